What follows belongs to an exercise in optimizing a design on an open flow for small area; a production flow would make more cautious choices.
Where RTL was checked, it was by simulation tests only, not by an equivalence proof against the original.
Runs are listed by start time; runs that overlapped did not see each other's results, and the first one shown may already differ from the original design.
Some runs may be left out. An edit can pass the tests and still lose a function that they never use.
For run 1, only the layout was checked, not whether the RTL still works.
No activity file was given, so power comes from the tool's default toggle rates.

==> design.v <==
module reg_file_sb #(
    parameter  int XLEN = 32,
    parameter  int NREG = 32,
    parameter  int NRD  = 2,
    localparam int AW   = $clog2(NREG)
) (
    input  logic                 clk,
    input  logic                 rst,
    input  logic [NRD*AW-1:0]    ra,
    output logic [NRD*XLEN-1:0]  rd,
    output logic [NRD-1:0]       rbusy,
    input  logic                 we0,
    input  logic                 we1,
    input  logic [AW-1:0]        wa0,
    input  logic [AW-1:0]        wa1,
    input  logic [XLEN-1:0]      wd0,
    input  logic [XLEN-1:0]      wd1,
    input  logic                 rsv_en,
    input  logic [AW-1:0]        rsv_addr,
    input  logic                 flush,
    output logic                 rsv_conflict
);
    logic [XLEN-1:0] r_regs [NREG];
    logic [NREG-1:0] r_busy;
    logic [NREG-1:0] w_busy_nxt;
    logic            r_rsv_conflict;
    logic            w_rsv_nz;
    logic            w_rsv_wr;
    logic            w_conflict_nxt;
    assign r_regs[0]     = {XLEN{1'b0}};
    assign w_busy_nxt[0] = 1'b0;
    genvar g;
    generate
        for (g = 1; g < NREG; g++) begin : g_reg
            logic w_wr0_hit;
            logic w_wr1_hit;
            logic w_rsv_hit;
            assign w_wr0_hit = we0 && (wa0 == AW'(g));
            assign w_wr1_hit = we1 && (wa1 == AW'(g));
            assign w_rsv_hit = rsv_en && (rsv_addr == AW'(g));
            assign w_busy_nxt[g] = flush     ? 1'b0 :
                                   w_rsv_hit ? 1'b1 :
                                   (w_wr0_hit || w_wr1_hit) ? 1'b0 : r_busy[g];
            always_ff @(posedge clk or posedge rst) begin
                if (rst) begin
                    r_regs[g] <= {XLEN{1'b0}};
                end else if (w_wr1_hit) begin
                    r_regs[g] <= wd1;
                end else if (w_wr0_hit) begin
                    r_regs[g] <= wd0;
                end else begin
                    r_regs[g] <= r_regs[g];
                end
            end
        end
    endgenerate
    assign w_rsv_nz       = rsv_en && (rsv_addr != {AW{1'b0}});
    assign w_rsv_wr       = (we0 && (wa0 == rsv_addr)) || (we1 && (wa1 == rsv_addr));
    assign w_conflict_nxt = w_rsv_nz && r_busy[rsv_addr] && !w_rsv_wr && !flush;
    always_ff @(posedge clk or posedge rst) begin
        if (rst) begin
            r_busy         <= {NREG{1'b0}};
            r_rsv_conflict <= 1'b0;
        end else begin
            r_busy         <= w_busy_nxt;
            r_rsv_conflict <= w_conflict_nxt;
        end
    end
    assign rsv_conflict = r_rsv_conflict;
    genvar p;
    generate
        for (p = 0; p < NRD; p++) begin : g_rd
            logic [AW-1:0] w_ra;
            assign w_ra = ra[p*AW +: AW];
            assign rd[p*XLEN +: XLEN] = r_regs[w_ra];
            assign rbusy[p]           = r_busy[w_ra];
        end
    endgenerate
endmodule
==> run.sh <==
#!/bin/bash
# synth_recipe.tcl (not shown) runs the flow's synth.tcl, then flattens the netlist and writes it again
# the make line also repeats each setting of config.mk as NAME=value (left out here)
make -C /OpenROAD-flow-scripts/flow DESIGN_CONFIG=/design/flow/config.mk WORK_HOME=/design/flow/orfs CLKGATE_MAP_FILE= SYNTH_SCRIPT=/design/flow/synth_recipe.tcl finish
==> config.mk <==
export PLATFORM = sky130hd
export DESIGN_NAME = reg_file_sb
export DESIGN_NICKNAME = reg_file_sb
export VERILOG_FILES = /design/flow/design.v
export SDC_FILE = /design/flow/constraint.sdc
export NUM_CORES = 4
export LEC_CHECK = 0
export CAP_MARGIN = 20
export CORE_MARGIN = 2
export CORE_UTILIZATION = 40
export SETUP_SLACK_MARGIN = 0.3
export SLEW_MARGIN = 20
==> constraint.sdc <==
create_clock -name core_clock -period 8.0 [get_ports {clk}]
set_input_delay 1.6000 -clock core_clock [delete_from_list [all_inputs] [get_ports {clk}]]
set_output_delay 1.6000 -clock core_clock [all_outputs]
set_load 0.01 [all_outputs]
==> summary.txt, run 1 <==
status=timing/DRC/antenna clean; Hold Fails Final Rpt=0; Buf/Inv on CP=3; fin crit share=a little over nine tenths; fin crit period=between 7 and 8 ns; Clk Latency, worst-skew pair=between 0.7 and 0.8 ns; Avg Vias per Cell=between 7 and 8; via count=about 64000; Iter 0 DRT Violations=around 14000; layout cell share with drive strength beyond 1=a little under a tenth; Power Total=17.3 mW; Syn. warnings=2; vias in the first global route=approximately 57000; crit path to=rd[14]; max_cap viols=0; worst reg2reg startpoint=r_busy[14]; max-slew violation count=0; ys async rst share=between 90% and 100%; Tot GR Track Use=41.6%; crit-path max FO=32; VDD IR max=186 uV; DRC violations left=0; power density over the cells=250 nW/um^2; placed instance count=between 8000 and 9000; endpoint type of the worst setup path=output port; startpoint types=input pin; Mapped Area=~62000 sq um; Initial Util=between 40% and 50%; R2R setup slack=~6.4 ns; Port Buffer Count=around 160; post-CTS setup buffer count=0; Layout Nets=around 6700; CP delay by family, top=buffers and inverters; P_leak=30.5 nW; Fin Setup TNS=0 ns; TritonRoute pass-1 iters=16; Critical Path Most Common Cell=clkdlybuf4s50_1; DP Worst Slack=roughly 0.84 ns; CTS Buf Count=roughly 120; CP arrival=5.96 ns; fin util=45.0%; highest clock rate=between 100 and 150 MHz; Final ANT Viol Nets=0; cell with the most instances after synthesis=dfrtp_1; Die ar.=about 160000 sq um; Synth Flop Type=dfrtp_1; first-pass GRT wire length=roughly 460 mm; post-synth top area share=41.6%; Cells after Synth=6913; DP HPWL=roughly 200 mm; Setup Skew=0.0167 ns; die height=397 um; # setup viols final=0; synth-to-layout area growth=12.1%; post_cts resized=0; post-route non-filler standard cell count=roughly 8800; Worst Tran Pin Value=around 1.4 ns; I/O Pins=162; routed len/inst=~39 um; net count after synthesis=between 7000 and 8000; Yosys reg bits=roughly 1000; FF-to-FF End=r_rsv_conflict; CTS tree=built; synth cell count leaders=dfrtp_1 (1024), mux2i_1 (1004), nor2_1 (823); total grt overflow=0; HP Class=reg -> reg; DIE WIDTH=~400 um; antenna violations before repair=38; root buf cell=clkbuf_16; CP max stage cell=clkdlybuf4s50_1; Final GP Congestion=approximately 1.0; Row Count=approximately 140; CP cell instances=clkdlybuf4s50_1, and3_4, and2_1, buf_4, a222oi_1, and3_1, nand4_1, clkdlybuf4s50_1; WL final=around 340 mm; sequential area share after synthesis=41.6%; CP startpoint=ra[3]; CTS H-tree lvls=3; FF-to-FF path depth=4; pin count of the biggest net entering global routing=~160; top cell type by total area after synthesis=dfrtp_1; Avg Inst Size Synth=approximately 8.9 sq um; Max Buffers Root-to-Sink=3; Post-synth EDFFs=0; hold buffers post-CTS=0; RSZ-0062 raised after global routing=false; slowest stage delay, CP=1.19 ns; synth unique cells=between 60 and 70; Fillers=around 15000; Slew headroom=5.88%; Crit. path cell count=8; Worst Path Required=~6.4 ns; leading post-synthesis cells by cell area=dfrtp_1 (42%), mux2i_1 (16%), a21oi_1 (6.4%), a22oi_1 (5.3%), nor2_1 (5.0%); final worst slack=between 0.4 and 0.5 ns; CTS Sinks=approximately 1000; core area=around 150000 sq um; Crit Path Category=in -> out; Clock Pin Slew Worst Setup and Hold Paths=0.06 ns
==> worst register-to-register path: stages (launching register included) <==
cell	delay [ns]
dfrtp_1	0.44
mux4_2	0.48
mux2_2	0.27
nor3b_1	0.18
a311oi_1	0.08
==> metrics by stage <==
| step | hold slack, ns | cell area, sq um |
|---|---|---|
| detailed placement | 0.568 | 65000 |
| finish | 0.591 | 69100 |
| floorplan | 0.519 | 61700 |
| CTS | 0.589 | 69100 |
| global placement | 0.563 | 65000 |
| global route | 0.618 | 69100 |
==> state kept, by name, summed over array words and instances (netlist names) <==
signal          flops
r_rsv_conflict      1
r_regs            992
r_busy             31
==> layout by cell type (no fill, tap or decap), types with 12 or more instances in the layout <==
cell type / count
a2111oi_0: 78
a21oi_1: 792
a221oi_1: 35
a222oi_1: 44
a22o_1: 62
a22oi_1: 434
a32oi_1: 70
and2_1: 17
and2_2: 32
and2_4: 15
and3_1: 267
buf_12: 16
buf_2: 43
buf_4: 213
bufinv_16: 15
clkbuf_1: 14
clkbuf_16: 119
clkbuf_8: 30
clkdlybuf4s50_1: 117
clkinv_2: 28
dfrtp_1: 1024
diode_2: 25
mux2i_1: 1004
mux4_2: 19
nand2_1: 291
nand2_4: 23
nand3_1: 424
nand3b_1: 19
nand4_1: 165
nor2_1: 810
nor2_4: 12
nor2b_1: 16
nor3_1: 18
nor4_1: 19
o21ai_0: 231
or4_1: 41
==> power by group <==
group	leakage [nW]	switching (mW)	internal (mW)	total, mW
Clock	2.06	2.48	3.47	5.95
Combinational	16.1	1.80	1.40	3.20
Sequential	12.3	1.58	6.55	8.13
Total	30.5	5.86	11.4	17.3
==> how the worst min path moves through the flow <==
stage,from,end,slack [ns],cells after the start
final,r_busy[26],r_busy[26],0.59,2
after global placement,r_busy[26],r_busy[26],0.56,2
after global routing,r_busy[30],r_busy[30],0.62,2
after CTS,r_busy[3],r_busy[3],0.59,2
after detailed placement,r_busy[3],r_busy[3],0.57,2
after floorplan,r_busy[3],r_busy[3],0.52,2
==> cell families after synthesis <==
kind of cell | synth area share [%]
AND/OR/NAND/NOR | 17.5
AO/OA/AOI/OAI | 18.1
multiplexers | 17.2
flip-flops | 41.6
buffers and inverters | 5.51
XOR/XNOR | 0.142
==> routing by layer <==
layer	GRT usage, %	wire length (um)	share of wire, %	up-vias
met5	0.677	471	0.14	-
met3	19.2	57600	17	1909
met2	55.3	130000	38	6561
li1	-	-	-	24700
met4	28.2	30000	8.9	46
met1	53.0	121000	36	30400
==> final cells by class <==
class	instances	area, sq um	area share, %
Timing Repair Buffer	394	3430	4.96
Inverter	5	22.5	0.0326
Clock buffer	163	3440	4.98
Multi-Input combinational cell	5052	33300	48.1
Sequential cell	1024	25600	37.1
Antenna cell	25	62.6	0.0905
Tap cell	2044	2560	3.70
Clock inverter	53	703	1.02
==> run 2, diff against run 1 <==
--- a/design.v
+++ b/design.v
@@ -1,2 +1,43 @@
+module reg_file_sb_aoi222 (
+    input  logic a1, a2, b1, b2, c1, c2,
+    output logic y
+);
+    assign y = ~((a1 & a2) | (b1 & b2) | (c1 & c2));
+endmodule
+module reg_file_sb_oai22 (
+    input  logic a1, a2, b1, b2,
+    output logic y
+);
+    assign y = ~((a1 | a2) & (b1 | b2));
+endmodule
+module reg_file_sb_or4 (
+    input  logic a, b, c, d,
+    output logic y
+);
+    assign y = a | b | c | d;
+endmodule
+module reg_file_sb_rbit (
+    input  logic [31:1] seln,
+    input  logic [31:1] q,
+    output logic        y
+);
+    logic [15:0] w_h;
+    logic [3:0]  w_g;
+    for (genvar k = 0; k < 15; k++) begin : g_oai
+        reg_file_sb_oai22 u_oai (
+            .a1(seln[2*k+1]), .a2(q[2*k+1]),
+            .b1(seln[2*k+2]), .b2(q[2*k+2]),
+            .y (w_h[k])
+        );
+    end
+    assign w_h[15] = ~(seln[31] | q[31]);
+    for (genvar j = 0; j < 4; j++) begin : g_or
+        reg_file_sb_or4 u_or (
+            .a(w_h[4*j]), .b(w_h[4*j+1]), .c(w_h[4*j+2]), .d(w_h[4*j+3]),
+            .y(w_g[j])
+        );
+    end
+    reg_file_sb_or4 u_or (.a(w_g[0]), .b(w_g[1]), .c(w_g[2]), .d(w_g[3]), .y(y));
+endmodule
 module reg_file_sb #(
     parameter  int XLEN = 32,
@@ -21,13 +62,27 @@
     output logic                 rsv_conflict
 );
-    logic [XLEN-1:0] r_regs [NREG];
+    logic [XLEN-1:0] r_data [NREG];
+    logic [XLEN-1:0] w_d    [NREG];
+    logic [NREG-1:0] r_vld;
     logic [NREG-1:0] r_busy;
     logic [NREG-1:0] w_busy_nxt;
+    logic [XLEN-1:0] w_wd0p;
+    logic [XLEN-1:0] w_wd1p;
+    logic            r_phase;
     logic            r_rsv_conflict;
     logic            w_rsv_nz;
     logic            w_rsv_wr;
     logic            w_conflict_nxt;
-    assign r_regs[0]     = {XLEN{1'b0}};
+    assign r_data[0]     = {XLEN{1'b0}};
+    assign w_d[0]        = {XLEN{1'b0}};
+    assign r_vld[0]      = 1'b0;
+    assign r_busy[0]     = 1'b0;
     assign w_busy_nxt[0] = 1'b0;
+    always_ff @(posedge clk or posedge rst) begin
+        if (rst) r_phase <= 1'b0;
+        else     r_phase <= ~r_phase;
+    end
+    assign w_wd0p = wd0 ^ {XLEN{r_phase}};
+    assign w_wd1p = wd1 ^ {XLEN{r_phase}};
     genvar g;
     generate
@@ -36,4 +91,7 @@
             logic w_wr1_hit;
             logic w_rsv_hit;
+            logic w_sel1;
+            logic w_sel0;
+            logic w_hold;
             assign w_wr0_hit = we0 && (wa0 == AW'(g));
             assign w_wr1_hit = we1 && (wa1 == AW'(g));
@@ -42,13 +100,25 @@
                                    w_rsv_hit ? 1'b1 :
                                    (w_wr0_hit || w_wr1_hit) ? 1'b0 : r_busy[g];
+            assign w_sel1 = w_wr1_hit;
+            assign w_sel0 = w_wr0_hit && !w_wr1_hit;
+            assign w_hold = !(w_wr0_hit || w_wr1_hit);
+            for (genvar i = 0; i < XLEN; i++) begin : g_bit
+                reg_file_sb_aoi222 u_wr (
+                    .a1(w_sel1), .a2(w_wd1p[i]),
+                    .b1(w_sel0), .b2(w_wd0p[i]),
+                    .c1(w_hold), .c2(r_data[g][i]),
+                    .y (w_d[g][i])
+                );
+            end
+            always_ff @(posedge clk) begin
+                r_data[g] <= w_d[g];
+            end
             always_ff @(posedge clk or posedge rst) begin
                 if (rst) begin
-                    r_regs[g] <= {XLEN{1'b0}};
-                end else if (w_wr1_hit) begin
-                    r_regs[g] <= wd1;
-                end else if (w_wr0_hit) begin
-                    r_regs[g] <= wd0;
+                    r_vld[g]  <= 1'b0;
+                    r_busy[g] <= 1'b0;
                 end else begin
-                    r_regs[g] <= r_regs[g];
+                    r_vld[g]  <= r_vld[g] | w_wr0_hit | w_wr1_hit;
+                    r_busy[g] <= w_busy_nxt[g];
                 end
             end
@@ -59,11 +129,6 @@
     assign w_conflict_nxt = w_rsv_nz && r_busy[rsv_addr] && !w_rsv_wr && !flush;
     always_ff @(posedge clk or posedge rst) begin
-        if (rst) begin
-            r_busy         <= {NREG{1'b0}};
-            r_rsv_conflict <= 1'b0;
-        end else begin
-            r_busy         <= w_busy_nxt;
-            r_rsv_conflict <= w_conflict_nxt;
-        end
+        if (rst) r_rsv_conflict <= 1'b0;
+        else     r_rsv_conflict <= w_conflict_nxt;
     end
     assign rsv_conflict = r_rsv_conflict;
@@ -71,8 +136,26 @@
     generate
         for (p = 0; p < NRD; p++) begin : g_rd
-            logic [AW-1:0] w_ra;
+            logic [AW-1:0]   w_ra;
+            logic [NREG-1:1] w_sel;
+            logic [NREG-1:1] w_seln;
+            logic            w_any;
+            logic            w_flip;
             assign w_ra = ra[p*AW +: AW];
-            assign rd[p*XLEN +: XLEN] = r_regs[w_ra];
-            assign rbusy[p]           = r_busy[w_ra];
+            for (genvar r = 1; r < NREG; r++) begin : g_dec
+                assign w_sel[r]  = (w_ra == AW'(r)) & r_vld[r];
+                assign w_seln[r] = ~w_sel[r];
+            end
+            assign w_any  = |w_sel;
+            assign w_flip = w_any & ~r_phase;
+            for (genvar i = 0; i < XLEN; i++) begin : g_bit
+                logic            w_y;
+                logic [NREG-1:1] w_q;
+                for (genvar r = 1; r < NREG; r++) begin : g_q
+                    assign w_q[r] = r_data[r][i];
+                end
+                reg_file_sb_rbit u_rbit (.seln(w_seln), .q(w_q), .y(w_y));
+                assign rd[p*XLEN + i] = w_y ^ w_flip;
+            end
+            assign rbusy[p] = r_busy[w_ra];
         end
     endgenerate
==> flow/run.sh (new file) <==
#!/bin/bash
# Standard ORFS layout (standard.sh, standard synthesis unchanged) with:
#  - ports buffered with the smallest buffer instead of the resizer's pick;
#  - clock tree built from clkbuf_16 leaf clusters of up to 25 sinks within
#    80 um, without dummy balancing loads.
# Each ORFS step writes its full log under orfs/logs/; make's output goes to
# standard.log.
set -euo pipefail
export BUFFER_PORTS_ARGS="-buffer_cell sky130_fd_sc_hd__buf_1"
export CTS_ARGS="-sink_clustering_enable -repair_clock_nets -dont_use_dummy_load -buf_list sky130_fd_sc_hd__clkbuf_16 -sink_clustering_size 25 -sink_clustering_max_diameter 80"
bash standard.sh > standard.log 2>&1
==> standard.sh (new file) <==
#!/bin/bash
# synth_recipe.tcl (not shown) runs the flow's synth.tcl, then flattens the netlist and writes it again
# the make line also repeats each setting of config.mk as NAME=value (left out here)
make -C /OpenROAD-flow-scripts/flow DESIGN_CONFIG=/design/flow/config.mk WORK_HOME=/design/flow/orfs CLKGATE_MAP_FILE= SYNTH_SCRIPT=/design/flow/synth_recipe.tcl "${@:-finish}"
--- a/config.mk
+++ b/config.mk
@@ -6,7 +6,11 @@
 export NUM_CORES = 4
 export LEC_CHECK = 0
-export CAP_MARGIN = 20
+export CAP_MARGIN = 10
+export CELL_PAD_IN_SITES_DETAIL_PLACEMENT = 2
+export CELL_PAD_IN_SITES_GLOBAL_PLACEMENT = 2
 export CORE_MARGIN = 2
 export CORE_UTILIZATION = 40
+export PLACE_DENSITY = 0.5
 export SETUP_SLACK_MARGIN = 0.3
-export SLEW_MARGIN = 20
+export SLEW_MARGIN = 10
+export SYNTH_HIERARCHICAL = 1
removed: run.sh
==> run 2 against run 1 <==
  * Power decreased by 16%
  * First-iteration DRC count up 14%
  * Clock power shrank 46%
  * Area after synthesis is 28% lower
  * Non-clock buffer count grew 39
  * Die area fell by 27%
  * Sequential share of layout area increased by 4.0 points
  * Global-route usage grew 12 points
==> summary.txt, run 2 <==
status=timing/DRC/antenna clean; total grt overflow=0 (unchanged); power density over the cells=276 nW/um^2 (+11%); Clock power frac=22.3% (-12 points); WL met2=124 mm (-4.9%); root buf cell=clkbuf_16; Crit Path Category=in -> out; startpoint types=input pin; Final GP Congestion=1.02 (-0.34%); top cell type by total area after synthesis=dfxtp_1; Port Buffer Count=161 (unchanged); Setup Skew=0.0483 ns (+0.0316 ns); Die ar.=114000 sq um (-27%); CP delay by family, top=simple AND/OR/NAND/NOR gates; Initial Util=40.3% (+0.11 points); antenna violations before repair=33 (-13%); Syn. warnings=11 (+9); Worst Path Required=6.40 ns (about the same); core area=111000 sq um (-28%); synth cell count leaders=a222oi_1 (992), dfxtp_1 (992), o22ai_1 (961); Psw=4.87 mW (-17%); Critical Path Most Common Cell=buf_1; CP startpoint=ra[2]; Avg Inst Size Synth=11.0 sq um (+23%); Avg Vias per Cell=9.23 (+27%); ys async rst share=6.06% (-94 points); DP HPWL=195 mm (-0.22%); Clk Latency, worst-skew pair=0.79 ns (about the same); Tot GR Track Use=53.6% (+12 points); first-pass GRT wire length=431 mm (-6.9%); CTS tree=built; routed len/inst=52.9 um (+37%); DIE WIDTH=338 um (-15%); Final ANT Viol Nets=0 (unchanged); Max Buffers Root-to-Sink=3 (unchanged); Cells after Synth=4056 (-41%); hold buffers post-CTS=0 (unchanged); synth-to-layout area growth=17.3%; fin crit period=7.87 ns (+0.310 ns); DP Worst Slack=0.698 ns (-0.139 ns); P_leak=18.7 nW (-39%); VDD IR max=190 uV (+2.5%); synth unique cells=50 (-28%); Comb power frac=20.3% (+1.8 points); leading post-synthesis cells by cell area=dfxtp_1 (45%), a222oi_1 (22%), o22ai_1 (13%), or4_1 (5.4%), dfrtp_1 (3.6%); hold_sp=r_data[26][22]; CTS H-tree lvls=2 (-1); CTS Sinks=1056 (+3.1%); fin util=47.2% (+2.2 points); CP cell instances=buf_1, nor3b_1, nand3_2, nand4_1, nor4_2, a21oi_4, buf_4, xor2_2, buf_1; Final Cell Area=52300 sq um (-24%); worst reg2reg startpoint=r_phase; final worst slack=0.130 ns (-0.310 ns); vias in the first global route=53600 (-6.6%); TritonRoute pass-1 iters=17 (+1); slowest stage delay, CP=1.07 ns (-0.12 ns); Synth Flop Type=dfxtp_1; Worst Tran Pin Value=1.32 ns (-0.0869 ns); crit-path max FO=15 (-53%); post-CTS setup buffer count=0 (unchanged); WL met3=56.1 mm (-2.6%); sequential share of power=57.5% (+10 points); Hold Fails Final Rpt=0 (unchanged); # setup viols final=0 (unchanged); die height=338 um (-15%); Yosys reg bits=1056 (+3.1%); CP max stage cell=nor3b_1; CTS Buf Count=58 (-50%); Mapped Area=44600 sq um (-28%); Slew headroom=11.5% (+5.6 points); Reg with most FFs=r_data; layout cell share with drive strength beyond 1=13.3% (+3.8 points); area of the multi-input gates=24500 sq um (-26%); Sw Ratio=33.7% (-0.16 points); sequential area share after synthesis=48.1% (+6.6 points); most frequent cells in the layout=a222oi_1 (992), dfxtp_1 (992), o22ai_1 (961); highest clock rate=127 MHz (-3.9%); WL met1=109 mm (-9.3%); via count=55400 (-13%); CP arrival=6.27 ns (+0.31 ns); net count after synthesis=4151 (-41%); max-slew violation count=0 (unchanged); Iter 0 DRT Violations=15900 (+14%); post_cts resized=0 (unchanged); Fillers=11400 (-22%); Largest register FFs=992 (unchanged); max_cap viols=0 (unchanged); WL final=317 mm (-6.3%); pin count of the biggest net entering global routing=65 (-58%); I/O Pins=162 (unchanged); RSZ-0062 raised after global routing=false; post-synth top area share=44.5% (+3.0 points); Row Count=122 (-15%); DRC violations left=0 (unchanged); HP Class=reg -> reg; fin crit share=98.4% (+3.9 points); endpoint type of the worst setup path=output port; Buf/Inv on CP=3 (unchanged); Layout Nets=4590 (-31%); Largest regs=r_data (992), r_busy (31), r_vld (31); area post-placement=50700 sq um (-22%); Fin Setup TNS=0 ns (unchanged); Seq. cell area=21500 sq um (-16%); DR top layer=met5; Clock Pin Slew Worst Setup and Hold Paths=0.09 ns (+0.03 ns); Post-synth EDFFs=0 (unchanged); Int Power=9.57 mW (-16%)
## run 2: logic make-up after synthesis
group                  synth area share, %
AO/OA/AOI/OAI                         37.1
XOR/XNOR                              2.71
buffers and inverters                0.682
flip-flops                            48.1
multiplexers                          1.82
AND/OR/NAND/NOR                       9.55
## run 2: area by class of cell
cell class	count	share of cell area, %
Sequential cell	1056	41.1
Timing Repair Buffer	433	5.57
Inverter	3	0.0215
Multi-Input combinational cell	2943	46.9
Antenna cell	24	0.115
Tap cell	1488	3.56
Clock buffer	58	2.78
## run 2: final timing paths
path                       slack (ns)  cells past startpoint        endpoint
setup / recovery                 0.13                      9           rd[2]
hold / removal                   0.49                      1  r_data[26][22]
setup reg to reg                 4.09                      4  r_data[19][22]
hold reg to reg                  0.49                      1  r_data[26][22]
max in group asynchronous        6.16                      3         r_phase
min in group asynchronous        1.10                      3       r_vld[12]
## run 2: layer usage
| metal | GRT usage [%] | vias to the layer above |
|---|---|---|
| li1 | - | 20000 |
| met1 | 65.1 | 27800 |
| met2 | 72.5 | 5922 |
| met3 | 26.6 | 1687 |
| met4 | 39.2 | 38 |
| met5 | 1.02 | - |
## run 2: power by group through the flow
stage                     clock network (mW)  logic, mW  registers [mW]
final                                   3.22       2.92            8.30
after floorplan                            0       1.88            7.88
after global placement                     0       2.67            8.23
after CTS                               3.17       2.80            8.22
after detailed placement                   0       2.79            8.32
after global routing                    3.36       3.04            8.47
## run 2: modules after synthesis, one instance, submodules excluded
module / flops+latches / area, sq um
reg_file_sb_rbit: 0 / 3.75
reg_file_sb_aoi222: 0 / 10.0
reg_file_sb: 1056 / 26000
reg_file_sb_or4: 0 / 7.51
reg_file_sb_oai22: 0 / 6.26
## run 2: metrics by stage
stage	total power, mW	hold WS, ns	instances
after floorplan	9.75	0.456	4056
after global placement	10.9	0.466	5923
after detailed placement	11.1	0.479	5923
after CTS	14.2	0.492	5981
after global routing	14.9	0.506	5985
final	14.4	0.490	6005
==> run 3, diff against run 2 <==
--- a/config.mk
+++ b/config.mk
@@ -10,5 +10,5 @@
 export CELL_PAD_IN_SITES_GLOBAL_PLACEMENT = 2
 export CORE_MARGIN = 2
-export CORE_UTILIZATION = 40
+export CORE_UTILIZATION = 30
 export PLACE_DENSITY = 0.5
 export SETUP_SLACK_MARGIN = 0.3
==> run 3 against run 2 <==
  * Still clean on timing, DRC and antenna
  * First-iteration DRC count decreased by 23%
  * Flip-flop and latch count unchanged
  * Setup slack improved by 0.36 ns
  * Non-clock buffer count increased by 24
  * Worst hold slack got worse by 0.0012 ns
  * Combinational power about the same
  * Sequential power about the same
  * Power increased by 4.6%
  * Clock skew increased by 0.0033 ns
  * Critical path depth decreased by 1
  * Critical path type unchanged
  * Highest routed layer unchanged
==> summary.txt, run 3 <==
# setup viols final=0 (unchanged); Final Cell Area=53500 sq um (+2.3%); Largest regs=r_data (992), r_busy (31), r_vld (31); Mapped Area=44600 sq um (unchanged); Syn. warnings=11 (unchanged); CTS H-tree lvls=3 (+1); final worst slack=0.495 ns (+0.365 ns); most frequent cells in the layout=a222oi_1 (992), dfxtp_1 (992), o22ai_1 (961); Crit Path Category=in -> out; TritonRoute pass-1 iters=13 (-4); status=timing/DRC/antenna clean; hold_sp=r_data[2][17]; ys async rst share=6.06% (unchanged); pin count of the biggest net entering global routing=65 (unchanged); DIE WIDTH=389 um (+15%); power density over the cells=282 nW/um^2 (+2.2%); DRC violations left=0 (unchanged); CP arrival=5.91 ns (-0.36 ns); via count=53800 (-2.9%); crit-path max FO=20 (+5); Setup Skew=0.0516 ns (+0.00331 ns); CP startpoint=ra[0]; max_cap viols=0 (unchanged); top cell type by total area after synthesis=dfxtp_1; FF-to-FF path depth=4 (unchanged); synth unique cells=50 (unchanged); main combinational cell family by area after synthesis=compound AO/OA/AOI/OAI gates; I/O Pins=162 (unchanged); root buf cell=clkbuf_16; Max Buffers Root-to-Sink=3 (unchanged); Worst Tran Pin Value=1.30 ns (-0.0213 ns); Clk Latency, worst-skew pair=0.75 ns (-0.04 ns); Port Buffer Count=161 (unchanged); fin util=36.2% (-11 points); Avg Vias per Cell=8.29 (-10%); post-CTS setup buffer count=0 (unchanged); R2R setup slack=4.58 ns (+0.49 ns); CTS Sinks=1056 (unchanged); core area=148000 sq um (+33%); Power Total=15.1 mW (+4.6%); synth cell count leaders=a222oi_1 (992), dfxtp_1 (992), o22ai_1 (961); Cells after Synth=4056 (unchanged); VDD IR max=151 uV (-21%); vias in the first global route=52000 (-3.0%); Avg Inst Size Synth=11.0 sq um (unchanged); highest clock rate=133 MHz (+4.9%); Tot GR Track Use=44.1% (-9.5 points); Largest register FFs=992 (unchanged); adder-cell share of the synthesized area=0% (unchanged); Fin Setup TNS=0 ns (unchanged); hold depth=1 (unchanged); endpoint type of the worst setup path=output port; routed len/inst=53.9 um (+1.9%); fin crit period=7.51 ns (-0.365 ns); Initial Util=30.2% (-10 points); P_leak=19.0 nW (+1.6%); net count after synthesis=4151 (unchanged); leading post-synthesis cells by cell area=dfxtp_1 (45%), a222oi_1 (22%), o22ai_1 (13%), or4_1 (5.4%), dfrtp_1 (3.6%); Worst Path Required=6.40 ns (about the same); Layout Nets=4637 (+1.0%); Iter 0 DRT Violations=12300 (-23%); post-synthesis xor/xnor area fraction=2.71% (unchanged); Yosys reg bits=1056 (unchanged); DP Worst Slack=0.750 ns (+0.0519 ns); Slew headroom=12.9% (+1.4 points); Final GP Congestion=0.934 (-8.6%); startpoint types=input pin; worst reg2reg startpoint=r_phase; Die ar.=152000 sq um (+33%); max-slew violation count=0 (unchanged); area post-placement=51400 sq um (+1.4%); worst hold slack=0.488 ns (-0.00124 ns); compound-cell area share of the yosys netlist=37.1% (unchanged); layout cell share with drive strength beyond 1=14.1% (+0.85 points); hold endpoint=r_data[2][17]; Reg with most FFs=r_data; post_cts resized=0 (unchanged); RSZ-0062 raised after global routing=false; Clock Pin Slew Worst Setup and Hold Paths=0.05 ns (-0.04 ns); fin crit share=93.8% (-4.6 points); die height=389 um (+15%); CTS tree=built; Synth Flop Type=dfxtp_1; post-synthesis simple-gate area fraction=9.55% (unchanged); hold buffers post-CTS=0 (unchanged); Post-synth EDFFs=0 (unchanged); placed instance count=6389 (+7.9%); WL final=349 mm (+10%); Hold Fails Final Rpt=0 (unchanged); HP Class=reg -> reg; Row Count=141 (+16%); DP HPWL=219 mm (+12%); post-synth top area share=44.5% (unchanged); Final ANT Viol Nets=0 (unchanged); FF-to-FF End=r_data[10][3]; synth-to-layout area growth=20.0%; sequential area share after synthesis=48.1% (unchanged); first-pass GRT wire length=464 mm (+7.7%); antenna violations before repair=40 (+21%); post-route non-filler standard cell count=6482 (+7.9%); CTS Buf Count=81 (+40%); total grt overflow=0 (unchanged); mux contribution to synthesized area=1.82% (unchanged)
==> run 3: cell count changes in the layout (fill, tap and decap cells not counted), moves of 12 or more <==
| cell | before | now |
|---|---|---|
| diode_2 | 24 | 12 |
| buf_12 | 21 | 5 |
| xor2_4 | 5 | 19 |
| xor2_2 | 60 | 45 |
| buf_4 | 251 | 291 |
| clkbuf_16 | 58 | 81 |
==> run 3: modules after synthesis (local to each module, per instance) <==
module / times used / cells inside / cell area [sq um] / flops+latches
reg_file_sb: 1 / 1720 / 26000 / 1056
reg_file_sb_aoi222: 992 / 1 / 10.0 / 0
reg_file_sb_oai22: 960 / 1 / 6.26 / 0
reg_file_sb_or4: 320 / 1 / 7.51 / 0
reg_file_sb_rbit: 64 / 1 / 3.75 / 0
==> run 3: power breakdown <==
group	internal (mW)	total [mW]	leakage [nW]	switching (mW)
clock network	1.79	3.91	0.998	2.12
logic	1.40	2.93	8.87	1.53
registers	6.89	8.27	9.18	1.39
total	10.1	15.1	19.0	5.03
==> run 3: cell families after synthesis <==
| kind of cell | count (synthesis) |
|---|---|
| AO/OA/AOI/OAI | 2043 |
| XOR/XNOR | 138 |
| buffers and inverters | 57 |
| flip-flops | 1056 |
| multiplexers | 46 |
| AND/OR/NAND/NOR | 716 |
==> run 3: how the worst max path moves through the flow <==
stage	to	slack [ns]	cells past startpoint
CTS	rd[28]	0.73	8
global route	rd[28]	0.44	8
floorplan	rd[32]	2.17	8
global placement	rd[28]	0.77	8
finish	rd[28]	0.49	8
detailed placement	rd[12]	0.75	9
==> run 3: worst max-delay path, cell delays in order <==
cell	delay, ns
buf_1	0.55
nor2_1	0.39
nand3_2	0.95
o22ai_1	0.13
or4_1	0.58
or4_1	0.61
xor2_1	0.82
buf_1	0.24
==> run 3: per-layer routing <==
| layer | up-vias | part of all wire, % | global-route usage, % |
|---|---|---|---|
| li1 | 20100 | - | - |
| met5 | - | 0.097 | 0.638 |
| met3 | 1110 | 12 | 13.5 |
| met4 | 34 | 7.3 | 28.6 |
| met2 | 4285 | 42 | 65.0 |
| met1 | 28300 | 38 | 55.7 |
==> run 3: cell type report <==
class / count / area [sq um]
fillers: 15700 / 94200
well taps: 1930 / 2410
repair buffers: 457 / 2890
inverters: 3 / 11.3
flip-flops and latches: 1056 / 21500
clock buffers: 81 / 2030
diodes: 12 / 30.0
multi-input cells: 2943 / 24700
==> run 4, diff against run 3 <==
--- a/design.v
+++ b/design.v
@@ -5,38 +5,42 @@
     assign y = ~((a1 & a2) | (b1 & b2) | (c1 & c2));
 endmodule
-module reg_file_sb_oai22 (
-    input  logic a1, a2, b1, b2,
-    output logic y
-);
-    assign y = ~((a1 | a2) & (b1 | b2));
-endmodule
-module reg_file_sb_or4 (
+module reg_file_sb_nand4 (
     input  logic a, b, c, d,
     output logic y
 );
-    assign y = a | b | c | d;
+    assign y = ~(a & b & c & d);
+endmodule
+module reg_file_sb_nand3 (
+    input  logic a, b, c,
+    output logic y
+);
+    assign y = ~(a & b & c);
+endmodule
+module reg_file_sb_or3 (
+    input  logic a, b, c,
+    output logic y
+);
+    assign y = a | b | c;
 endmodule
 module reg_file_sb_rbit (
-    input  logic [31:1] seln,
+    input  logic [31:1] sel,
     input  logic [31:1] q,
     output logic        y
 );
-    logic [15:0] w_h;
-    logic [3:0]  w_g;
-    for (genvar k = 0; k < 15; k++) begin : g_oai
-        reg_file_sb_oai22 u_oai (
-            .a1(seln[2*k+1]), .a2(q[2*k+1]),
-            .b1(seln[2*k+2]), .b2(q[2*k+2]),
-            .y (w_h[k])
+    logic [10:0] w_l;
+    logic [2:0]  w_h;
+    for (genvar k = 0; k < 10; k++) begin : g_aoi
+        reg_file_sb_aoi222 u_aoi (
+            .a1(sel[3*k+1]), .a2(q[3*k+1]),
+            .b1(sel[3*k+2]), .b2(q[3*k+2]),
+            .c1(sel[3*k+3]), .c2(q[3*k+3]),
+            .y (w_l[k])
         );
     end
-    assign w_h[15] = ~(seln[31] | q[31]);
-    for (genvar j = 0; j < 4; j++) begin : g_or
-        reg_file_sb_or4 u_or (
-            .a(w_h[4*j]), .b(w_h[4*j+1]), .c(w_h[4*j+2]), .d(w_h[4*j+3]),
-            .y(w_g[j])
-        );
-    end
-    reg_file_sb_or4 u_or (.a(w_g[0]), .b(w_g[1]), .c(w_g[2]), .d(w_g[3]), .y(y));
+    assign w_l[10] = ~(sel[31] & q[31]);
+    reg_file_sb_nand4 u_n0 (.a(w_l[0]), .b(w_l[1]), .c(w_l[2]),  .d(w_l[3]), .y(w_h[0]));
+    reg_file_sb_nand4 u_n1 (.a(w_l[4]), .b(w_l[5]), .c(w_l[6]),  .d(w_l[7]), .y(w_h[1]));
+    reg_file_sb_nand3 u_n2 (.a(w_l[8]), .b(w_l[9]), .c(w_l[10]),             .y(w_h[2]));
+    reg_file_sb_or3   u_o  (.a(w_h[0]), .b(w_h[1]), .c(w_h[2]), .y(y));
 endmodule
 module reg_file_sb #(
@@ -138,14 +142,12 @@
             logic [AW-1:0]   w_ra;
             logic [NREG-1:1] w_sel;
-            logic [NREG-1:1] w_seln;
             logic            w_any;
             logic            w_flip;
             assign w_ra = ra[p*AW +: AW];
             for (genvar r = 1; r < NREG; r++) begin : g_dec
-                assign w_sel[r]  = (w_ra == AW'(r)) & r_vld[r];
-                assign w_seln[r] = ~w_sel[r];
+                assign w_sel[r] = (w_ra == AW'(r)) & r_vld[r];
             end
             assign w_any  = |w_sel;
-            assign w_flip = w_any & ~r_phase;
+            assign w_flip = w_any & r_phase;
             for (genvar i = 0; i < XLEN; i++) begin : g_bit
                 logic            w_y;
@@ -154,5 +156,5 @@
                     assign w_q[r] = r_data[r][i];
                 end
-                reg_file_sb_rbit u_rbit (.seln(w_seln), .q(w_q), .y(w_y));
+                reg_file_sb_rbit u_rbit (.sel(w_sel), .q(w_q), .y(w_y));
                 assign rd[p*XLEN + i] = w_y ^ w_flip;
             end
--- a/config.mk
+++ b/config.mk
@@ -6,11 +6,10 @@
 export NUM_CORES = 4
 export LEC_CHECK = 0
-export CAP_MARGIN = 10
+export CAP_MARGIN = 20
 export CELL_PAD_IN_SITES_DETAIL_PLACEMENT = 2
 export CELL_PAD_IN_SITES_GLOBAL_PLACEMENT = 2
 export CORE_MARGIN = 2
-export CORE_UTILIZATION = 30
-export PLACE_DENSITY = 0.5
+export CORE_UTILIZATION = 40
 export SETUP_SLACK_MARGIN = 0.3
-export SLEW_MARGIN = 10
+export SLEW_MARGIN = 20
 export SYNTH_HIERARCHICAL = 1
==> run 4 against run 3 <==
  * Synthesized cell count is 9.8% lower
  * Register-to-register slack better by 0.44 ns
  * Maximum frequency is 5.3% higher
  * Clock-buffer cell count is 24 lower
  * Sequential share of layout area is 2.0 points higher
  * Critical endpoint is now rd[50]
==> summary.txt, run 4 <==
status=timing/DRC/antenna clean; DIE WIDTH=336 um (-14%); Avg Vias per Cell=9.62 (+16%); top cell type by total area after synthesis=dfxtp_1; Psw=5.04 mW (+0.20%); net count after synthesis=3753 (-9.6%); routed len/inst=53.8 um (about the same); CP startpoint=ra[6]; Layout Nets=4150 (-11%); TritonRoute pass-1 iters=22 (+9); total grt overflow=0 (unchanged); Avg Inst Size Synth=12.0 sq um (+9.5%); synth cell count leaders=a222oi_1 (1632), dfxtp_1 (992), nand4_1 (130); Fillers=10800 (-31%); Final GP Congestion=0.967 (+3.5%); Int Power=9.60 mW (-4.7%); hold buffers post-CTS=0 (unchanged); startpoint types=input pin; max-slew violation count=0 (unchanged); DRC violations left=0 (unchanged); ys async rst share=6.06% (unchanged); WL final=295 mm (-16%); core area=109000 sq um (-26%); Die ar.=113000 sq um (-26%); VDD IR max=177 uV (+17%); R2R setup slack=5.02 ns (+0.44 ns); die height=336 um (-14%); highest clock rate=140 MHz (+5.3%); slowest stage delay, CP=0.76 ns (-0.19 ns); Crit Path Category=in -> out; pin count of the biggest net entering global routing=65 (unchanged); Clock power frac=21.6% (-4.3 points); Comb power frac=21.9% (+2.5 points); main combinational cell family by area after synthesis=compound AO/OA/AOI/OAI gates; I/O Pins=162 (unchanged); post-synth top area share=45.1% (+0.56 points); sequential share of power=56.5% (+1.8 points); Iter 0 DRT Violations=16700 (+36%); hold_sp=r_data[26][25]; adder-cell share of the synthesized area=0% (unchanged); sequential area share after synthesis=48.7% (+0.60 points); via count=52700 (-1.9%); Cells after Synth=3658 (-9.8%); power density over the cells=287 nW/um^2 (+1.6%); endpoint type of the worst setup path=output port; post-CTS setup buffer count=0 (unchanged); P_leak=17.1 nW (-10%); CTS H-tree lvls=2 (-1); most frequent cells in the layout=a222oi_1 (1632), dfxtp_1 (992), buf_4 (219); CP arrival=5.52 ns (-0.39 ns); Slew headroom=12.2% (-0.67 points); Largest regs=r_data (992), r_busy (31), r_vld (31); Largest register FFs=992 (unchanged); Setup Skew=0.0601 ns (+0.00848 ns); vias in the first global route=53500 (+2.8%); Fin Setup TNS=0 ns (unchanged); Final ANT Viol Nets=0 (unchanged); cell with the most instances after synthesis=a222oi_1; Post-synth EDFFs=0 (unchanged); layout cell share with drive strength beyond 1=13.6% (-0.50 points); worst reg2reg startpoint=r_phase; mux contribution to synthesized area=1.63% (-0.19 points); HP Class=reg -> reg; CP cell instances=buf_1, nor2b_1, and3_2, a222oi_1, nand4_1, or3_1, xnor2_1, buf_1; Clk Latency, worst-skew pair=0.75 ns (about the same); Clock Pin Slew Worst Setup and Hold Paths=0.06 ns (about the same); Seq. cell area=21500 sq um (unchanged); Reg with most FFs=r_data; post_cts resized=0 (unchanged); Worst Tran Pin Value=1.32 ns (+0.0130 ns); Power Total=14.6 mW (-3.1%); CTS Buf Count=57 (-30%); # setup viols final=0 (unchanged); Row Count=121 (-14%); max_cap viols=0 (unchanged); Syn. warnings=11 (unchanged); area of the multi-input gates=23800 sq um (-3.6%); worst hold slack=0.492 ns (+0.00395 ns); synth unique cells=44 (-12%); post-synthesis simple-gate area fraction=7.92% (-1.6 points); crit-path max FO=32 (+60%); fin crit period=7.12 ns (-0.380 ns); RSZ-0062 raised after global routing=false; Worst Path Required=6.40 ns (about the same); first-pass GRT wire length=407 mm (-12%); Max Buffers Root-to-Sink=3 (unchanged); DP HPWL=170 mm (-23%); Initial Util=40.4% (+10 points); synth-to-layout area growth=15.9%; Critical Path Most Common Cell=buf_1; compound-cell area share of the yosys netlist=38.4% (+1.3 points); root buf cell=clkbuf_16; Synth Flop Type=dfxtp_1; Sw Ratio=34.4% (+1.1 points); post-synthesis xor/xnor area fraction=2.75% (+0.034 points); Yosys reg bits=1056 (unchanged); leading post-synthesis cells by cell area=dfxtp_1 (45%), a222oi_1 (37%), dfrtp_1 (3.6%), nand4_1 (1.8%), xor2_1 (1.4%); Port Buffer Count=161 (unchanged); Hold Fails Final Rpt=0 (unchanged); Tot GR Track Use=50.1% (+6.0 points); most common cell after layout, fill and taps aside=a222oi_1; CP max stage cell=a222oi_1; antenna violations before repair=25 (-38%); fin crit share=89.1% (-4.8 points); Mapped Area=44000 sq um (-1.2%); CTS Sinks=1056 (unchanged); CTS tree=built
run 4: path summary, 6_finish.rpt:
| path | to | depth (start not counted) |
|---|---|---|
| worst max-delay path | rd[50] | 8 |
| worst max register to register | r_data[22][0] | 3 |
| worst min register to register | r_data[26][25] | 1 |
| worst min-delay path | r_data[26][25] | 1 |
| min in group asynchronous | r_busy[5] | 3 |
| max in group asynchronous | r_phase | 3 |
run 4: per-stage QoR:
step                      setup slack [ns]  cells  utilization, %  area (sq um)
after detailed placement             0.994   5408            45.4         49500
after floorplan                      0.825   3658               -         44000
final                                0.875   5479            46.8         51000
after global routing                 0.972   5468            46.8         51000
after CTS                            0.975   5465            46.7         50900
after global placement                1.11   5399            45.2         49300
run 4: cells by family (layout without fill, tap and decap cells):
family,after synthesis,count (layout)
AO/OA/AOI/OAI,1715,1715
flip-flops,1056,1056
AND/OR/NAND/NOR,656,656
XOR/XNOR,138,138
buffers and inverters,56,451
multiplexers,37,37
other,0,12
run 4: modules after synthesis (local to each module, per instance):
| module | times used | cells |
|---|---|---|
| reg_file_sb | 1 | 1706 |
| reg_file_sb_aoi222 | 1632 | 1 |
| reg_file_sb_nand3 | 64 | 1 |
| reg_file_sb_nand4 | 128 | 1 |
| reg_file_sb_or3 | 64 | 1 |
| reg_file_sb_rbit | 64 | 1 |
run 4: routing by layer:
layer	track usage [%]	share of wire, %	vias to the layer above
li1	-	-	19000
met1	60.5	34	26700
met2	70.8	40	5463
met3	23.1	18	1508
met4	34.1	8.0	24
met5	0.170	0.081	-
run 4: layout make-up:
class                           instances  area share (%)
Inverter                                2          0.0147
Antenna cell                           12          0.0589
Timing Repair Buffer                  392            5.00
Sequential cell                      1056            42.1
Tap cell                             1414            3.47
Clock buffer                           57            2.80
Multi-Input combinational cell       2546            46.6
run 4: worst max-delay path, delay by kind of cell:
family                 cells  cell delay, ns
XOR/XNOR                   1            0.21
AND/OR/NAND/NOR            4            2.17
AO/OA/AOI/OAI              1            0.76
buffers and inverters      2            0.69
run 4: power by group through the flow:
stage / Clock [mW] / Sequential [mW] / Combinational (mW)
detailed placement: 0 / 8.29 / 3.05
floorplan: 0 / 7.84 / 2.02
global placement: 0 / 8.07 / 2.88
CTS: 3.15 / 8.18 / 3.07
finish: 3.17 / 8.27 / 3.20
global route: 3.35 / 8.43 / 3.35
==> run 5, diff against run 4 <==
--- a/design.v
+++ b/design.v
@@ -4,4 +4,10 @@
 );
     assign y = ~((a1 & a2) | (b1 & b2) | (c1 & c2));
+endmodule
+module reg_file_sb_inv (
+    input  logic a,
+    output logic y
+);
+    assign y = ~a;
 endmodule
 module reg_file_sb_nand4 (
@@ -87,6 +93,8 @@
         else     r_phase <= ~r_phase;
     end
-    assign w_wd0p = wd0 ^ {XLEN{r_phase}};
-    assign w_wd1p = wd1 ^ {XLEN{r_phase}};
+    for (genvar i = 0; i < XLEN; i++) begin : g_wdp
+        reg_file_sb_inv u_wd0p (.a(~(wd0[i] ^ r_phase)), .y(w_wd0p[i]));
+        reg_file_sb_inv u_wd1p (.a(~(wd1[i] ^ r_phase)), .y(w_wd1p[i]));
+    end
     genvar g;
     generate
@@ -104,7 +112,7 @@
                                    w_rsv_hit ? 1'b1 :
                                    (w_wr0_hit || w_wr1_hit) ? 1'b0 : r_busy[g];
-            assign w_sel1 = w_wr1_hit;
-            assign w_sel0 = w_wr0_hit && !w_wr1_hit;
-            assign w_hold = !(w_wr0_hit || w_wr1_hit);
+            reg_file_sb_inv u_sel1 (.a(!w_wr1_hit),                  .y(w_sel1));
+            reg_file_sb_inv u_sel0 (.a(!(w_wr0_hit && !w_wr1_hit)), .y(w_sel0));
+            reg_file_sb_inv u_hold (.a(w_wr0_hit || w_wr1_hit),     .y(w_hold));
             for (genvar i = 0; i < XLEN; i++) begin : g_bit
                 reg_file_sb_aoi222 u_wr (
@@ -146,5 +154,5 @@
             assign w_ra = ra[p*AW +: AW];
             for (genvar r = 1; r < NREG; r++) begin : g_dec
-                assign w_sel[r] = (w_ra == AW'(r)) & r_vld[r];
+                reg_file_sb_inv u_sel (.a(!((w_ra == AW'(r)) && r_vld[r])), .y(w_sel[r]));
             end
             assign w_any  = |w_sel;
==> run 5 against run 4 <==
  * Worst hold slack got worse by 0.00062 ns
  * Final cell count rose by 5.2%
  * First-iteration DRC count rose by 0.39%
  * Die area rose by 1.6%
  * Critical endpoint is now rd[1]
  * Wire length fell by 3.8%
  * Core utilization fell by 1.5 points
  * Maximum frequency fell by 2.4%
  * Largest power group unchanged
  * Critical path type unchanged
  * Clock-buffer cell count fell by 1
  * Flip-flop and latch count did not move
  * Clock power fell by 1%
==> summary.txt, run 5 <==
crit path to=rd[1]; synth-to-layout area growth=12.3%; Synth Flop Type=dfxtp_1; Syn. warnings=11 (unchanged); core area=111000 sq um (+1.7%); max-slew violation count=0 (unchanged); hold buffers post-CTS=0 (unchanged); routed len/inst=49.2 um (-8.6%); Avg Vias per Cell=9.03 (-6.1%); Largest regs=r_data (992), r_busy (31), r_vld (31); Cells after Synth=3885 (+6.2%); root buf cell=clkbuf_16; first-pass GRT wire length=394 mm (-3.2%); max_cap viols=0 (unchanged); cell with the most instances after synthesis=a222oi_1; post-CTS setup buffer count=0 (unchanged); via count=52100 (-1.3%); synth cell count leaders=a222oi_1 (1632), dfxtp_1 (992), inv_1 (251); fin crit period=7.30 ns (+0.175 ns); total grt overflow=0 (unchanged); Final GP Congestion=1.02 (+5.4%); P_leak=18.4 nW (+7.4%); ys async rst share=6.06% (unchanged); hold depth=1 (unchanged); Final ANT Viol Nets=0 (unchanged); sequential area share after synthesis=48.0% (-0.78 points); CTS Buf Count=56 (-1.8%); CTS H-tree lvls=2 (unchanged); Layout Nets=4371 (+5.3%); Die ar.=115000 sq um (+1.6%); FF-to-FF End=r_data[23][25]; crit-path max FO=19 (-41%); Crit Path Category=in -> out; fin crit share=91.3% (+2.2 points); Slew headroom=19.0% (+6.8 points); top cell type by total area after synthesis=dfxtp_1; Post-synth EDFFs=0 (unchanged); highest clock rate=137 MHz (-2.4%); power density over the cells=291 nW/um^2 (+1.3%); I/O Pins=162 (unchanged); layout cell share with drive strength beyond 1=7.70% (-5.9 points); Reg with most FFs=r_data; DIE WIDTH=338 um (+0.80%); Power Total=14.6 mW (-0.24%); Clk Latency, worst-skew pair=0.73 ns (-0.02 ns); TritonRoute pass-1 iters=13 (-41%); Yosys reg bits=1056 (unchanged); endpoint type of the worst setup path=output port; VDD IR max=172 uV (-2.8%); CP arrival=5.70 ns (+0.18 ns); Fin Setup TNS=0 ns (unchanged); most common cell after layout, fill and taps aside=a222oi_1; worst reg2reg startpoint=r_phase; Mapped Area=44700 sq um (+1.6%); Hold Fails Final Rpt=0 (unchanged); CTS tree=built; CP startpoint=ra[1]; most frequent cells in the layout=a222oi_1 (1632), dfxtp_1 (992), inv_1 (222); hold_sp=r_data[8][6]; RSZ-0062 raised after global routing=false; CTS Sinks=1056 (unchanged); Initial Util=40.4% (about the same); antenna violations before repair=6 (-76%); Largest register FFs=992 (unchanged); Worst Path Required=6.40 ns (about the same); HP Class=reg -> reg; vias in the first global route=53200 (-0.54%); pin count of the biggest net entering global routing=65 (unchanged); # setup viols final=0 (unchanged); status=timing/DRC/antenna clean; Avg Inst Size Synth=11.5 sq um (-4.3%); R2R setup slack=4.26 ns (-0.76 ns); synth unique cells=49 (+11%); net count after synthesis=3980 (+6.0%); Fillers=11500 (+6.2%); post-synth top area share=44.4% (-0.72 points); startpoint types=input pin; Setup Skew=0.0312 ns (-0.0289 ns); Iter 0 DRT Violations=16800 (+0.39%); DP HPWL=167 mm (-1.4%); Worst Tran Pin Value=1.21 ns (-0.103 ns); WL final=284 mm (-3.8%); DRC violations left=0 (unchanged); Max Buffers Root-to-Sink=3 (unchanged); post_cts resized=0 (unchanged); Tot GR Track Use=46.6% (-3.5 points); Row Count=122 (+0.83%); leading post-synthesis cells by cell area=dfxtp_1 (44%), a222oi_1 (37%), dfrtp_1 (3.6%), xnor2_1 (2.5%), inv_1 (2.1%); Clock Pin Slew Worst Setup and Hold Paths=0.08 ns (+0.02 ns); Port Buffer Count=161 (unchanged); FF-to-FF path depth=4 (+1); die height=338 um (+0.80%)
run 5: cell count changes in the layout (fill, tap and decap cells not counted), sizes merged, moves of 30 or more:
cell   delta
and3     -53
inv     +235
nand2    +30
nand3    +47
nor2     -35
xor2     -64
xnor2    +64
run 5: stage by stage:
step	setup slack [ns]	instances	utilization (%)	hold WS [ns]	area (sq um)
floorplan	2.47	3885	-	0.455	44700
global placement	0.921	5694	43.8	0.463	48600
detailed placement	0.883	5697	43.9	0.476	48600
CTS	0.883	5753	45.1	0.490	50000
global route	0.712	5762	45.3	0.506	50200
finish	0.700	5763	45.3	0.492	50200
run 5: worst min-delay path by stage:
stage | end | slack (ns)
3_5_place_dp | r_data[10][12] | 0.48
4_1_cts | r_data[28][15] | 0.49
2_1_floorplan | r_vld[4] | 0.46
5_1_grt | r_data[1][17] | 0.51
3_3_place_gp | r_data[7][25] | 0.46
6_report | r_data[8][6] | 0.49
run 5: kinds of logic after synthesis:
| group | synth area share (%) |
|---|---|
| xor gates and xnor gates | 2.70 |
| buffers and inverters | 2.69 |
| AOI/OAI and AO/OA | 37.6 |
| muxes | 1.38 |
| and+or+nand+nor | 7.67 |
| DFF | 48.0 |
run 5: final cells by class:
class / count / area, sq um / area share, %
antenna: 1 / 2.50 / 0.00498
clock buffer: 56 / 1400 / 2.79
inverter: 252 / 946 / 1.88
multi-input combinational: 2527 / 22100 / 44.0
sequential: 1056 / 21500 / 42.7
tap: 1488 / 1860 / 3.71
timing repair buffer: 383 / 2470 / 4.91
run 5: report_power, final:
part | total (mW) | switching [mW] | internal [mW] | leakage [nW]
Sequential | 8.30 | 1.41 | 6.88 | 9.18
Clock | 3.13 | 1.88 | 1.24 | 0.690
Combinational | 3.19 | 1.76 | 1.43 | 8.48
run 5: worst max-delay path, cell delays in order:
cell and delay [ns]:
buf_1 0.64, nor3_1 0.19, nand3_1 0.16, inv_1 0.38
buf_4 0.42, a222oi_1 0.50, nand4_1 0.73, or3_1 0.66
xnor2_1 0.19, buf_1 0.18
run 5: layer usage:
layer,track usage (%),part of all wire [%]
met1,56.9,34
met2,69.3,42
met3,15.6,16
met4,32.1,8.4
met5,0,0.019
run 5: modules after synthesis (local to each module, per instance):
module | flip-flops and latches | cells inside | area (sq um) | copies in the design
reg_file_sb_inv | 0 | 1 | 3.75 | 219
reg_file_sb_aoi222 | 0 | 1 | 10.0 | 1632
reg_file_sb_rbit | 0 | 1 | 3.75 | 64
reg_file_sb | 1056 | 1714 | 25800 | 1
reg_file_sb_nand4 | 0 | 1 | 6.26 | 128
reg_file_sb_nand3 | 0 | 1 | 5.00 | 64
reg_file_sb_or3 | 0 | 1 | 6.26 | 64
==> run 6, diff against run 5 <==
--- a/config.mk
+++ b/config.mk
@@ -10,5 +10,5 @@
 export CELL_PAD_IN_SITES_GLOBAL_PLACEMENT = 2
 export CORE_MARGIN = 2
-export CORE_UTILIZATION = 40
+export CORE_UTILIZATION = 45
 export SETUP_SLACK_MARGIN = 0.3
 export SLEW_MARGIN = 20
==> run 6 against run 5 <==
  * Setup slack lost 0.24 ns
  * First-iteration DRC count up 5.0%
  * Non-clock buffer count up 15
  * Clock skew up 0.011 ns
==> summary.txt, run 6 <==
Cells after Synth=3885 (unchanged); Post-synth EDFFs=0 (unchanged); Clock power frac=21.1% (-0.3 points); CTS Buf Count=55 (-1.8%); DRC violations left=0 (unchanged); Int Power=9.54 mW (about the same); Initial Util=45.5% (+5.1 points); Clock Pin Slew Worst Setup and Hold Paths=0.08 ns (about the same); max_cap viols=0 (unchanged); top cell type by total area after synthesis=dfxtp_1; Critical Path Most Common Cell=buf_1; Slew headroom=16.7% (-2.4 points); Buf/Inv on CP=4 (unchanged); most common cell after layout, fill and taps aside=a222oi_1; antenna violations before repair=4 (-2); endpoint type of the worst setup path=output port; CP max stage cell=clkinv_1; highest clock rate=133 MHz (-3.2%); Die ar.=102000 sq um (-11%); layout cell share with drive strength beyond 1=8.02% (+0.32 points); CP cell instances=buf_1, nor2_1, nand3_1, clkinv_1, buf_4, a222oi_1, nand4_1, or3_1, xnor2_1, buf_1; ys async rst share=6.06% (unchanged); power density over the cells=290 nW/um^2 (-0.35%); Max Buffers Root-to-Sink=3 (unchanged); Final GP Congestion=1.02 (+0.21%); TritonRoute pass-1 iters=22 (+9); net count after synthesis=3980 (unchanged); Largest register FFs=992 (unchanged); Row Count=115 (-5.7%); Avg Inst Size Synth=11.5 sq um (unchanged); Syn. warnings=11 (unchanged); slowest stage delay, CP=0.95 ns (+0.22 ns); Reg with most FFs=r_data; Comb power frac=21.7% (about the same); crit-path max FO=21 (+2); Layout Nets=4385 (+0.32%); Final ANT Viol Nets=0 (unchanged); Tot GR Track Use=50.2% (+3.6 points); hold depth=1 (unchanged); Crit. path cell count=10 (unchanged); leading post-synthesis cells by cell area=dfxtp_1 (44%), a222oi_1 (37%), dfrtp_1 (3.6%), xnor2_1 (2.5%), inv_1 (2.1%); Setup Skew=0.0425 ns (+0.0114 ns); first-pass GRT wire length=381 mm (-3.5%); WL final=270 mm (-4.7%); I/O Pins=162 (unchanged); DP Worst Slack=1.08 ns (+0.197 ns); Psw=5.00 mW (-1.2%); Port Buffer Count=161 (unchanged); final worst slack=0.462 ns (-0.238 ns); Fillers=9884 (-14%); synth cell count leaders=a222oi_1 (1632), dfxtp_1 (992), inv_1 (251); Sw Ratio=34.4% (-0.26 points); VDD IR max=227 uV (+32%); core area=98400 sq um (-11%); Avg Vias per Cell=9.41 (+4.2%); Synth Flop Type=dfxtp_1; DP HPWL=163 mm (-2.7%); CTS Sinks=1056 (unchanged); Iter 0 DRT Violations=17600 (+5.0%); post-synth top area share=44.4% (unchanged); sequential share of power=57.1% (+0.3 points); P_leak=18.5 nW (+0.53%); fin crit period=7.54 ns (+0.238 ns); FF-to-FF path depth=4 (unchanged); via count=52500 (+0.82%); root buf cell=clkbuf_16; Crit Path Category=in -> out; Mapped Area=44700 sq um (unchanged); DIE WIDTH=319 um (-5.7%); status=timing/DRC/antenna clean; max-slew violation count=0 (unchanged); startpoint types=input pin; die height=319 um (-5.7%); synth unique cells=49 (unchanged); Clk Latency, worst-skew pair=0.74 ns (about the same); routed len/inst=48.5 um (-1.5%); Fin Setup TNS=0 ns (unchanged); RSZ-0062 raised after global routing=false; CP arrival=5.94 ns (+0.24 ns); Hold Fails Final Rpt=0 (unchanged); synth-to-layout area growth=12.2%; CTS H-tree lvls=2 (unchanged); CP delay by family, top=buffers and inverters; Worst Tran Pin Value=1.25 ns (+0.0368 ns); HP Class=reg -> reg; CTS tree=built; fin crit share=94.2% (+3.0 points); Yosys reg bits=1056 (unchanged); cell with the most instances after synthesis=a222oi_1; # setup viols final=0 (unchanged); sequential area share after synthesis=48.0% (unchanged); most frequent cells in the layout=a222oi_1 (1632), dfxtp_1 (992), inv_1 (223); Largest regs=r_data (992), r_busy (31), r_vld (31); post-CTS setup buffer count=0 (unchanged); vias in the first global route=53200 (+0.070%); Worst Path Required=6.40 ns (about the same); total grt overflow=0 (unchanged); pin count of the biggest net entering global routing=65 (unchanged)
[run 6: area by class of cell]
class / count / area [sq um] / area share (%)
Clock buffer: 55 / 1380 / 2.74
Antenna cell: 2 / 5.00 / 0.00997
Tap cell: 1287 / 1610 / 3.21
Multi-Input combinational cell: 2527 / 22100 / 44.1
Sequential cell: 1056 / 21500 / 42.8
Timing Repair Buffer: 398 / 2670 / 5.32
Inverter: 252 / 950 / 1.89
[run 6: logic make-up (layout without fill, tap and decap cells)]
| logic type | after synthesis | in the layout | synth area share [%] |
|---|---|---|---|
| other | 0 | 2 | 0 |
| AND/OR/NAND/NOR | 655 | 655 | 7.67 |
| buffers and inverters | 302 | 705 | 2.69 |
| multiplexers | 31 | 31 | 1.38 |
| flip-flops | 1056 | 1056 | 48.0 |
| XOR/XNOR | 138 | 138 | 2.70 |
| AO/OA/AOI/OAI | 1703 | 1703 | 37.6 |
[run 6: metal layers]
metal  vias up  share of wire, %  track usage (%)
met2      5659                42             74.2
li1      19600                 -                -
met3      1335                17             16.0
met1     25900                33             61.2
met4         0               9.1             37.0
met5         -                 0                0
[run 6: power groups by stage]
stage          sequential [mW]  clock [mW]  combinational (mW)
5_1_grt                   8.45        3.26                3.29
3_3_place_gp              8.08           0                2.80
2_1_floorplan             7.84           0                2.00
4_1_cts                   8.21        3.04                3.02
6_report                  8.31        3.07                3.16
3_5_place_dp              8.31           0                3.00
[run 6: per-module statistics from Yosys (local to each module, per instance)]
module,times used,flip-flops and latches,cells
reg_file_sb_nand4,128,0,1
reg_file_sb_inv,219,0,1
reg_file_sb,1,1056,1714
reg_file_sb_aoi222,1632,0,1
reg_file_sb_or3,64,0,1
reg_file_sb_rbit,64,0,1
reg_file_sb_nand3,64,0,1
[run 6: repair_timing]
| item | in CTS | in global routing |
|---|---|---|
| resized for setup | 0 | 1 |
| hold buffers | 0 | 0 |
| setup endpoints to repair | 0 | 1 |
[run 6: metrics by stage]
| step | std cells | hold slack, ns | utilization [%] | total power [mW] | instance area [sq um] |
|---|---|---|---|---|---|
| floorplan | 3885 | 0.455 | - | 9.83 | 44700 |
| global placement | 5500 | 0.463 | 49.2 | 10.9 | 48400 |
| detailed placement | 5505 | 0.480 | 49.2 | 11.3 | 48500 |
| CTS | 5560 | 0.492 | 50.6 | 14.3 | 49800 |
| global route | 5575 | 0.514 | 51.0 | 15.0 | 50200 |
| finish | 5577 | 0.495 | 51.0 | 14.5 | 50200 |
[run 6: worst register-to-register path, delay by kind of cell (launching register included)]
family          cells  cell delay (ns)
xor+xnor            1             0.29
compound gates      1             0.26
flops               1             0.80
buf+inv             2             1.67
[run 6: path summary, 6_finish.rpt]
kind / start / end / slack [ns]
min in group asynchronous: rst / r_busy[21] / 1.10
hold / removal: r_data[16][17] / r_data[16][17] / 0.49
setup reg to reg: r_phase / r_data[30][27] / 4.80
setup / recovery: ra[4] / rd[6] / 0.46
max in group asynchronous: rst / r_phase / 6.10
hold reg to reg: r_data[16][17] / r_data[16][17] / 0.49
==> run 7, diff against run 6 <==
--- a/config.mk
+++ b/config.mk
@@ -7,8 +7,8 @@
 export LEC_CHECK = 0
 export CAP_MARGIN = 20
-export CELL_PAD_IN_SITES_DETAIL_PLACEMENT = 2
-export CELL_PAD_IN_SITES_GLOBAL_PLACEMENT = 2
+export CELL_PAD_IN_SITES_DETAIL_PLACEMENT = 1
+export CELL_PAD_IN_SITES_GLOBAL_PLACEMENT = 1
 export CORE_MARGIN = 2
-export CORE_UTILIZATION = 45
+export CORE_UTILIZATION = 50
 export SETUP_SLACK_MARGIN = 0.3
 export SLEW_MARGIN = 20
==> run 7 against run 6 <==
  * Clock-buffer cell count down 2
  * Clock power is 3% lower
  * Worst hold slack got worse by 0.0047 ns
  * Critical path type unchanged
  * Final cell count decreased by 2.3%
  * Global-route usage grew 0.93 points
  * Design area decreased by 0.62%
  * Flip-flop and latch count is the same
  * Combinational power decreased by 3%
==> summary.txt, run 7 <==
total grt overflow=0 (unchanged); CP startpoint=ra[0]; CP arrival=5.76 ns (-0.18 ns); Layout Nets=4372 (-0.30%); antenna violations before repair=11 (+7); HP Class=reg -> reg; FF-to-FF path depth=4 (unchanged); Global Route met1 Usage=64.0% (+2.8 points); CTS H-tree lvls=2 (unchanged); CTS tree=built; via count=51400 (-2.1%); Clock Pin Slew Worst Setup and Hold Paths=0.10 ns (+0.02 ns); synth unique cells=49 (unchanged); DIE WIDTH=303 um (-5.1%); P_leak=18.3 nW (-0.55%); crit path to=rd[19]; pin count of the biggest net entering global routing=65 (unchanged); vias in the first global route=49300 (-7.3%); Crit Path Category=in -> out; hold buffers post-CTS=0 (unchanged); core area=88500 sq um (-10%); post-CTS setup buffer count=0 (unchanged); Avg Inst Size Synth=11.5 sq um (unchanged); Fin Setup TNS=0 ns (unchanged); Yosys reg bits=1056 (unchanged); Final GP Congestion=1.01 (-1.2%); # setup viols final=0 (unchanged); layout cell share with drive strength beyond 1=7.58% (-0.44 points); Port Buffer Count=161 (unchanged); endpoint type of the worst setup path=output port; Worst Tran Pin Value=1.29 ns (+0.0444 ns); Post-synth EDFFs=0 (unchanged); Slew headroom=13.6% (-3.1 points); worst hold slack=0.490 ns (-0.00465 ns); R2R setup slack=4.33 ns (-0.47 ns); worst reg2reg startpoint=r_phase; Final Cell Area=49900 sq um (-0.62%); Iter 0 DRT Violations=18000 (+1.9%); fin crit period=7.36 ns (-0.176 ns); die height=303 um (-5.1%); gr busiest metal=met2; Largest regs=r_data (992), r_busy (31), r_vld (31); max-slew violation count=0 (unchanged); Final ANT Viol Nets=0 (unchanged); max_cap viols=0 (unchanged); Cells after Synth=3885 (unchanged); FF-to-FF End=r_data[29][7]; most common cell after layout, fill and taps aside=a222oi_1; DRC violations left=0 (unchanged); RSZ-0062 raised after global routing=false; Die ar.=91900 sq um (-9.9%); Fillers=9367 (-5.2%); root buf cell=clkbuf_16; DP HPWL=142 mm (-13%); CTS Sinks=1056 (unchanged); Max Buffers Root-to-Sink=3 (unchanged); post_cts resized=0 (unchanged); Synth Flop Type=dfxtp_1; met2 Track Usage GR=73.4% (-0.79 points); top cell type by total area after synthesis=dfxtp_1; Tot GR Track Use=51.1% (+0.93 points); synth cell count leaders=a222oi_1 (1632), dfxtp_1 (992), inv_1 (251); routed len/inst=45.4 um (-6.3%); post-synth top area share=44.4% (unchanged); Reg with most FFs=r_data; Initial Util=50.5% (+5.1 points); Avg Vias per Cell=9.43 (+0.22%); Row Count=109 (-5.2%); Power Total=14.2 mW (-2.0%); first-pass GRT wire length=346 mm (-9.2%); startpoint types=input pin; power density over the cells=286 nW/um^2 (-1.4%); Hold Fails Final Rpt=0 (unchanged); highest clock rate=136 MHz (+2.4%); net count after synthesis=3980 (unchanged); Clk Latency, worst-skew pair=0.68 ns (-0.06 ns); cell with the most instances after synthesis=a222oi_1; status=timing/DRC/antenna clean; crit-path max FO=17 (-19%); Mapped Area=44700 sq um (unchanged); area post-placement=48300 sq um (-0.43%); Syn. warnings=11 (unchanged); Largest register FFs=992 (unchanged); WL final=247 mm (-8.5%); fin util=56.3% (+5.4 points); grt met3 use=17.5% (+1.5 points); sequential area share after synthesis=48.0% (unchanged); Setup Skew=0.0371 ns (-0.00540 ns); leading post-synthesis cells by cell area=dfxtp_1 (44%), a222oi_1 (37%), dfrtp_1 (3.6%), xnor2_1 (2.5%), inv_1 (2.1%); TritonRoute pass-1 iters=22 (unchanged); Worst Path Required=6.40 ns (about the same); fin crit share=92.0% (-2.2 points); ys async rst share=6.06% (unchanged); CTS Buf Count=53 (-3.6%); I/O Pins=162 (unchanged); VDD IR max=206 uV (-9.1%); synth-to-layout area growth=11.5%; most frequent cells in the layout=a222oi_1 (1632), dfxtp_1 (992), inv_1 (223)
[run 7: cell count changes in the layout (fill, tap and decap cells not counted)]
cell	previous run	this run
buf_16	8	9
nor2b_4	1	0
inv_2	15	9
clkinvlp_4	1	0
buf_12	2	0
nor2b_2	1	2
clkinv_1	13	20
diode_2	2	6
buf_8	11	6
buf_4	215	209
clkbuf_16	56	55
[run 7: layout make-up]
| cell class | count | area, sq um | area share, % |
|---|---|---|---|
| diodes | 6 | 15.0 | 0.0301 |
| multi-input cells | 2527 | 22100 | 44.3 |
| inverters | 252 | 946 | 1.90 |
| clock buffers | 53 | 1330 | 2.66 |
| repair buffers | 387 | 2560 | 5.14 |
| well taps | 1165 | 1460 | 2.92 |
| flip-flops and latches | 1056 | 21500 | 43.0 |
[run 7: worst min-delay path by stage]
| stage | startpoint | end | slack [ns] | cells past startpoint |
|---|---|---|---|---|
| 3_5_place_dp | r_data[17][3] | r_data[17][3] | 0.48 | 1 |
| 2_1_floorplan | r_vld[4] | r_vld[4] | 0.46 | 1 |
| 3_3_place_gp | r_data[4][17] | r_data[4][17] | 0.46 | 1 |
| 5_1_grt | r_data[8][25] | r_data[8][25] | 0.50 | 1 |
| 4_1_cts | r_data[25][20] | r_data[25][20] | 0.49 | 1 |
| 6_report | r_data[17][5] | r_data[17][5] | 0.49 | 1 |
[run 7: metal layers]
| metal | wire length (um) | up-vias |
|---|---|---|
| li1 | - | 19500 |
| met1 | 80900 | 25000 |
| met2 | 100000 | 5527 |
| met3 | 43500 | 1285 |
| met4 | 22500 | 14 |
| met5 | 72 | - |
[run 7: Yosys stat by module (local to each module, per instance)]
module,copies in the design,area [sq um]
reg_file_sb_nand4,128,6.26
reg_file_sb_nand3,64,5.00
reg_file_sb_or3,64,6.26
reg_file_sb_inv,219,3.75
reg_file_sb_rbit,64,3.75
reg_file_sb,1,25800
reg_file_sb_aoi222,1632,10.0
[run 7: critical path, stage by stage]
cell and delay, ns:
buf_1 0.42, nor2b_1 0.29, nor2b_1 0.26, nand3_1 0.15, clkinv_1 0.49, nor4_1 0.50
nand4_1 0.21, o21ai_4 1.00, buf_4 0.45, xnor2_1 0.18, buf_1 0.18
[run 7: kinds of logic after synthesis]
kind of cell / count (synthesis) / synth area share, %
AND/OR/NAND/NOR: 655 / 7.67
AO/OA/AOI/OAI: 1703 / 37.6
flip-flops: 1056 / 48.0
multiplexers: 31 / 1.38
XOR/XNOR: 138 / 2.70
buffers and inverters: 302 / 2.69
[run 7: metrics by stage]
stage | instances | setup WS (ns)
2_1_floorplan | 3885 | 2.47
3_3_place_gp | 5370 | 0.963
3_5_place_dp | 5376 | 0.862
4_1_cts | 5429 | 0.828
5_1_grt | 5440 | 0.567
6_report | 5446 | 0.638
[run 7: report_power, final]
group | internal, mW | switching [mW] | total, mW | leakage (nW)
logic | 1.43 | 1.63 | 3.06 | 8.52
registers | 6.88 | 1.31 | 8.19 | 9.18
clock network | 1.18 | 1.81 | 2.99 | 0.653
total | 9.49 | 4.75 | 14.2 | 18.3

-- afterwards: timing with drivers on the ports --
No port has a modelled driver above. Below, the same layouts with a new extraction and two added sets of constraints. Step 1 (the two cells are an assumption about what drives the block):
set clk [get_ports {clk}]
set_driving_cell -lib_cell sky130_fd_sc_hd__clkbuf_16 $clk
set_driving_cell -lib_cell sky130_fd_sc_hd__buf_2 [delete_from_list [all_inputs] $clk]
Step 2 moves the port delays by t, midway between the first and last clock arrival at a register: inputs arrive t later, outputs are due t later. That takes back most of the time a late clock gives input paths. Slacks: no drivers / after step 1 / after step 2; pairs: no drivers / after step 1.
| run | t (ns) | setup WS [ns] | hold slack, ns | worst setup path after step 2 | clock arrival spread, ns |
|---|---|---|---|---|---|
| run 1 | 0.879 | 0.440 / 0.415 / 0.415 | 0.591 / 0.591 / 0.591 | input to output | 0.038 / 0.039 |
| run 2 | 0.827 | 0.130 / 0.082 / 0.082 | 0.490 / 0.490 / 0.490 | input to output | 0.084 / 0.084 |
| run 3 | 0.793 | 0.495 / 0.393 / 0.393 | 0.488 / 0.488 / 0.488 | input to output | 0.076 / 0.076 |
| run 4 | 0.787 | 0.875 / 0.846 / 0.846 | 0.492 / 0.492 / 0.492 | input to output | 0.087 / 0.086 |
| run 5 | 0.808 | 0.700 / 0.661 / 0.661 | 0.492 / 0.492 / 0.492 | input to output | 0.052 / 0.052 |
| run 6 | 0.788 | 0.462 / 0.421 / 0.421 | 0.495 / 0.495 / 0.495 | input to output | 0.060 / 0.059 |
| run 7 | 0.764 | 0.638 / 0.613 / 0.613 | 0.490 / 0.490 / 0.490 | input to output | 0.067 / 0.066 |
After both steps setup and hold are still met in every run listed. The setup slack of run 3, which loses most, moves by -0.102 ns with the drivers and by -0.102 ns with both steps.
